This design comes from an exercise in tuning for small area, a short achievable clock period and few clock cycles per item on the open sky130 flow, not from production work.
The RTL was checked by simulation tests, not by an equivalence proof against the original design.
Runs are listed by start time; runs that overlapped did not see each other's results, and the first one shown may already differ from the original design.
The series may have gaps, and a smaller design here may also do less where the tests do not look.

$ cat design.v
`timescale 1ns / 1ps
module receive_reorder_window (
	input  logic                  clk,
	input  logic                  arst_n,
	input  logic                  req_valid,
	output logic                  req_stall,
	input  logic [32:0]           req,
	output logic                  rsp_valid,
	input  logic                  rsp_stall,
	output logic [105:0]          rsp,
	input  logic                  cfg_valid,
	output logic                  cfg_ready,
	input  logic [6:0]            cfg_data
);
	localparam logic [2:0] ST_OK       = 3'd0;
	localparam logic [2:0] ST_OVERFLOW = 3'd1;
	localparam logic [2:0] ST_ALREADY  = 3'd2;
	localparam logic [2:0] ST_NO_DATA  = 3'd3;
	localparam logic [2:0] ST_MISMATCH = 3'd4;
	logic [15:0] pay_mem [64];
	logic [63:0] occ_q;       
	logic [63:0] hi_q;        
	logic [63:0] full_q;      
	logic [15:0] base_q;
	logic [6:0]  count_q;
	logic [6:0]  range_q;
	logic [32:0] q_ent [2];
	logic        q_wp, q_rp;
	logic [1:0]  q_cnt;
	logic        stall_q;
	logic        v1;
	logic        mode1;
	logic [15:0] d1;
	logic [5:0]  idx1;
	logic [15:0] pay1;
	logic        wb_v;
	logic [5:0]  wb_idx;
	logic [15:0] wb_data;
	logic        rsp_valid_q;
	logic [2:0]  status_q;
	logic [15:0] payout_q;
	logic acc, exe, mv;
	logic [32:0] head;
	assign acc       = req_valid && !stall_q;
	assign exe       = v1 && (!rsp_valid_q || !rsp_stall);
	assign mv        = !v1 || exe;
	assign head      = q_ent[q_rp];
	assign req_stall = stall_q;
	assign cfg_ready = 1'b1;
	logic        neg, over, g2, k_occ, k_hi, addok, popok, pop_full;
	logic [5:0]  p;
	logic [2:0]  status_w;
	assign p        = d1[5:0];
	assign g2       = d1[6];
	assign neg      = d1[15];
	assign over     = !neg && ((d1[14:7] != '0) || (d1[6:0] >= range_q));
	assign k_occ    = occ_q[p];
	assign k_hi     = hi_q[p];
	assign pop_full = full_q[0];
	assign popok    = mode1 && pop_full && occ_q[0] && !hi_q[0];
	always_comb begin
		addok = 1'b0;
		if (!mode1) begin
			if (over) begin
				status_w = ST_OVERFLOW;
			end else if (neg) begin
				status_w = ST_ALREADY;
			end else if (!g2) begin
				if (!k_occ) begin
					status_w = ST_OK;
					addok = 1'b1;
				end else if (!k_hi) begin
					status_w = ST_ALREADY;
				end else begin
					status_w = ST_OVERFLOW;
				end
			end else begin
				if (k_occ && !k_hi) begin
					status_w = ST_OK;
					addok = 1'b1;
				end else begin
					status_w = ST_ALREADY;
				end
			end
		end else begin
			if (!pop_full)  status_w = ST_NO_DATA;
			else if (popok) status_w = ST_OK;
			else            status_w = ST_MISMATCH;
		end
	end
	logic [63:0] wr;
	assign wr = {63'b0, addok} << p;
	logic [15:0] rdata;
	assign rdata = (wb_v && wb_idx == base_q[5:0]) ? wb_data : pay_mem[base_q[5:0]];
	always_ff @(posedge clk or negedge arst_n) begin
		if (!arst_n) begin
			occ_q       <= '0;
			hi_q        <= '0;
			full_q      <= '0;
			base_q      <= '0;
			count_q     <= '0;
			range_q     <= 7'd64;
			q_wp        <= 1'b0;
			q_rp        <= 1'b0;
			q_cnt       <= '0;
			stall_q     <= 1'b0;
			v1          <= 1'b0;
			wb_v        <= 1'b0;
			rsp_valid_q <= 1'b0;
		end else begin
			if (cfg_valid && cfg_ready) begin
				range_q <= cfg_data;
			end
			if (acc) begin
				q_wp <= !q_wp;
			end
			if (mv && q_cnt != 2'd0) begin
				q_rp <= !q_rp;
			end
			q_cnt   <= q_cnt + 2'(acc) - 2'(mv && q_cnt != 2'd0);
			stall_q <= (q_cnt + 2'(acc) - 2'(mv && q_cnt != 2'd0)) >= 2'd2;
			if (mv) begin
				v1 <= (q_cnt != 2'd0);
			end
			wb_v <= exe && addok;
			if (exe) begin
				if (popok) begin
					occ_q  <= {1'b0, occ_q[63:1]};
					hi_q   <= {1'b0, hi_q[63:1]};
					full_q <= {1'b0, full_q[63:1]};
					base_q <= base_q + 16'd1;
					if (count_q != 7'd0) count_q <= count_q - 7'd1;
				end else begin
					occ_q  <= occ_q | wr;
					hi_q   <= (hi_q & ~wr) | (wr & {64{g2}});
					full_q <= (full_q | wr) & ~{63'b0, mode1};
					if (addok && count_q != 7'd127) count_q <= count_q + 7'd1;
				end
			end
			if (exe) begin
				rsp_valid_q <= 1'b1;
			end else if (!rsp_stall) begin
				rsp_valid_q <= 1'b0;
			end
		end
	end
	always_ff @(posedge clk) begin
		if (acc) begin
			q_ent[q_wp] <= req;
		end
		if (mv) begin
			mode1 <= head[32];
			d1    <= (v1 && popok) ? (head[31:16] + ~base_q) : (head[31:16] - base_q);
			idx1  <= head[21:16];
			pay1  <= head[15:0];
		end
		wb_idx  <= idx1;
		wb_data <= pay1;
		if (wb_v) begin
			pay_mem[wb_idx] <= wb_data;
		end
		if (exe) begin
			status_q <= status_w;
			payout_q <= (mode1 && popok) ? rdata : 16'd0;
		end
	end
	logic [63:0] keep;
	always_comb begin
		for (int k = 0; k < 64; k++) begin
			keep[k] = (7'(k) < range_q);
		end
	end
	assign rsp_valid = rsp_valid_q;
	assign rsp       = {status_q, payout_q, occ_q & keep, base_q, count_q};
endmodule
$ cat run.sh
#!/bin/bash
# synth_recipe.tcl (not shown) runs the flow's synth.tcl, then flattens the netlist and writes it again
# the make line also repeats each setting of config.mk as NAME=value (left out here)
make -C /OpenROAD-flow-scripts/flow DESIGN_CONFIG=/design/flow/config.mk WORK_HOME=/design/flow/orfs CLKGATE_MAP_FILE= SYNTH_SCRIPT=/design/flow/synth_recipe.tcl finish
$ cat config.mk
export PLATFORM = sky130hd
export DESIGN_NAME = receive_reorder_window
export DESIGN_NICKNAME = receive_reorder_window
export VERILOG_FILES = /design/flow/design.v
export SDC_FILE = /design/flow/constraint.sdc
export NUM_CORES = 4
export LEC_CHECK = 0
export CAP_MARGIN = 20
export CORE_MARGIN = 2
export CORE_UTILIZATION = 40
export SLEW_MARGIN = 20
$ cat constraint.sdc
create_clock -name core_clock -period 8.0 [get_ports {clk}]
set_input_delay 1.6000 -clock core_clock [delete_from_list [all_inputs] [get_ports {clk}]]
set_output_delay 1.6000 -clock core_clock [all_outputs]
set_load 0.01 [all_outputs]
==> results of run 1 <==
## logic make-up after synthesis
family	after synthesis	synth area share, %
AO/OA/AOI/OAI	440	5.975
XOR/XNOR	59	0.9043
adder cells (fa/ha/maj)	33	0.7488
buffers and inverters	198	1.476
flip-flops	1399	71.13
multiplexers	498	16.58
other	1	0.006562
AND/OR/NAND/NOR	389	3.181
## critical path, cell delays in order, from the launching register on
cell and delay (ns):
dfrtp_1 0.56, clkinv_1 0.42, nor2_1 0.60, nand2_1 0.17, a21o_1 0.25, a21boi_0 0.34
clkdlybuf4s50_1 0.61
## area by class of cell
class / count / area, um^2
inverters: 24 / 90.09
multi-input cells: 1420 / 15820
repair buffers: 263 / 2389
well taps: 1890 / 2365
fillers: 11868 / 75660
clock inverters: 73 / 792.0
flip-flops and latches: 1399 / 40690
clock buffers: 191 / 3956
diodes: 1 / 2.502
## per-layer routing
| layer | GRT usage, % | vias up |
|---|---|---|
| li1 | - | 12841 |
| met1 | 28.22 | 16161 |
| met2 | 32.97 | 1176 |
| met3 | 4.127 | 211 |
| met4 | 5.628 | 2 |
| met5 | 0 | - |
## state kept, by name, indices dropped and copies added (netlist names), 2 cells and up, named ones only
name and cells:
pay_mem 1024, q_ent 66, full_q 64, occ_q 64, base_q 16, d1 16, pay1 16, payout_q 16
wb_data 16, count_q 7, range_q 7, idx1 6, wb_idx 6, status_q 3, q_cnt 2
## per-stage QoR
| stage | utilization [%] | std cells | cell area, um^2 | hold WS (ns) |
|---|---|---|---|---|
| after floorplan | - | 3017 | 57150 | 0.3233 |
| after global placement | 43.26 | 4996 | 61330 | 0.3239 |
| after detailed placement | 43.27 | 4996 | 61330 | 0.3278 |
| after CTS | 46.62 | 5260 | 66080 | 0.3413 |
| after global routing | 46.62 | 5260 | 66090 | 0.3497 |
| final | 46.62 | 5261 | 66090 | 0.3404 |
## worst min path at each step
stage	from	end	slack, ns	cells past startpoint
final	pay1[0]	wb_data[0]	0.34	0
after global routing	pay1[4]	wb_data[4]	0.35	0
after CTS	pay1[6]	wb_data[6]	0.34	0
after detailed placement	pay1[6]	wb_data[6]	0.33	0
after global placement	idx1[3]	wb_idx[3]	0.32	0
after floorplan	pay1[0]	wb_data[0]	0.32	0
## cell usage after synthesis (all sizes together), types with 43 or more instances
| cell | number |
|---|---|
| a21oi | 44 |
| a22o | 66 |
| buf | 51 |
| clkbuf | 123 |
| dfrtp | 228 |
| edfxtp | 1148 |
| mux2 | 108 |
| mux2i | 43 |
| mux4 | 347 |
| nand2 | 101 |
| nor2 | 131 |
| o22a | 125 |
| o31ai | 68 |
==> impl_metrics.csv, run 1 <==
group,metric,value,unit
sta,tns,0,ns
floorplan,placementRows,138,
drt,wl_met1,62210,um
final_layout,nNetsFinal,3333,
critical_path,reg2regPathDepth,9,
drt,final_antenna_net_count,0,
placed_design,portBuffers,152,
run_status,status,"finished clean",
critical_path,ff2ff_setup_slack,3.06,ns
cts,cts_setup_buffers,0,
drt,via_per_inst,5.777,
cts,path_clk_slew,0.06,ns
cts,clk_latency,0.77,ns
global_routing,antenna_found_initial,3,
synth,ys_seq_elements,1399,
placed_design,gp_congestion,0.8569,
synth,ys_warn_count,1,
sta,timing_worst_slew_pin_value,1.147,ns
cts,cts_tree,"built",
global_routing,overflow,0,
synth,netlist_area,57150,um^2
cts,postCtsHoldBufs,0,
placed_design,dpl_worst_slack,2.819,ns
synth,synthTopCellsByArea,"edfxtp_1, mux4_2, dfrtp_1",
global_routing,first_global_vias,30728,
sta,finalHoldViolations,0,
final_layout,drive_gt1_share,25.07,%
final_layout,layout_commonest_cell,"edfxtp_1",
drt,dr_total_vias,30391,
critical_path,critPathLaunchType,"flop",
critical_path,required,6.40,ns
drt,met2_wirelength,72430,um
global_routing,grt_max_degree,104,
sta,finalCritPeriodShare,66.48,%
final_layout,layout_common_cells,"edfxtp_1, mux4_2, dfrtp_1, clkdlybuf4s50_1, clkbuf_16",
sta,fin_ws,2.682,ns
cts,cts_sinks,1399,
drt,wl_met3,10590,um
synth,synth-main-ff-cell,"edfxtp_1",
cts,cts_root_buf,"clkbuf_16",
drt,dr.max_layer_used,"met5",
job,maxCapViolations,0,
synth,synth_fp_nets,3095,
synth,async_flop_share,16.37,%
sta,layout_min_cycle_time,5.318,ns
synth,synthDistinctLibCells,66,
cts,cts_resized,0,
sta,setup_viol,0,
floorplan,start_util,40.31,%
global_routing,track_usage,20.40,%
synth,synth_top_area_cell,"edfxtp_1",
critical_path,endpoint,"rsp[68]",
sta,drv_slew,0,
floorplan,num_io_pins,154,
synth,synth_top_area_share,60.32,%
drt,wl,148700,um
floorplan,chipHeight,382.0,um
min_path,hold_path.class,"flop to flop",
final_layout,syn2layout_area_growth,15.66,%
global_routing,grt_first_pass_wirelength,216800,um
critical_path,crit_start,"range_q[2]",
critical_path,r2r-end,"count_q[4]",
drt,wl_per_cell,28.26,um
drt,drt_iter0_drc,2921,
sta,fmax,188.0,MHz
floorplan,core,141800,um^2
sta,skew,0.04119,ns
critical_path,cp_data_arrival_time,3.72,ns
floorplan,dieArea,145900,um^2
synth,syn_inst,3017,
synth,synth_edf_count,1148,
critical_path,reg2reg_from,"d1[0]",
critical_path,path_max_fanout,12,
synth,yosysSeqAreaShare,71.13,%
cts,h-tree-depth,4,
placed_design,dp_hpwl,89750,um
cts,cts_buffer_depth,3,
critical_path,worstSetupEndpointType,"primary output",
sta,rsz0062_at_grt,"false",
critical_path,worstSetupPathType,"flop to primary output",
cts,cts_made_buffers,147,
floorplan,fp.dieW,382.0,um
drt,drtPass1Iterations,6,
drt,drc,0,
synth,avgSynthCellArea,18.94,um^2
sta,slew_headroom,23.53,%
Testbench counts, summed over its fixed seeds: cycles 13,693, items 12,000.
Power of run 1 is not shown: the default activity estimate is doubtful for this run.
==> run 2, diff against run 1 <==
--- a/config.mk
+++ b/config.mk
@@ -5,7 +5,9 @@
 export SDC_FILE = /design/flow/constraint.sdc
 export NUM_CORES = 4
 export LEC_CHECK = 0
+export ABC_CLOCK_PERIOD_IN_PS = 2500
 export CAP_MARGIN = 20
 export CORE_MARGIN = 2
 export CORE_UTILIZATION = 40
+export SETUP_SLACK_MARGIN = 5
 export SLEW_MARGIN = 20
==> run 2 against run 1 <==
Synthesized cell count did not move. Critical path depth is 1 higher. Worst hold slack got worse by 0.0017 ns. Die area stayed put. Synthesized area unchanged. Critical endpoint is now rsp[36]. Clock-buffer cell count grew 10.
==> impl_metrics.csv, run 2 <==
group,metric,value,unit
cts,path_clk_slew,0.06,ns
final_layout,top_regs,"pay_mem x1024, q_ent x66",
sta,layout_min_cycle_time,3.894,ns
final_layout,regMostFlops,"pay_mem",
placed_design,dp_hpwl,90710,um
synth,netlist_area,57150,um^2
synth,avgSynthCellArea,18.94,um^2
final_layout,syn2layout_area_growth,26.21,%
critical_path,path_max_fanout,7,
final_layout,final.fill_count,11267,
cts,cts_root_buf,"clkbuf_16",
critical_path,worstSetupPathType,"flop to primary output",
sta,skew,0.03155,ns
synth,synth_top_area_cell,"edfxtp_1",
job,maxCapViolations,0,
global_routing,antenna_found_initial,5,
run_status,status,"finished clean",
min_path,hold_path.class,"flop to flop",
synth,syn_inst,3017,
drt,wl_per_cell,30.63,um
floorplan,placementRows,138,
sta,tns,0,ns
floorplan,start_util,40.31,%
sta,drv_slew,0,
min_path,whs_path_depth,0,
cts,clk_latency,0.79,ns
critical_path,required,6.40,ns
synth,synth-main-ff-cell,"edfxtp_1",
synth,yosysSeqAreaShare,71.13,%
synth,synth_compound_area_share,5.975,%
critical_path,reg2reg_from,"range_q[6]",
sta,setup_viol,0,
synth,synth_comb_area_leader,"multiplexers",
final_layout,largest_reg_flops,1024,
global_routing,track_usage,23.11,%
synth,yosysMostFrequentCell,"edfxtp_1",
placed_design,portBuffers,152,
final_layout,drive_gt1_share,40.59,%
critical_path,reg2regPathDepth,15,
synth,synthDistinctLibCells,66,
synth,synth_xor_area_share,0.9043,%
global_routing,grt_max_degree,125,
synth,yosys.area_share.adder,0.7488,%
synth,synth_fp_nets,3095,
drt,drc,0,
synth,ys_seq_elements,1399,
synth,synth_edf_count,1148,
final_layout,seq_area,40720,um^2
final_layout,stdcell_count,5579,
global_routing,overflow,0,
final_layout,nNetsFinal,3655,
final_layout,final_core_util,50.88,%
sta,finalHoldViolations,0,
final_layout,layout_commonest_cell,"edfxtp_1",
min_path,holdCritStartpoint,"pay1[2]",
floorplan,core,141800,um^2
synth,synth_simple_gate_area_share,3.181,%
sta,fmax,256.8,MHz
placed_design,placed_cells,4996,
drt,wl,170900,um
synth,ys_warn_count,1,
floorplan,chipHeight,382.0,um
cts,cts_made_buffers,147,
sta,rsz0062_at_grt,"true",
drt,drt_iter0_drc,3534,
drt,final_antenna_net_count,0,
min_path,hold-path-endpoint,"wb_data[2]",
final_layout,multi_input_area,17880,um^2
cts,cts_sinks,1399,
floorplan,dieArea,145900,um^2
sta,finalCritPeriodShare,48.67,%
drt,drtPass1Iterations,5,
synth,synthTopCellsByArea,"edfxtp_1, mux4_2, dfrtp_1",
floorplan,fp.dieW,382.0,um
cts,cts_buffer_depth,3,
drt,dr_total_vias,33101,
drt,via_per_inst,5.933,
sta,timing_worst_slew_pin_value,1.106,ns
critical_path,ff2ff_setup_slack,4.28,ns
synth,async_flop_share,16.37,%
critical_path,critPathLaunchType,"flop",
cts,cts_tree,"built",
cts,postCtsHoldBufs,0,
synth,synth_top_area_share,60.32,%
critical_path,cp_data_arrival_time,2.29,ns
sta,fin_ws,4.106,ns
synth,synth_mux_area_share,16.58,%
global_routing,first_global_vias,32908,
floorplan,num_io_pins,154,
critical_path,worstSetupEndpointType,"primary output",
cts,h-tree-depth,4,
synth,ys_top_cells_by_count,"edfxtp_1, mux4_2, dfrtp_1, nor2_1, o22a_1",
global_routing,grt_first_pass_wirelength,242100,um
placed_design,gp_congestion,0.8409,
placed_design,dpl_worst_slack,3.052,ns
final_layout,layout_common_cells,"edfxtp_1, mux4_2, buf_4, dfrtp_1, clkbuf_16",
sta,slew_headroom,26.02,%
## run 2: layout make-up
| type | count | share of cell area, % |
|---|---|---|
| inverters | 24 | 0.2359 |
| well taps | 1890 | 3.279 |
| clock inverters | 59 | 0.8066 |
| multi-input cells | 1423 | 24.79 |
| flip-flops and latches | 1399 | 56.45 |
| repair buffers | 580 | 8.851 |
| diodes | 1 | 0.003469 |
| repair inverters | 2 | 0.02429 |
| clock buffers | 201 | 5.563 |
## run 2: how the worst max path moves through the flow
stage / startpoint / endpoint / slack, ns / depth (start not counted)
finish: range_q[6] / rsp[36] / 4.11 / 7
floorplan: req_valid / q_ent[0][0] / 4.46 / 2
detailed placement: rsp_stall / flop / 3.05 / 8
global route: range_q[2] / rsp[49] / 4.04 / 8
global placement: rsp_stall / flop / 3.14 / 8
CTS: range_q[2] / rsp[63] / 4.12 / 6
## run 2: cell families (layout without fill, tap and decap cells)
| logic type | count (synthesis) | after routing |
|---|---|---|
| DFF | 1399 | 1399 |
| muxes | 498 | 498 |
| AOI/OAI and AO/OA | 440 | 440 |
| and+or+nand+nor | 389 | 392 |
| buffers and inverters | 198 | 866 |
| xor gates and xnor gates | 59 | 59 |
| adders and majority gates | 33 | 33 |
| other | 1 | 2 |
## run 2: metrics by stage
step	instance area (um^2)	hold WS, ns
5_1_grt	72120	0.3489
4_1_cts	70960	0.3406
6_report	72130	0.3387
3_5_place_dp	62560	0.3269
3_3_place_gp	62560	0.3243
2_1_floorplan	58590	0.3233
## run 2: layer usage
layer / vias to the layer above / track usage (%) / part of all wire (%)
li1: 13549 / - / -
met1: 17779 / 32.23 / 41
met2: 1443 / 36.79 / 48
met3: 328 / 4.211 / 7.5
met4: 2 / 7.677 / 3.5
met5: - / 0 / 0.0047
## run 2: critical path: stages, from the launching register on
cell,delay (ns)
dfstp_4,0.68
buf_12,0.14
inv_16,0.05
nand2_8,0.08
nor2_4,0.08
buf_6,0.13
a21boi_2,0.19
buf_2,0.17
## run 2: timing repair
action,4_1_cts,5_1_grt
pin swaps,204,100
cloned,45,5
setup endpoints to repair,350,330
resized for setup,818,123
setup buffers,204,67
Power of run 2 is not shown: the default activity estimate is doubtful for this run.
==> run 3, diff against run 2 <==
==> design.v (replaced) <==
`timescale 1ns / 1ps
module receive_reorder_window (
	input  logic                  clk,
	input  logic                  arst_n,
	input  logic                  req_valid,
	output logic                  req_stall,
	input  logic [32:0]           req,
	output logic                  rsp_valid,
	input  logic                  rsp_stall,
	output logic [105:0]          rsp,
	input  logic                  cfg_valid,
	output logic                  cfg_ready,
	input  logic [6:0]            cfg_data
);
	localparam logic [2:0] ST_OK       = 3'd0;
	localparam logic [2:0] ST_OVERFLOW = 3'd1;
	localparam logic [2:0] ST_ALREADY  = 3'd2;
	localparam logic [2:0] ST_NO_DATA  = 3'd3;
	localparam logic [2:0] ST_MISMATCH = 3'd4;
	logic [15:0] pay_mem [64];
	logic [63:0] occ_q;       
	logic [63:0] hi_q;        
	logic [63:0] full_q;      
	logic [15:0] base_q;
	logic [6:0]  count_q;
	logic [6:0]  range_q;
	logic [63:0] keep_q;      
	logic [32:0] sk;
	logic        vs;
	logic        v1;
	logic        mode1;
	logic        over1;       
	logic        neg1;        
	logic        g2_1;        
	logic [5:0]  p1;          
	logic        kocc1, khi1;
	logic [15:0] pay1;
	logic        wb_v;
	logic [5:0]  wb_idx;
	logic [15:0] wb_data;
	logic        rsp_valid_q;
	logic [2:0]  status_q;
	logic [15:0] payout_q;
	logic acc, exe, mv;
	logic [32:0] head;
	assign acc       = req_valid && !vs;
	assign exe       = v1 && (!rsp_valid_q || !rsp_stall);
	assign mv        = !v1 || exe;
	assign head      = vs ? sk : req;
	assign req_stall = vs;
	assign cfg_ready = 1'b1;
	logic        addok, popok, pop_full;
	logic [2:0]  status_w;
	assign pop_full = full_q[0];
	assign popok    = mode1 && pop_full && occ_q[0] && !hi_q[0];
	always_comb begin
		addok = 1'b0;
		if (!mode1) begin
			if (over1) begin
				status_w = ST_OVERFLOW;
			end else if (neg1) begin
				status_w = ST_ALREADY;
			end else if (!g2_1) begin
				if (!kocc1) begin
					status_w = ST_OK;
					addok = 1'b1;
				end else if (!khi1) begin
					status_w = ST_ALREADY;
				end else begin
					status_w = ST_OVERFLOW;
				end
			end else begin
				if (kocc1 && !khi1) begin
					status_w = ST_OK;
					addok = 1'b1;
				end else begin
					status_w = ST_ALREADY;
				end
			end
		end else begin
			if (!pop_full)  status_w = ST_NO_DATA;
			else if (popok) status_w = ST_OK;
			else            status_w = ST_MISMATCH;
		end
	end
	logic [63:0] wr;
	assign wr = {63'b0, addok} << p1;
	logic [15:0] hs, d0, d1;
	logic        sel1, over0, over1n, neg0, neg1n;
	logic        kocc_n, khi_n;
	logic [5:0]  q;
	assign hs     = head[31:16];
	assign d0     = hs - base_q;
	assign d1     = hs + ~base_q;
	assign sel1   = v1 && popok;
	assign neg0   = d0[15];
	assign neg1n  = d1[15];
	assign over0  = !d0[15] && ((d0[14:7] != '0) || (d0[6:0] >= range_q));
	assign over1n = !d1[15] && ((d1[14:7] != '0) || (d1[6:0] >= range_q));
	assign q      = d0[5:0];
	always_comb begin
		if (sel1 && q == 6'd0) begin
			kocc_n = 1'b0;
			khi_n  = 1'b0;
		end else if (v1 && addok && q == p1) begin
			kocc_n = 1'b1;
			khi_n  = g2_1;
		end else begin
			kocc_n = occ_q[q];
			khi_n  = hi_q[q];
		end
	end
	logic [15:0] rdata, mdata;
	logic [63:0] rsel;
	always_comb begin
		rsel  = 64'd1 << base_q[5:0];
		mdata = '0;
		for (int i = 0; i < 64; i++) begin
			mdata = mdata | (pay_mem[i] & {16{rsel[i]}});
		end
	end
	assign rdata = (wb_v && wb_idx == base_q[5:0]) ? wb_data : mdata;
	logic [6:0]  range_n;
	logic [63:0] keep_n;
	assign range_n = cfg_valid ? cfg_data : range_q;
	always_comb begin
		for (int k = 0; k < 64; k++) begin
			keep_n[k] = (7'(k) < range_n);
		end
	end
	always_ff @(posedge clk or negedge arst_n) begin
		if (!arst_n) begin
			occ_q       <= '0;
			hi_q        <= '0;
			full_q      <= '0;
			base_q      <= '0;
			count_q     <= '0;
			range_q     <= 7'd64;
			keep_q      <= '1;
			vs          <= 1'b0;
			v1          <= 1'b0;
			wb_v        <= 1'b0;
			rsp_valid_q <= 1'b0;
		end else begin
			range_q <= range_n;
			keep_q  <= keep_n;
			if (mv) begin
				v1 <= vs || acc;
				vs <= 1'b0;
			end else if (acc) begin
				vs <= 1'b1;
			end
			wb_v <= exe && addok;
			if (exe) begin
				if (popok) begin
					occ_q  <= {1'b0, occ_q[63:1]};
					hi_q   <= {1'b0, hi_q[63:1]};
					full_q <= {1'b0, full_q[63:1]};
					base_q <= base_q + 16'd1;
					if (count_q != 7'd0) count_q <= count_q - 7'd1;
				end else begin
					occ_q  <= occ_q | wr;
					hi_q   <= (hi_q & ~wr) | (wr & {64{g2_1}});
					full_q <= (full_q | wr) & ~{63'b0, mode1};
					if (addok && count_q != 7'd127) count_q <= count_q + 7'd1;
				end
			end
			if (exe) begin
				rsp_valid_q <= 1'b1;
			end else if (!rsp_stall) begin
				rsp_valid_q <= 1'b0;
			end
		end
	end
	always_ff @(posedge clk) begin
		if (acc && !mv) begin
			sk <= req;
		end
		if (mv) begin
			mode1 <= head[32];
			over1 <= sel1 ? over1n : over0;
			neg1  <= sel1 ? neg1n : neg0;
			g2_1  <= sel1 ? d1[6] : d0[6];
			p1    <= sel1 ? d1[5:0] : d0[5:0];
			kocc1 <= kocc_n;
			khi1  <= khi_n;
			pay1  <= head[15:0];
		end
		wb_idx  <= base_q[5:0] + p1;
		wb_data <= pay1;
		if (wb_v) begin
			pay_mem[wb_idx] <= wb_data;
		end
		if (exe) begin
			status_q <= status_w;
			payout_q <= (mode1 && popok) ? rdata : 16'd0;
		end
	end
	assign rsp_valid = rsp_valid_q;
	assign rsp       = {status_q, payout_q, occ_q & keep_q, base_q, count_q};
endmodule
==> run 3 against run 2 <==
Via count is 21% higher. Cell count is 15% higher. Core utilization is 0.63 points higher. Worst setup slack better by 0.20 ns. Synthesized cell count is 26% higher. Register-to-register slack better by 0.22 ns. Final area is 0.11% lower. Routed wire length is 23% higher. Global-route usage is 5.0 points higher. Largest cell class unchanged.
==> impl_metrics.csv, run 3 <==
group,metric,value,unit
run_status,status,"finished clean",
drt,wl,210900,um
final_layout,nNetsFinal,4519,
synth,ys_top_cells_by_count,"edfxtp_1, a22oi_1, nand2_1, nor2_1, dfrtp_1",
final_layout,syn2layout_area_growth,27.43,%
cts,clk_latency,0.80,ns
final_layout,top_regs,"pay_mem x1024, full_q x64, occ_q x64",
cts,h-tree-depth,4,
floorplan,num_io_pins,154,
sta,finalCritPeriodShare,46.13,%
drt,final_antenna_net_count,0,
critical_path,critical_path.top_delay_family,"simple AND/OR/NAND/NOR gates",
drt,dr_total_vias,40204,
critical_path,endpoint,"over1",
synth,syn_inst,3815,
synth,ys_seq_elements,1415,
final_layout,regMostFlops,"pay_mem",
cts,cts_buffer_depth,3,
sta,holdWs,0.3351,ns
global_routing,antenna_found_initial,4,
critical_path,worstSetupEndpointType,"flop",
drt,met2_wirelength,93080,um
critical_path,worstSetupPathType,"primary input to flop",
synth,synth_comb_area_leader,"compound AO/OA/AOI/OAI gates",
synth,yosysMostFrequentCell,"edfxtp_1",
global_routing,grt_first_pass_wirelength,288000,um
synth,async_flop_share,20.42,%
sta,rsz0062_at_grt,"true",
synth,synth_compound_area_share,12.46,%
sta,tns,0,ns
job,maxCapViolations,0,
critical_path,reg2regPathDepth,14,
critical_path,reg2reg_from,"base_q[4]",
synth,netlist_area,56540,um^2
synth,yosys.area_share.adder,1.160,%
synth,synthDistinctLibCells,94,
global_routing,overflow,0,
placed_design,dp_hpwl,118200,um
critical_path,crit_chain,"buf_2 -> mux2_4 -> ha_4 -> nand3_4 -> buf_12 -> o221ai_4 -> xor2_2 -> ha_1 -> nand3_1 -> a21oi_1 -> o31ai_1 -> nand3_1 -> nor4_2 -> o22ai_1",
critical_path,critPathLaunchType,"primary input",
sta,fmax,271.0,MHz
final_layout,largest_reg_flops,1024,
critical_path,path_max_fanout,6,
placed_design,gp_congestion,0.9003,
floorplan,chipHeight,380.0,um
floorplan,start_util,40.42,%
drt,wl_met1,79900,um
floorplan,dieArea,144400,um^2
cts,path_clk_slew,0.06,ns
sta,drv_slew,0,
final_layout,layout_common_cells,"edfxtp_1, a22oi_1, buf_4, nand2_1, dfrtp_1",
cts,cts_tree,"built",
final_layout,layout_commonest_cell,"edfxtp_1",
drt,drt_iter0_drc,6602,
floorplan,placementRows,137,
drt,dr.max_layer_used,"met5",
cts,cts_root_buf,"clkbuf_16",
critical_path,cp_common_cell,"nand3_1",
synth,synth_fp_nets,3910,
critical_path,crit_cells,14,
drt,wl_met3,29230,um
critical_path,crit_start,"req[20]",
critical_path,critical_path_buf_inv_count,2,
cts,cts_made_buffers,146,
synth,ys_warn_count,1,
floorplan,fp.dieW,380.0,um
placed_design,portBuffers,152,
sta,slew_headroom,18.73,%
critical_path,required,8.53,ns
global_routing,track_usage,28.07,%
sta,timing_worst_slew_pin_value,1.216,ns
synth,avgSynthCellArea,14.82,um^2
synth,synthTopCellsByArea,"edfxtp_1, dfrtp_1, a22oi_1",
critical_path,cp_data_arrival_time,4.22,ns
min_path,hold_path.class,"flop to flop",
critical_path,ff2ff_setup_slack,4.50,ns
synth,synth-main-ff-cell,"edfxtp_1",
sta,finalHoldViolations,0,
synth,synth_top_area_cell,"edfxtp_1",
sta,layout_min_cycle_time,3.691,ns
critical_path,crit_slowest_cell,"ha_4",
critical_path,r2r-end,"over1",
synth,synth_simple_gate_area_share,8.206,%
cts,postCtsHoldBufs,0,
cts,cts_sinks,1415,
drt,wl_per_cell,32.85,um
synth,synth_xor_area_share,0.8631,%
drt,via_per_inst,6.260,
sta,setup_viol,0,
drt,drtPass1Iterations,8,
floorplan,core,139900,um^2
drt,drc,0,
synth,synth_mux_area_share,2.957,%
synth,synth_top_area_share,58.64,%
sta,skew,0.04947,ns
global_routing,grt_max_degree,165,
critical_path,slowest_delay,0.35,ns
final_layout,final.fill_count,11491,
synth,yosysSeqAreaShare,72.35,%
synth,synth_edf_count,1104,
final_layout,drive_gt1_share,32.70,%
final_layout,final_core_util,51.51,%
global_routing,first_global_vias,37402,
[run 3: kinds of logic after synthesis]
family | after synthesis
xor+xnor | 51
simple gates | 949
other cells | 1
flops | 1415
fa+ha+maj | 50
buf+inv | 254
mux | 114
compound gates | 981
[run 3: stage by stage]
stage                     area (um^2)  setup WS (ns)  std cells
final                           72040          4.309       6422
after detailed placement        61140          2.337       5772
after global routing            72040          4.199       6420
after CTS                       70220          4.274       6323
after floorplan                 56770          3.589       3815
after global placement          61120          2.376       5771
[run 3: per-layer routing]
layer  up-vias  track usage (%)
li1      16245                -
met1     20470            39.01
met2      2997            42.07
met3       490            7.874
met4         2            10.32
met5         -                0
[run 3: layout make-up]
type                       instances  area, um^2  area share, %
timing repair inverter             1       8.758        0.01216
clock inverter                    78       798.3          1.108
tap                             1876        2347          3.258
timing repair buffer             645        6465          8.974
clock buffer                     190        3954          5.488
inverter                          62       277.8         0.3855
multi-input combinational       2153       17200          23.88
antenna                            2       5.005       0.006947
sequential                      1415       40990          56.89
[run 3: repair_timing]
item,CTS,global route
endpoints found under the setup margin,384,235
pin swaps,160,118
cloned,11,11
resized for setup,975,221
setup buffers,272,86
[run 3: worst min-delay path by stage]
| stage | from | to | slack, ns | cells after the start |
|---|---|---|---|---|
| after global routing | pay1[4] | wb_data[4] | 0.34 | 0 |
| after detailed placement | pay1[11] | wb_data[11] | 0.33 | 0 |
| final | pay1[4] | wb_data[4] | 0.34 | 0 |
| after global placement | pay1[7] | wb_data[7] | 0.32 | 0 |
| after CTS | pay1[4] | wb_data[4] | 0.34 | 0 |
| after floorplan | pay1[0] | wb_data[0] | 0.32 | 0 |
Testbench counts for the RTL of run 3, summed over its fixed seeds: cycles 13,683, items 12,000.
Power of run 3 is not shown: the default activity estimate is doubtful for this run.
==> run 4, diff against run 3 <==
--- a/design.v
+++ b/design.v
@@ -25,8 +25,10 @@
 	logic [6:0]  count_q;
 	logic [6:0]  range_q;
 	logic [63:0] keep_q;      
-	logic [32:0] sk;
-	logic        vs;
+	logic [32:0] q_ent [2];
+	logic        q_wp, q_rp;
+	logic [1:0]  q_cnt;
+	logic        stall_q;
 	logic        v1;
 	logic        mode1;
 	logic        over1;       
@@ -43,11 +45,11 @@
 	logic [15:0] payout_q;
 	logic acc, exe, mv;
 	logic [32:0] head;
-	assign acc       = req_valid && !vs;
+	assign acc       = req_valid && !stall_q;
 	assign exe       = v1 && (!rsp_valid_q || !rsp_stall);
 	assign mv        = !v1 || exe;
-	assign head      = vs ? sk : req;
-	assign req_stall = vs;
+	assign head      = q_ent[q_rp];
+	assign req_stall = stall_q;
 	assign cfg_ready = 1'b1;
 	logic        addok, popok, pop_full;
 	logic [2:0]  status_w;
@@ -137,18 +139,26 @@
 			count_q     <= '0;
 			range_q     <= 7'd64;
 			keep_q      <= '1;
-			vs          <= 1'b0;
+			q_wp        <= 1'b0;
+			q_rp        <= 1'b0;
+			q_cnt       <= '0;
+			stall_q     <= 1'b0;
 			v1          <= 1'b0;
 			wb_v        <= 1'b0;
 			rsp_valid_q <= 1'b0;
 		end else begin
 			range_q <= range_n;
 			keep_q  <= keep_n;
+			if (acc) begin
+				q_wp <= !q_wp;
+			end
+			if (mv && q_cnt != 2'd0) begin
+				q_rp <= !q_rp;
+			end
+			q_cnt   <= q_cnt + 2'(acc) - 2'(mv && q_cnt != 2'd0);
+			stall_q <= (q_cnt + 2'(acc) - 2'(mv && q_cnt != 2'd0)) >= 2'd2;
 			if (mv) begin
-				v1 <= vs || acc;
-				vs <= 1'b0;
-			end else if (acc) begin
-				vs <= 1'b1;
+				v1 <= (q_cnt != 2'd0);
 			end
 			wb_v <= exe && addok;
 			if (exe) begin
@@ -173,8 +183,8 @@
 		end
 	end
 	always_ff @(posedge clk) begin
-		if (acc && !mv) begin
-			sk <= req;
+		if (acc) begin
+			q_ent[q_wp] <= req;
 		end
 		if (mv) begin
 			mode1 <= head[32];
==> run 4 against run 3 <==
Core utilization decreased by 2.2 points. Register-to-register slack got worse by 0.19 ns. Synthesized area about the same. Global-route usage decreased by 1.3 points. Via count decreased by 6.1%. Critical path depth unchanged. Worst hold slack improved by 0.0048 ns.
==> impl_metrics.csv, run 4 <==
group,metric,value,unit
critical_path,critPathLaunchType,"flop",
cts,cts_made_buffers,145,
global_routing,antenna_found_initial,1,
synth,netlist_area,56550,um^2
cts,cts_buffer_depth,3,
drt,drc,0,
synth,synthTopCellsByArea,"edfxtp_1, dfrtp_1, a22oi_1",
synth,avgSynthCellArea,15.53,um^2
sta,finalHoldViolations,0,
synth,async_flop_share,20.12,%
final_layout,largest_reg_flops,1024,
sta,setup_viol,0,
floorplan,dieArea,144400,um^2
floorplan,num_io_pins,154,
final_layout,layout_commonest_cell,"edfxtp_1",
synth,ys_top_cells_by_count,"edfxtp_1, a22oi_1, nor2_1, dfrtp_1, a21oi_1",
floorplan,chipHeight,380.0,um
sta,drv_slew,0,
sta,tns,0,ns
global_routing,grt_first_pass_wirelength,275200,um
drt,drtPass1Iterations,6,
global_routing,first_global_vias,35624,
global_routing,overflow,0,
min_path,hold_path.class,"flop to flop",
critical_path,crit_chain,"buf_12 -> buf_6 -> mux2_4 -> ha_4 -> and3_4 -> a221oi_4 -> xnor2_2 -> ha_1 -> a21o_1 -> a221oi_2 -> and4_1 -> nand4_1 -> nor4_2 -> o32ai_2",
cts,cts_tree,"built",
cts,cts_sinks,1451,
final_layout,layout_common_cells,"edfxtp_1, a22oi_1, nor2_1, dfrtp_1, a21oi_1",
critical_path,cp_data_arrival_time,4.20,ns
cts,cts_root_buf,"clkbuf_16",
synth,ys_seq_elements,1451,
synth,yosysSeqAreaShare,74.21,%
critical_path,critical_path.top_delay_family,"simple AND/OR/NAND/NOR gates",
final_layout,regMostFlops,"pay_mem",
cts,postCtsHoldBufs,0,
critical_path,critical_path_buf_inv_count,2,
synth,ys_warn_count,1,
floorplan,placementRows,137,
sta,slew_headroom,20.22,%
sta,holdWs,0.3398,ns
sta,finalCritPeriodShare,46.15,%
placed_design,dp_hpwl,114500,um
critical_path,slowest_delay,0.47,ns
critical_path,crit_slowest_cell,"dfrtp_2",
cts,clk_latency,0.79,ns
synth,syn_inst,3641,
final_layout,nNetsFinal,4111,
sta,fmax,270.8,MHz
synth,synth_top_area_cell,"edfxtp_1",
drt,dr_total_vias,37741,
drt,wl_per_cell,33.31,um
sta,rsz0062_at_grt,"true",
synth,synthDistinctLibCells,73,
drt,drt_iter0_drc,5884,
drt,wl,200100,um
critical_path,worstSetupEndpointType,"flop",
cts,h-tree-depth,4,
final_layout,diodes,0,
drt,final_antenna_net_count,0,
final_layout,drive_gt1_share,26.89,%
synth,synth-main-ff-cell,"edfxtp_1",
synth,synth_fp_nets,3738,
final_layout,top_regs,"pay_mem x1024, q_ent x66",
floorplan,start_util,40.43,%
job,maxCapViolations,0,
placed_design,portBuffers,152,
final_layout,final.fill_count,11759,
synth,synth_top_area_share,60.37,%
global_routing,grt_max_degree,110,
final_layout,syn2layout_area_growth,22.03,%
synth,synth_edf_count,1137,
synth,yosysMostFrequentCell,"edfxtp_1",
placed_design,gp_congestion,0.8938,
global_routing,track_usage,26.78,%
run_status,status,"finished clean",
cts,path_clk_slew,0.06,ns
sta,layout_min_cycle_time,3.692,ns
floorplan,fp.dieW,380.0,um
critical_path,worstSetupPathType,"flop to flop",
floorplan,core,139900,um^2
sta,timing_worst_slew_pin_value,1.194,ns
drt,via_per_inst,6.283,
critical_path,required,8.51,ns
sta,skew,0.02906,ns
critical_path,path_max_fanout,6,
[run 4: cell count changes in the layout (fill, tap and decap cells not counted), moves of 40 or more]
| cell | previous run | this run |
|---|---|---|
| o22a_1 | 85 | 125 |
| a22o_1 | 47 | 94 |
| a221oi_1 | 11 | 63 |
| a21oi_1 | 141 | 188 |
| buf_4 | 341 | 183 |
| a22oi_2 | 53 | 7 |
| nand2_1 | 254 | 66 |
| buf_6 | 138 | 98 |
| nor2_1 | 155 | 222 |
[run 4: final timing paths]
kind / startpoint / end / slack, ns / depth (start not counted)
max reg2reg: q_rp / over1 / 4.31 / 14
max: q_rp / over1 / 4.31 / 14
min in group asynchronous: arst_n / full_q[29] / 0.92 / 1
min reg2reg: pay1[1] / wb_data[1] / 0.34 / 0
min: pay1[1] / wb_data[1] / 0.34 / 0
max in group asynchronous: arst_n / occ_q[41] / 5.70 / 2
[run 4: cell families (layout without fill, tap and decap cells)]
group                      Yosys count  in the layout  share of synthesized area [%]
and+or+nand+nor                    730            731                          6.303
AOI/OAI and AO/OA                 1023           1023                          13.15
DFF                               1451           1451                          74.21
other                                1              1                       0.006631
adders and majority gates           52             52                          1.204
buffers and inverters              229            718                          1.608
muxes                               91             91                          2.509
xor gates and xnor gates            64             64                          1.004
[run 4: area by class of cell]
class / instances / area, um^2 / area share (%)
inverter: 56 / 234.0 / 0.3390
sequential: 1451 / 42030 / 60.90
timing repair buffer: 397 / 3882 / 5.626
clock inverter: 86 / 797.0 / 1.155
clock buffer: 178 / 3908 / 5.662
tap: 1876 / 2347 / 3.401
timing repair inverter: 1 / 8.758 / 0.01269
multi-input combinational: 1962 / 15810 / 22.91
[run 4: layer usage]
layer	GRT usage, %	vias up	part of all wire (%)
li1	-	15275	-
met1	36.29	19338	38
met2	41.41	2674	46
met3	6.546	454	12
met4	11.03	0	4.2
met5	0.03307	-	0
[run 4: stage by stage]
| step | cells | area (um^2) | utilization, % | setup slack [ns] |
|---|---|---|---|---|
| 2_1_floorplan | 3641 | 56670 | - | 4.450 |
| 3_3_place_gp | 5618 | 61180 | 43.74 | 3.446 |
| 3_5_place_dp | 5619 | 61200 | 43.75 | 3.343 |
| 4_1_cts | 5951 | 67560 | 48.30 | 4.421 |
| 5_1_grt | 6007 | 69010 | 49.34 | 4.137 |
| 6_report | 6007 | 69010 | 49.34 | 4.308 |
[run 4: repair_timing]
action                                 4_1_cts  5_1_grt
setup endpoints to repair                  394      237
pin swaps                                   56       86
gates resized for setup                    802      182
setup buffers                               64       50
cloned                                       4        4
endpoints found under the hold margin        0        0
Testbench counts for the RTL of run 4, summed over its fixed seeds: cycles 13,693, items 12,000.
Power of run 4 is not shown: the default activity estimate is doubtful for this run.
==> run 5, diff against run 4 <==
--- a/config.mk
+++ b/config.mk
@@ -5,9 +5,8 @@
 export SDC_FILE = /design/flow/constraint.sdc
 export NUM_CORES = 4
 export LEC_CHECK = 0
-export ABC_CLOCK_PERIOD_IN_PS = 2500
 export CAP_MARGIN = 20
 export CORE_MARGIN = 2
-export CORE_UTILIZATION = 40
-export SETUP_SLACK_MARGIN = 5
+export CORE_UTILIZATION = 60
+export SETUP_SLACK_MARGIN = 4.8
 export SLEW_MARGIN = 20
==> run 5 against run 4 <==
Maximum frequency fell by 2.9%. Die area fell by 33%. Core utilization rose by 22 points. First-iteration DRC count rose by 7.1%. Via count barely moved. Final area fell by 4.1%. Clock skew rose by 0.0055 ns. Non-clock buffer count fell by 37. Worst hold slack got worse by 0.0025 ns. Critical endpoint unchanged. Highest routed layer is now met5.
==> impl_metrics.csv, run 5 <==
group,metric,value,unit
run_status,status,"finished clean",
sta,fmax,263.0,MHz
job,maxCapViolations,0,
synth,ys_seq_elements,1451,
synth,synth_edf_count,1137,
drt,drtPass1Iterations,6,
synth,synth_mux_area_share,2.509,%
final_layout,syn2layout_area_growth,17.02,%
synth,synth_simple_gate_area_share,6.303,%
critical_path,critPathLaunchType,"flop",
sta,tns,0,ns
synth,synth_xor_area_share,1.004,%
final_layout,top_regs,"pay_mem x1024, q_ent x66",
final_layout,seq_area,42010,um^2
drt,wl_per_cell,35.46,um
drt,drt_iter0_drc,6303,
global_routing,track_usage,38.73,%
cts,path_clk_slew,0.07,ns
sta,skew,0.03456,ns
global_routing,antenna_found_initial,7,
global_routing,grt_max_degree,160,
final_layout,layout_common_cells,"edfxtp_1, a22oi_1, nor2_1, dfrtp_1, a21oi_1",
cts,h-tree-depth,4,
synth,syn_inst,3641,
final_layout,layout_commonest_cell,"edfxtp_1",
placed_design,gp_congestion,0.9467,
critical_path,required,8.50,ns
sta,slew_headroom,17.43,%
synth,netlist_area,56550,um^2
synth,synth_top_area_share,60.37,%
floorplan,fp.dieW,311.0,um
synth,synth_comb_area_leader,"compound AO/OA/AOI/OAI gates",
sta,rsz0062_at_grt,"true",
placed_design,portBuffers,152,
global_routing,first_global_vias,36025,
final_layout,largest_reg_flops,1024,
cts,clk_latency,0.77,ns
synth,synth-main-ff-cell,"edfxtp_1",
drt,via_per_inst,7.064,
synth,async_flop_share,20.12,%
cts,cts_tree,"built",
drt,dr_total_vias,37756,
final_layout,nNetsFinal,4073,
global_routing,grt_first_pass_wirelength,263000,um
sta,setup_viol,0,
sta,finalHoldViolations,0,
synth,ys_top_cells_by_count,"edfxtp_1, a22oi_1, nor2_1, dfrtp_1, a21oi_1",
drt,wl,189500,um
critical_path,cp_common_cell,"ha_2",
floorplan,placementRows,112,
synth,synth_top_area_cell,"edfxtp_1",
cts,cts_made_buffers,144,
final_layout,final.fill_count,6131,
final_layout,drive_gt1_share,20.57,%
critical_path,worstSetupEndpointType,"flop",
synth,yosysMostFrequentCell,"edfxtp_1",
drt,final_antenna_net_count,0,
synth,synthTopCellsByArea,"edfxtp_1, dfrtp_1, a22oi_1",
sta,layout_min_cycle_time,3.803,ns
floorplan,core,93330,um^2
synth,synthDistinctLibCells,73,
synth,yosysSeqAreaShare,74.21,%
critical_path,crit_slowest_cell,"dfrtp_2",
final_layout,multi_input_area,14830,um^2
floorplan,dieArea,96730,um^2
critical_path,path_max_fanout,6,
critical_path,crit_chain,"mux2i_2 -> ha_2 -> inv_2 -> fa_2 -> a31o_4 -> xor2_1 -> buf_6 -> ha_2 -> a21o_1 -> a221o_1 -> nor4_2 -> nand4_1 -> nor4_4 -> o32ai_2",
placed_design,dp_hpwl,110300,um
critical_path,cp_data_arrival_time,4.30,ns
floorplan,chipHeight,311.0,um
sta,timing_worst_slew_pin_value,1.236,ns
synth,synth_fp_nets,3738,
sta,finalCritPeriodShare,47.53,%
drt,drc,0,
global_routing,overflow,0,
critical_path,slowest_delay,0.48,ns
final_layout,regMostFlops,"pay_mem",
min_path,hold_path.class,"flop to flop",
floorplan,num_io_pins,154,
cts,cts_sinks,1451,
sta,drv_slew,0,
floorplan,start_util,60.59,%
cts,cts_root_buf,"clkbuf_16",
synth,yosys.area_share.adder,1.204,%
critical_path,worstSetupPathType,"flop to flop",
synth,avgSynthCellArea,15.53,um^2
synth,ys_warn_count,1,
cts,cts_buffer_depth,3,
synth,synth_compound_area_share,13.15,%
## run 5: cell types whose count changed in the layout (fill, tap and decap cells not counted), sizes merged, moves of 2 or more
cell,previous run,this run
buf,348,272
dlygate4sd2,0,41
clkbuf,185,202
clkinv,59,43
clkinvlp,11,5
bufinv,11,7
diode,0,2
## run 5: final cells by class
cell class	instances	share of cell area, %
flip-flops and latches	1451	63.48
inverters	56	0.3422
clock buffers	198	5.952
diodes	2	0.007562
clock inverters	61	0.8394
multi-input cells	1963	22.41
well taps	1254	2.371
repair buffers	360	4.600
## run 5: logic make-up (layout without fill, tap and decap cells)
kind of cell / after synthesis / count (layout)
other: 1 / 3
flip-flops: 1451 / 1451
AND/OR/NAND/NOR: 730 / 732
XOR/XNOR: 64 / 64
AO/OA/AOI/OAI: 1023 / 1023
adder cells (fa/ha/maj): 52 / 52
multiplexers: 91 / 91
buffers and inverters: 229 / 675
## run 5: metrics by stage
stage	utilization, %	instances	setup WS [ns]	area [um^2]	hold slack, ns
2_1_floorplan	-	3641	4.450	56660	0.3233
3_3_place_gp	64.67	5009	3.190	60360	0.3248
3_5_place_dp	64.69	5010	3.013	60380	0.3278
4_1_cts	69.91	5292	4.277	65250	0.3417
5_1_grt	70.90	5343	3.961	66170	0.3499
6_report	70.91	5345	4.197	66180	0.3373
## run 5: worst paths after layout
check                         from          to  slack, ns  depth (start not counted)
min in group asynchronous   arst_n  full_q[46]       0.72                          1
hold reg to reg            pay1[0]  wb_data[0]       0.34                          0
hold / removal             pay1[0]  wb_data[0]       0.34                          0
setup reg to reg              q_rp       over1       4.20                         14
setup / recovery              q_rp       over1       4.20                         14
max in group asynchronous   arst_n   base_q[4]       5.49                          3
## run 5: critical path: cells and delay by family (launching register included)
| family | cells | cell delay, ns |
|---|---|---|
| DFF | 1 | 0.48 |
| adders and majority gates | 3 | 0.79 |
| and+or+nand+nor | 3 | 0.78 |
| AOI/OAI and AO/OA | 4 | 0.87 |
| buffers and inverters | 2 | 0.17 |
| muxes | 1 | 0.30 |
| xor gates and xnor gates | 1 | 0.14 |
## run 5: layer usage
| layer | track usage (%) | wire length (um) |
|---|---|---|
| met5 | 0 | 41 |
| met4 | 19.85 | 11600 |
| met3 | 9.771 | 24680 |
| met2 | 60.56 | 87800 |
| met1 | 50.84 | 65420 |
## run 5: timing repair
action                     CTS  global route
setup buffers               22            46
setup endpoints to repair  274            96
hold buffers                 0             0
resized for setup          445            87
cloned                       1             4
pin swaps                   11            33
Power of run 5 is not shown: the default activity estimate is doubtful for this run.
==> run 6, diff against run 5 <==
--- a/design.v
+++ b/design.v
@@ -24,11 +24,12 @@
 	logic [15:0] base_q;
 	logic [6:0]  count_q;
 	logic [6:0]  range_q;
+	logic [15:0] lim_q;       
 	logic [63:0] keep_q;      
-	logic [32:0] q_ent [2];
-	logic        q_wp, q_rp;
-	logic [1:0]  q_cnt;
-	logic        stall_q;
+	logic [32:0] hd;
+	logic        vh;
+	logic [32:0] sk;
+	logic        vs;
 	logic        v1;
 	logic        mode1;
 	logic        over1;       
@@ -43,13 +44,12 @@
 	logic        rsp_valid_q;
 	logic [2:0]  status_q;
 	logic [15:0] payout_q;
-	logic acc, exe, mv;
-	logic [32:0] head;
-	assign acc       = req_valid && !stall_q;
+	logic acc, exe, mv, hld;
+	assign acc       = req_valid && !vs;
 	assign exe       = v1 && (!rsp_valid_q || !rsp_stall);
 	assign mv        = !v1 || exe;
-	assign head      = q_ent[q_rp];
-	assign req_stall = stall_q;
+	assign hld       = vh && !mv;    
+	assign req_stall = vs;
 	assign cfg_ready = 1'b1;
 	logic        addok, popok, pop_full;
 	logic [2:0]  status_w;
@@ -87,18 +87,20 @@
 	end
 	logic [63:0] wr;
 	assign wr = {63'b0, addok} << p1;
-	logic [15:0] hs, d0, d1;
+	logic [15:0] hs, d0, d1, e0, e1;
 	logic        sel1, over0, over1n, neg0, neg1n;
 	logic        kocc_n, khi_n;
 	logic [5:0]  q;
-	assign hs     = head[31:16];
+	assign hs     = hd[31:16];
 	assign d0     = hs - base_q;
 	assign d1     = hs + ~base_q;
+	assign e0     = hs - lim_q;
+	assign e1     = hs + ~lim_q;
 	assign sel1   = v1 && popok;
 	assign neg0   = d0[15];
 	assign neg1n  = d1[15];
-	assign over0  = !d0[15] && ((d0[14:7] != '0) || (d0[6:0] >= range_q));
-	assign over1n = !d1[15] && ((d1[14:7] != '0) || (d1[6:0] >= range_q));
+	assign over0  = !d0[15] && !e0[15];
+	assign over1n = !d1[15] && !e1[15];
 	assign q      = d0[5:0];
 	always_comb begin
 		if (sel1 && q == 6'd0) begin
@@ -123,8 +125,10 @@
 	end
 	assign rdata = (wb_v && wb_idx == base_q[5:0]) ? wb_data : mdata;
 	logic [6:0]  range_n;
+	logic [15:0] base_n;
 	logic [63:0] keep_n;
 	assign range_n = cfg_valid ? cfg_data : range_q;
+	assign base_n  = (exe && popok) ? base_q + 16'd1 : base_q;
 	always_comb begin
 		for (int k = 0; k < 64; k++) begin
 			keep_n[k] = (7'(k) < range_n);
@@ -138,27 +142,25 @@
 			base_q      <= '0;
 			count_q     <= '0;
 			range_q     <= 7'd64;
+			lim_q       <= 16'd64;
 			keep_q      <= '1;
-			q_wp        <= 1'b0;
-			q_rp        <= 1'b0;
-			q_cnt       <= '0;
-			stall_q     <= 1'b0;
+			vh          <= 1'b0;
+			vs          <= 1'b0;
 			v1          <= 1'b0;
 			wb_v        <= 1'b0;
 			rsp_valid_q <= 1'b0;
 		end else begin
 			range_q <= range_n;
+			lim_q   <= base_n + {9'd0, range_n};
 			keep_q  <= keep_n;
-			if (acc) begin
-				q_wp <= !q_wp;
-			end
-			if (mv && q_cnt != 2'd0) begin
-				q_rp <= !q_rp;
-			end
-			q_cnt   <= q_cnt + 2'(acc) - 2'(mv && q_cnt != 2'd0);
-			stall_q <= (q_cnt + 2'(acc) - 2'(mv && q_cnt != 2'd0)) >= 2'd2;
 			if (mv) begin
-				v1 <= (q_cnt != 2'd0);
+				v1 <= vh;
+			end
+			if (!hld) begin
+				vh <= vs || acc;
+				vs <= 1'b0;
+			end else if (acc) begin
+				vs <= 1'b1;
 			end
 			wb_v <= exe && addok;
 			if (exe) begin
@@ -166,7 +168,7 @@
 					occ_q  <= {1'b0, occ_q[63:1]};
 					hi_q   <= {1'b0, hi_q[63:1]};
 					full_q <= {1'b0, full_q[63:1]};
-					base_q <= base_q + 16'd1;
+					base_q <= base_n;
 					if (count_q != 7'd0) count_q <= count_q - 7'd1;
 				end else begin
 					occ_q  <= occ_q | wr;
@@ -183,18 +185,21 @@
 		end
 	end
 	always_ff @(posedge clk) begin
-		if (acc) begin
-			q_ent[q_wp] <= req;
+		if (acc && hld) begin
+			sk <= req;
+		end
+		if (!hld) begin
+			hd <= vs ? sk : req;
 		end
 		if (mv) begin
-			mode1 <= head[32];
+			mode1 <= hd[32];
 			over1 <= sel1 ? over1n : over0;
 			neg1  <= sel1 ? neg1n : neg0;
 			g2_1  <= sel1 ? d1[6] : d0[6];
 			p1    <= sel1 ? d1[5:0] : d0[5:0];
 			kocc1 <= kocc_n;
 			khi1  <= khi_n;
-			pay1  <= head[15:0];
+			pay1  <= hd[15:0];
 		end
 		wb_idx  <= base_q[5:0] + p1;
 		wb_data <= pay1;
==> run 6 against run 5 <==
Still clean. Synthesized area is 2.2% higher. Worst setup slack better by 0.33 ns. Cell count is 5.7% higher. Largest cell class unchanged.
==> impl_metrics.csv, run 6 <==
group,metric,value,unit
synth,ys_top_cells_by_count,"edfxtp_1, a22oi_1, nor2_1, dfrtp_1, a21oi_1",
synth,avgSynthCellArea,15.09,um^2
synth,syn_inst,3830,
synth,synthTopCellsByArea,"edfxtp_1, dfrtp_1, a22oi_1",
synth,yosysMostFrequentCell,"edfxtp_1",
cts,clk_latency,0.78,ns
final_layout,largest_reg_flops,1024,
critical_path,ff2ff_setup_slack,4.53,ns
critical_path,reg2reg_from,"base_q[0]",
critical_path,path_max_fanout,13,
cts,cts_buffer_depth,3,
cts,cts_sinks,1465,
sta,fin_ws,4.525,ns
final_layout,nNetsFinal,4353,
sta,skew,0.03112,ns
synth,async_flop_share,20.89,%
final_layout,seq_area,42370,um^2
synth,ys_warn_count,1,
critical_path,critPathLaunchType,"flop",
run_status,status,"finished clean",
critical_path,cp_data_arrival_time,4.00,ns
min_path,holdCritStartpoint,"pay1[5]",
job,maxCapViolations,0,
drt,drt_iter0_drc,7291,
cts,h-tree-depth,4,
final_layout,drive_gt1_share,23.49,%
synth,synthDistinctLibCells,76,
critical_path,worstSetupPathType,"flop to flop",
min_path,hold_path.class,"flop to flop",
synth,synth_top_area_share,59.07,%
global_routing,grt_max_degree,158,
final_layout,final.fill_count,6071,
drt,final_antenna_net_count,0,
placed_design,portBuffers,152,
placed_design,dp_hpwl,123600,um
final_layout,syn2layout_area_growth,20.26,%
synth,synth_edf_count,1137,
floorplan,start_util,60.66,%
sta,rsz0062_at_grt,"true",
global_routing,antenna_found_initial,6,
placed_design,dpl_worst_slack,2.591,ns
placed_design,dpl_cell_area,61790,um^2
synth,yosysSeqAreaShare,73.22,%
global_routing,track_usage,41.36,%
floorplan,core,95290,um^2
sta,drv_slew,0,
drt,drc,0,
sta,fmax,287.8,MHz
sta,tns,0,ns
cts,cts_made_buffers,148,
sta,setup_viol,0,
floorplan,num_io_pins,154,
drt,wl_per_cell,36.56,um
sta,layout_min_cycle_time,3.475,ns
placed_design,placed_cells,5210,
final_layout,layout_commonest_cell,"edfxtp_1",
synth,synth_top_area_cell,"edfxtp_1",
sta,finalHoldViolations,0,
global_routing,first_global_vias,38084,
drt,via_per_inst,7.138,
drt,dr_total_vias,40308,
sta,slew_headroom,18.04,%
final_layout,fin_area,69510,um^2
final_layout,layout_common_cells,"edfxtp_1, a22oi_1, nor2_1, buf_4, dfrtp_1",
synth,synth_fp_nets,3933,
drt,drtPass1Iterations,9,
sta,timing_worst_slew_pin_value,1.226,ns
floorplan,chipHeight,314.4,um
floorplan,placementRows,113,
final_layout,top_regs,"pay_mem x1024, full_q x64, occ_q x64",
critical_path,required,8.53,ns
placed_design,gp_congestion,0.9361,
cts,cts_root_buf,"clkbuf_16",
critical_path,crit_start,"base_q[0]",
global_routing,grt_first_pass_wirelength,283200,um
sta,finalCritPeriodShare,43.43,%
global_routing,overflow,0,
final_layout,stdcell_count,5647,
floorplan,fp.dieW,314.4,um
cts,path_clk_slew,0.07,ns
synth,netlist_area,57800,um^2
cts,postCtsHoldBufs,0,
final_layout,multi_input_area,16160,um^2
critical_path,worstSetupEndpointType,"flop",
cts,cts_tree,"built",
floorplan,dieArea,98830,um^2
drt,wl,206500,um
synth,synth-main-ff-cell,"edfxtp_1",
final_layout,regMostFlops,"pay_mem",
synth,ys_seq_elements,1465,
[run 6: cell types whose count changed after synthesis, sizes merged, moves of 10 or more]
cell	before	now
nand2	86	145
a22oi	371	415
mux2	36	52
a22o	94	15
a221oi	101	32
a32oi	2	17
clkbuf	132	159
dfrtp	228	241
a21oi	204	227
mux2i	18	59
buf	41	31
nand4	93	78
nor2	317	329
[run 6: worst max-delay path, cell delays in order (launching register included)]
cell	delay, ns
dfrtp_2	0.37
buf_4	0.13
buf_4	0.12
ha_1	0.16
inv_1	0.07
fa_2	0.64
buf_12	0.19
mux4_2	0.35
mux2i_4	0.25
mux2i_1	0.16
mux2i_2	0.34
mux2i_1	0.15
mux2_2	0.28
[run 6: timing repair]
action	4_1_cts	5_1_grt
resized for setup	515	154
gates cloned	7	3
pin swaps	42	58
setup buffers	83	61
endpoints found under the setup margin	354	185
[run 6: area by class of cell]
cell class / instances / area share, %
sequential: 1465 / 60.95
multi-input combinational: 2114 / 23.24
timing repair buffer: 459 / 5.972
clock buffer: 202 / 5.935
tap: 1265 / 2.277
clock inverter: 70 / 1.217
inverter: 62 / 0.3708
antenna: 10 / 0.03600
[run 6: metrics by stage]
step	hold slack, ns	util [%]
final	0.3395	72.94
after global routing	0.3425	72.92
after CTS	0.3401	71.51
after detailed placement	0.3268	64.84
after global placement	0.3284	64.80
after floorplan	0.3233	-
[run 6: final timing paths]
| check | to | depth (start not counted) |
|---|---|---|
| max in group asynchronous | base_q[5] | 2 |
| setup reg to reg | khi1 | 12 |
| hold / removal | wb_data[5] | 0 |
| hold reg to reg | wb_data[5] | 0 |
| setup / recovery | khi1 | 12 |
| min in group asynchronous | occ_q[36] | 1 |
[run 6: per-layer routing]
metal,vias up,wire (um),GRT usage [%]
met5,-,117,0
met1,19955,71900,56.12
li1,15984,-,-
met4,6,12010,19.06
met2,3625,88360,58.64
met3,738,34070,17.13
[run 6: cell families (layout without fill, tap and decap cells)]
logic type | count (synthesis) | in the layout | synth area share, %
muxes | 147 | 147 | 3.437
buffers and inverters | 252 | 793 | 1.682
and+or+nand+nor | 818 | 819 | 6.756
xor gates and xnor gates | 67 | 67 | 1.015
other | 1 | 11 | 0.006488
DFF | 1465 | 1465 | 73.22
AOI/OAI and AO/OA | 1022 | 1022 | 12.56
adders and majority gates | 58 | 58 | 1.320
Testbench counts for the RTL of run 6, summed over its fixed seeds: cycles 13,693, items 12,000.
Power of run 6 is not shown: the default activity estimate is doubtful for this run.
==> run 7, diff against run 6 <==
--- a/design.v
+++ b/design.v
@@ -125,10 +125,8 @@
 	end
 	assign rdata = (wb_v && wb_idx == base_q[5:0]) ? wb_data : mdata;
 	logic [6:0]  range_n;
-	logic [15:0] base_n;
 	logic [63:0] keep_n;
 	assign range_n = cfg_valid ? cfg_data : range_q;
-	assign base_n  = (exe && popok) ? base_q + 16'd1 : base_q;
 	always_comb begin
 		for (int k = 0; k < 64; k++) begin
 			keep_n[k] = (7'(k) < range_n);
@@ -151,7 +149,11 @@
 			rsp_valid_q <= 1'b0;
 		end else begin
 			range_q <= range_n;
-			lim_q   <= base_n + {9'd0, range_n};
+			if (exe && popok) begin
+				lim_q <= lim_q + 16'd1;
+			end else if (cfg_valid) begin
+				lim_q <= base_q + {9'd0, cfg_data};
+			end
 			keep_q  <= keep_n;
 			if (mv) begin
 				v1 <= vh;
@@ -168,7 +170,7 @@
 					occ_q  <= {1'b0, occ_q[63:1]};
 					hi_q   <= {1'b0, hi_q[63:1]};
 					full_q <= {1'b0, full_q[63:1]};
-					base_q <= base_n;
+					base_q <= base_q + 16'd1;
 					if (count_q != 7'd0) count_q <= count_q - 7'd1;
 				end else begin
 					occ_q  <= occ_q | wr;
==> run 7 against run 6 <==
Non-clock buffer count decreased by 25. Clock-buffer cell count decreased by 15. Critical endpoint is now payout_q[4]. Routed wire length decreased by 3.7%. Synthesized cell count increased by 4.6%. Still clean on timing, DRC and antenna. Core utilization decreased by 1.6 points. Clock skew decreased by 0.0031 ns. Synthesized area increased by 0.74%.
==> impl_metrics.csv, run 7 <==
group,metric,value,unit
critical_path,critical_path.top_delay_family,"simple AND/OR/NAND/NOR gates",
cts,cts_sinks,1465,
synth,synth_fp_nets,4110,
drt,final_antenna_net_count,0,
synth,synthTopCellsByArea,"edfxtp_1, dfrtp_1, a22oi_1",
floorplan,core,96420,um^2
sta,skew,0.02801,ns
sta,fin_ws,4.511,ns
synth,async_flop_share,20.89,%
synth,ys_warn_count,1,
sta,fmax,286.7,MHz
floorplan,dieArea,99560,um^2
sta,setup_viol,0,
placed_design,dp_hpwl,114400,um
synth,synth_edf_count,1137,
sta,rsz0062_at_grt,"true",
sta,finalCritPeriodShare,43.61,%
drt,wl,198800,um
critical_path,critical_path_buf_inv_count,2,
global_routing,antenna_found_initial,4,
critical_path,required,8.51,ns
final_layout,stdcell_count,5796,
drt,via_per_inst,6.990,
synth,avgSynthCellArea,14.54,um^2
placed_design,placed_cells,5388,
synth,synth_top_area_cell,"edfxtp_1",
synth,synthDistinctLibCells,87,
floorplan,placementRows,114,
synth,yosysMostFrequentCell,"edfxtp_1",
drt,dr_total_vias,40514,
critical_path,path_max_fanout,6,
placed_design,portBuffers,152,
final_layout,drive_gt1_share,22.37,%
critical_path,slowest_delay,0.69,ns
critical_path,worstSetupPathType,"flop to flop",
cts,h-tree-depth,4,
synth,ys_seq_elements,1465,
synth,synth_top_area_share,58.63,%
floorplan,chipHeight,315.5,um
drt,drc,0,
drt,drtPass1Iterations,7,
critical_path,crit_chain,"buf_12 -> ha_4 -> ha_4 -> and4b_2 -> buf_8 -> a22o_4 -> a221oi_4 -> nand4_1 -> or4_4 -> nor4b_4 -> nor2_1",
critical_path,cp_common_cell,"ha_4",
sta,timing_worst_slew_pin_value,1.268,ns
synth,syn_inst,4006,
final_layout,fin_area,68790,um^2
critical_path,cp_data_arrival_time,4.00,ns
critical_path,worstSetupEndpointType,"flop",
global_routing,grt_max_degree,165,
drt,wl_per_cell,34.29,um
cts,path_clk_slew,0.07,ns
drt,drt_iter0_drc,7973,
placed_design,dpl_worst_slack,2.969,ns
floorplan,start_util,60.39,%
final_layout,top_regs,"pay_mem x1024, full_q x64, occ_q x64",
global_routing,overflow,0,
final_layout,syn2layout_area_growth,18.13,%
placed_design,gp_congestion,0.9205,
final_layout,layout_common_cells,"edfxtp_1, nor2_1, a22oi_1, nand2_1, dfrtp_1",
sta,tns,0,ns
global_routing,track_usage,39.60,%
sta,drv_slew,0,
floorplan,fp.dieW,315.5,um
sta,layout_min_cycle_time,3.489,ns
job,maxCapViolations,0,
sta,slew_headroom,15.28,%
run_status,status,"finished clean",
cts,cts_root_buf,"clkbuf_16",
final_layout,layout_commonest_cell,"edfxtp_1",
sta,finalHoldViolations,0,
synth,synth-main-ff-cell,"edfxtp_1",
cts,cts_tree,"built",
cts,clk_latency,0.78,ns
cts,cts_made_buffers,147,
placed_design,dpl_cell_area,62000,um^2
min_path,hold_path.class,"flop to flop",
synth,yosysSeqAreaShare,72.68,%
final_layout,nNetsFinal,4501,
final_layout,regMostFlops,"pay_mem",
final_layout,final.fill_count,6308,
synth,ys_top_cells_by_count,"edfxtp_1, nor2_1, a22oi_1, nand2_1, dfrtp_1",
floorplan,num_io_pins,154,
global_routing,first_global_vias,37910,
critical_path,crit_slowest_cell,"or4_4",
cts,cts_buffer_depth,3,
synth,netlist_area,58230,um^2
final_layout,largest_reg_flops,1024,
global_routing,grt_first_pass_wirelength,275200,um
critical_path,critPathLaunchType,"flop",
==> run 7: cell count changes in the layout (fill, tap and decap cells not counted), moves of 14 or more <==
cell,before,now
o21ai_0,55,72
nor2_1,263,429
a22oi_1,409,380
nand2_1,134,261
mux2i_1,47,23
a22o_1,15,42
buf_4,235,218
mux2_2,52,38
o221a_2,0,62
o22a_1,125,1
clkbuf_1,40,21
==> run 7: cell families after synthesis <==
kind of cell	synth area share, %
other	0.006440
buffers and inverters	1.902
flip-flops	72.68
multiplexers	2.679
XOR/XNOR	0.9175
AO/OA/AOI/OAI	11.50
adder cells (fa/ha/maj)	1.332
AND/OR/NAND/NOR	8.981
==> run 7: final timing paths <==
kind	from	endpoint	slack, ns	cells after the start
setup reg to reg	base_q[0]	payout_q[4]	4.51	11
min in group asynchronous	arst_n	full_q[43]	0.72	1
max in group asynchronous	arst_n	base_q[5]	5.89	2
hold / removal	pay1[6]	wb_data[6]	0.34	0
hold reg to reg	pay1[6]	wb_data[6]	0.34	0
setup / recovery	base_q[0]	payout_q[4]	4.51	11
==> run 7: area by class of cell <==
cell class / count / area, um^2 / area share [%]
Tap cell: 1276 / 1597 / 2.321
Clock inverter: 80 / 581.8 / 0.8458
Timing Repair inverter: 1 / 7.507 / 0.01091
Multi-Input combinational cell: 2285 / 16030 / 23.31
Antenna cell: 5 / 12.51 / 0.01819
Clock buffer: 187 / 4098 / 5.957
Timing Repair Buffer: 434 / 3851 / 5.599
Sequential cell: 1465 / 42360 / 61.58
Inverter: 63 / 245.2 / 0.3565
==> run 7: routing by layer <==
metal	track usage [%]	vias to the layer above	routed length [um]
met5	0	-	14
met2	56.76	3357	86050
met3	12.67	588	30580
met1	56.16	20249	72190
met4	17.46	2	9925
li1	-	16318	-
==> run 7: per-stage QoR <==
stage          hold slack (ns)  utilization [%]
2_1_floorplan           0.3233                -
3_3_place_gp            0.3237            64.29
3_5_place_dp            0.3268            64.30
4_1_cts                 0.3423            70.36
5_1_grt                 0.3437            71.33
6_report                0.3379            71.34
==> run 7: repair_timing <==
action | in CTS | in global routing
resized for setup | 499 | 91
setup endpoints to repair | 400 | 228
pin swaps | 38 | 56
hold endpoints to repair | 0 | 0
setup buffers | 72 | 52
gates cloned | 6 | 4
hold buffers | 0 | 0
==> run 7: worst register-to-register path: cells and delay by family, from the launching register on <==
family / cells / cell delay, ns
simple gates: 5 / 1.61
buf+inv: 2 / 0.29
compound gates: 2 / 0.50
fa+ha+maj: 2 / 0.38
flops: 1 / 0.45
Testbench counts for the RTL of run 7, summed over its fixed seeds: cycles 13,693, items 12,000.
Power of run 7 is not shown: the default activity estimate is doubtful for this run.
==> run 8, diff against run 7 <==
--- a/config.mk
+++ b/config.mk
@@ -8,5 +8,8 @@
 export CAP_MARGIN = 20
 export CORE_MARGIN = 2
 export CORE_UTILIZATION = 60
+export CTS_BUF_LIST = sky130_fd_sc_hd__clkbuf_16
+export CTS_CLUSTER_DIAMETER = 80
+export CTS_CLUSTER_SIZE = 30
 export SETUP_SLACK_MARGIN = 4.8
 export SLEW_MARGIN = 20
==> run 8 against run 7 <==
Maximum frequency down 0.84%. Worst setup slack worse by 0.030 ns. Critical endpoint unchanged. Cell count decreased by 3.1%.
==> impl_metrics.csv, run 8 <==
group,metric,value,unit
run_status,status,"finished clean",
cts,clk_latency,0.75,ns
sta,finalCritPeriodShare,43.98,%
final_layout,drive_gt1_share,19.96,%
floorplan,fp.dieW,315.5,um
cts,h-tree-depth,2,
critical_path,reg2reg_from,"base_q[0]",
synth,yosysMostFrequentCell,"edfxtp_1",
global_routing,antenna_found_initial,6,
drt,via_per_inst,7.021,
final_layout,syn2layout_area_growth,13.14,%
drt,wl,197000,um
min_path,hold_path.class,"flop to flop",
drt,drt_iter0_drc,7362,
final_layout,regMostFlops,"pay_mem",
drt,wl_per_cell,35.06,um
critical_path,required,8.51,ns
min_path,holdCritStartpoint,"pay1[5]",
floorplan,core,96420,um^2
placed_design,dp_hpwl,114400,um
cts,cts_sinks,1465,
cts,path_clk_slew,0.11,ns
critical_path,slowest_delay,0.71,ns
global_routing,grt_first_pass_wirelength,271900,um
placed_design,gp_congestion,0.9205,
drt,final_antenna_net_count,0,
synth,yosysSeqAreaShare,72.68,%
floorplan,start_util,60.39,%
critical_path,critical_path_buf_inv_count,3,
sta,tns,0,ns
critical_path,r2r-end,"payout_q[4]",
synth,synth_top_area_cell,"edfxtp_1",
sta,skew,0.03665,ns
critical_path,cp_data_arrival_time,4.03,ns
final_layout,fin_area,65890,um^2
synth,netlist_area,58230,um^2
final_layout,nNetsFinal,4404,
critical_path,reg2regPathDepth,11,
floorplan,chipHeight,315.5,um
sta,slew_headroom,20.05,%
synth,synth_fp_nets,4110,
final_layout,layout_commonest_cell,"edfxtp_1",
final_layout,largest_reg_flops,1024,
synth,ys_warn_count,1,
placed_design,portBuffers,152,
critical_path,cp_common_cell,"ha_4",
synth,ys_seq_elements,1465,
placed_design,dpl_cell_area,62000,um^2
critical_path,critPathLaunchType,"flop",
synth,syn_inst,4006,
sta,drv_slew,0,
critical_path,crit_chain,"buf_12 -> ha_4 -> ha_4 -> buf_4 -> buf_6 -> and4bb_4 -> a221oi_4 -> nand4_1 -> or4_4 -> nor4b_4 -> nor2_1",
synth,synth-main-ff-cell,"edfxtp_1",
synth,ys_top_cells_by_count,"edfxtp_1, nor2_1, a22oi_1, nand2_1, dfrtp_1",
cts,cts_made_buffers,59,
critical_path,critical_path.top_delay_family,"simple AND/OR/NAND/NOR gates",
critical_path,ff2ff_setup_slack,4.48,ns
synth,synth_top_area_share,58.63,%
sta,timing_worst_slew_pin_value,1.196,ns
drt,dr_total_vias,39443,
global_routing,first_global_vias,37174,
critical_path,path_max_fanout,8,
global_routing,track_usage,38.98,%
cts,cts_buffer_depth,3,
floorplan,placementRows,114,
floorplan,num_io_pins,154,
drt,drc,0,
sta,rsz0062_at_grt,"true",
min_path,hold-path-endpoint,"wb_data[5]",
cts,cts_tree,"built",
cts,cts_root_buf,"clkbuf_16",
job,maxCapViolations,0,
sta,holdWs,0.3399,ns
final_layout,final.fill_count,6656,
final_layout,final_core_util,68.33,%
critical_path,worstSetupEndpointType,"flop",
synth,synthTopCellsByArea,"edfxtp_1, dfrtp_1, a22oi_1",
sta,finalHoldViolations,0,
final_layout,layout_common_cells,"edfxtp_1, nor2_1, a22oi_1, nand2_1, dfrtp_1",
drt,drtPass1Iterations,7,
critical_path,worstSetupPathType,"flop to flop",
synth,avgSynthCellArea,14.54,um^2
critical_path,crit_slowest_cell,"or4_4",
sta,layout_min_cycle_time,3.518,ns
floorplan,dieArea,99560,um^2
cts,postCtsHoldBufs,0,
final_layout,top_regs,"pay_mem x1024, full_q x64, occ_q x64",
global_routing,overflow,0,
sta,fmax,284.2,MHz
synth,async_flop_share,20.89,%
synth,synthDistinctLibCells,87,
synth,synth_edf_count,1137,
min_path,whs_path_depth,0,
sta,setup_viol,0,
global_routing,grt_max_degree,165,
-- run 8: layout make-up --
class | instances | area [um^2] | area share [%]
repair buffers | 425 | 3752 | 5.695
well taps | 1276 | 1597 | 2.423
diodes | 4 | 10.01 | 0.01519
repair inverters | 1 | 5.005 | 0.007596
inverters | 63 | 245.2 | 0.3722
multi-input cells | 2285 | 16120 | 24.46
clock inverters | 39 | 292.8 | 0.4444
flip-flops and latches | 1465 | 42370 | 64.30
clock buffers | 60 | 1501 | 2.279
-- run 8: cells by family after synthesis --
kind of cell / count (synthesis) / synth area share [%]
other: 1 / 0.006440
buffers and inverters: 258 / 1.902
DFF: 1465 / 72.68
AOI/OAI and AO/OA: 930 / 11.50
muxes: 106 / 2.679
xor gates and xnor gates: 61 / 0.9175
adders and majority gates: 59 / 1.332
and+or+nand+nor: 1126 / 8.981
-- run 8: worst reg2reg max path, cell delays in order, from the launching register on --
cell and delay, ns:
dfrtp_2 0.47, buf_12 0.14, ha_4 0.18, ha_4 0.21
buf_4 0.15, buf_6 0.12, and4bb_4 0.27, a221oi_4 0.40
nand4_1 0.33, or4_4 0.71, nor4b_4 0.24, nor2_1 0.08
-- run 8: per-layer routing --
layer / track usage [%] / part of all wire [%] / vias to the layer above
met5: 0 / 0.0066 / -
li1: - / - / 16003
met3: 12.06 / 15 / 526
met4: 15.46 / 4.7 / 2
met1: 55.87 / 37 / 19750
met2: 56.36 / 43 / 3162
-- run 8: worst max-delay path by stage --
stage | slack, ns | to | start | depth (start not counted)
6_report | 4.48 | payout_q[4] | base_q[0] | 11
3_5_place_dp | 2.97 | count_q[6] | rsp_stall | 8
3_3_place_gp | 3.08 | keep_q[34] | cfg_valid | 7
4_1_cts | 4.55 | khi1 | base_q[1] | 8
2_1_floorplan | 3.20 | sk[0] | rsp_stall | 2
5_1_grt | 4.47 | khi1 | base_q[1] | 8
-- run 8: repair_timing --
item	4_1_cts	5_1_grt
cloned	7	3
pin swaps	37	45
endpoints found under the setup margin	400	252
setup buffers	70	45
resized for setup	482	113
-- run 8: stage by stage --
stage          instances  setup slack [ns]
2_1_floorplan       4006             3.201
3_3_place_gp        5387             3.082
3_5_place_dp        5388             2.969
4_1_cts             5564             4.546
5_1_grt             5614             4.468
6_report            5618             4.482
Power of run 8 is not shown: the default activity estimate is doubtful for this run.
==> run 9, diff against run 8 <==
--- a/design.v
+++ b/design.v
@@ -22,13 +22,16 @@
 	logic [63:0] hi_q;        
 	logic [63:0] full_q;      
 	logic [15:0] base_q;
+	logic [63:0] bsel_q;      
 	logic [6:0]  count_q;
 	logic [6:0]  range_q;
 	logic [15:0] lim_q;       
 	logic [63:0] keep_q;      
 	logic [32:0] hd;
+	logic [5:0]  hq;
 	logic        vh;
 	logic [32:0] sk;
+	logic [5:0]  sq;
 	logic        vs;
 	logic        v1;
 	logic        mode1;
@@ -101,7 +104,7 @@
 	assign neg1n  = d1[15];
 	assign over0  = !d0[15] && !e0[15];
 	assign over1n = !d1[15] && !e1[15];
-	assign q      = d0[5:0];
+	assign q      = hq;
 	always_comb begin
 		if (sel1 && q == 6'd0) begin
 			kocc_n = 1'b0;
@@ -115,15 +118,19 @@
 		end
 	end
 	logic [15:0] rdata, mdata;
-	logic [63:0] rsel;
-	always_comb begin
-		rsel  = 64'd1 << base_q[5:0];
+	always_comb begin
 		mdata = '0;
 		for (int i = 0; i < 64; i++) begin
-			mdata = mdata | (pay_mem[i] & {16{rsel[i]}});
+			mdata = mdata | (pay_mem[i] & {16{bsel_q[i]}});
 		end
 	end
 	assign rdata = (wb_v && wb_idx == base_q[5:0]) ? wb_data : mdata;
+	logic [5:0]  rq0, rq1, pos_in;
+	logic        pe;
+	assign pe     = exe && popok;
+	assign rq0    = req[21:16] - base_q[5:0];
+	assign rq1    = req[21:16] + ~base_q[5:0];
+	assign pos_in = vs ? (pe ? sq - 6'd1 : sq) : (pe ? rq1 : rq0);
 	logic [6:0]  range_n;
 	logic [63:0] keep_n;
 	assign range_n = cfg_valid ? cfg_data : range_q;
@@ -138,6 +145,7 @@
 			hi_q        <= '0;
 			full_q      <= '0;
 			base_q      <= '0;
+			bsel_q      <= 64'd1;
 			count_q     <= '0;
 			range_q     <= 7'd64;
 			lim_q       <= 16'd64;
@@ -171,6 +179,7 @@
 					hi_q   <= {1'b0, hi_q[63:1]};
 					full_q <= {1'b0, full_q[63:1]};
 					base_q <= base_q + 16'd1;
+					bsel_q <= {bsel_q[62:0], bsel_q[63]};
 					if (count_q != 7'd0) count_q <= count_q - 7'd1;
 				end else begin
 					occ_q  <= occ_q | wr;
@@ -189,16 +198,18 @@
 	always_ff @(posedge clk) begin
 		if (acc && hld) begin
 			sk <= req;
+			sq <= rq0;
 		end
 		if (!hld) begin
 			hd <= vs ? sk : req;
+			hq <= pos_in;
 		end
 		if (mv) begin
 			mode1 <= hd[32];
 			over1 <= sel1 ? over1n : over0;
 			neg1  <= sel1 ? neg1n : neg0;
 			g2_1  <= sel1 ? d1[6] : d0[6];
-			p1    <= sel1 ? d1[5:0] : d0[5:0];
+			p1    <= sel1 ? hq - 6'd1 : hq;
 			kocc1 <= kocc_n;
 			khi1  <= khi_n;
 			pay1  <= hd[15:0];
--- a/config.mk
+++ b/config.mk
@@ -9,7 +9,7 @@
 export CORE_MARGIN = 2
 export CORE_UTILIZATION = 60
 export CTS_BUF_LIST = sky130_fd_sc_hd__clkbuf_16
-export CTS_CLUSTER_DIAMETER = 80
-export CTS_CLUSTER_SIZE = 30
+export CTS_CLUSTER_DIAMETER = 60
+export CTS_CLUSTER_SIZE = 24
 export SETUP_SLACK_MARGIN = 4.8
 export SLEW_MARGIN = 20
==> run 9 against run 8 <==
Flip-flop and latch count is 76 higher. Critical endpoint is now payout_q[9]. Cell count fell by 2.2%. Sequential share of layout area rose by 0.68 points. Critical path type unchanged.
==> impl_metrics.csv, run 9 <==
group,metric,value,unit
placed_design,gp_congestion,0.9449,
final_layout,layout_common_cells,"edfxtp_1, a22o_1, dfrtp_1, a221oi_1, nand2_1",
job,maxCapViolations,0,
critical_path,worstSetupEndpointType,"flop",
drt,drc,0,
drt,wl,214700,um
min_path,hold_path.class,"flop to flop",
sta,fmax,306.0,MHz
drt,dr_total_vias,40171,
global_routing,grt_first_pass_wirelength,296500,um
critical_path,crit_slowest_cell,"nand4_1",
placed_design,dp_hpwl,128500,um
cts,cts_root_buf,"clkbuf_16",
drt,wl_per_cell,39.08,um
synth,synth_compound_area_share,13.07,%
critical_path,slowest_delay,0.59,ns
critical_path,cp_common_cell,"nor2_1",
final_layout,seq_area,44370,um^2
synth,synth_top_area_cell,"edfxtp_1",
global_routing,track_usage,41.78,%
cts,cts_made_buffers,106,
sta,rsz0062_at_grt,"true",
final_layout,syn2layout_area_growth,13.36,%
sta,slew_headroom,11.85,%
synth,synthDistinctLibCells,70,
final_layout,largest_reg_flops,1024,
synth,netlist_area,60230,um^2
floorplan,placementRows,116,
synth,yosysMostFrequentCell,"edfxtp_1",
critical_path,cp_data_arrival_time,3.77,ns
critical_path,critPathLaunchType,"flop",
synth,ys_top_cells_by_count,"edfxtp_1, dfrtp_1, a22o_1, a221oi_1, nand2_1",
sta,layout_min_cycle_time,3.268,ns
sta,setup_viol,0,
cts,path_clk_slew,0.09,ns
critical_path,path_max_fanout,13,
synth,avgSynthCellArea,15.42,um^2
synth,synth_mux_area_share,2.871,%
synth,yosys.area_share.adder,1.325,%
sta,drv_slew,0,
drt,drtPass1Iterations,6,
global_routing,first_global_vias,38803,
floorplan,chipHeight,320.8,um
synth,yosysSeqAreaShare,73.52,%
placed_design,portBuffers,152,
synth,synth_xor_area_share,1.076,%
sta,finalHoldViolations,0,
sta,finalCritPeriodShare,40.85,%
placed_design,dpl_cell_area,63930,um^2
final_layout,drive_gt1_share,19.20,%
final_layout,layout_commonest_cell,"edfxtp_1",
floorplan,start_util,60.32,%
cts,cts_buffer_depth,3,
critical_path,crit_chain,"buf_4 -> a22o_1 -> a221oi_1 -> nand4_1 -> nor4_1 -> nor2_1 -> a21oi_1 -> nor2_1",
final_layout,regMostFlops,"pay_mem",
synth,synth_comb_area_leader,"compound AO/OA/AOI/OAI gates",
drt,final_antenna_net_count,0,
global_routing,overflow,0,
cts,postCtsHoldBufs,0,
synth,syn_inst,3906,
sta,skew,0.05525,ns
floorplan,core,99860,um^2
synth,synthTopCellsByArea,"edfxtp_1, dfrtp_1, a22o_1",
final_layout,multi_input_area,15600,um^2
global_routing,antenna_found_initial,7,
synth,synth_top_area_share,57.28,%
synth,synth_fp_nets,4011,
floorplan,fp.dieW,320.8,um
final_layout,final.fill_count,6767,
cts,clk_latency,0.76,ns
drt,drt_iter0_drc,6736,
run_status,status,"finished clean",
synth,async_flop_share,24.01,%
drt,via_per_inst,7.313,
synth,ys_seq_elements,1541,
final_layout,fin_area,68280,um^2
synth,ys_warn_count,1,
floorplan,num_io_pins,154,
cts,h-tree-depth,3,
synth,synth_edf_count,1149,
critical_path,required,8.50,ns
synth,synth_simple_gate_area_share,6.151,%
synth,synth-main-ff-cell,"edfxtp_1",
floorplan,dieArea,102900,um^2
cts,cts_sinks,1541,
global_routing,grt_max_degree,141,
cts,cts_tree,"built",
sta,tns,0,ns
critical_path,worstSetupPathType,"flop to flop",
sta,timing_worst_slew_pin_value,1.319,ns
final_layout,nNetsFinal,4204,
[run 9: cell count changes in the layout (fill, tap and decap cells not counted), moves of 62 or more]
cell and delta:
o22a_1 +124, a221oi_1 +241, a22o_1 +249, o221a_2 -63, buf_4 -62, nor2_1 -254
a22oi_1 -347
[run 9: stage by stage]
step                      utilization (%)  std cells  worst slack (ns)  hold slack (ns)
after global placement              63.97       5223             3.236           0.3251
after detailed placement            64.02       5226             3.077           0.3268
final                               68.38       5493             4.732           0.3445
after floorplan                         -       3906             1.350           0.3233
after CTS                           67.87       5462             4.801           0.3458
after global routing                68.37       5490             4.780           0.3522
[run 9: cells by family (layout without fill, tap and decap cells)]
kind of cell	after synthesis	after routing
other	1	4
flip-flops	1541	1541
multiplexers	118	118
AND/OR/NAND/NOR	787	790
XOR/XNOR	74	74
buffers and inverters	308	591
AO/OA/AOI/OAI	1016	1016
adder cells (fa/ha/maj)	61	61
[run 9: path summary, 6_finish.rpt]
check,startpoint,endpoint,slack [ns],cells past startpoint
setup / recovery,bsel_q[28],payout_q[9],4.73,8
hold / removal,pay1[7],wb_data[7],0.34,0
setup reg to reg,bsel_q[28],payout_q[9],4.73,8
hold reg to reg,pay1[7],wb_data[7],0.34,0
max in group asynchronous,arst_n,range_q[5],5.54,2
min in group asynchronous,arst_n,bsel_q[46],0.89,1
[run 9: timing repair]
action	in CTS	in global routing
hold endpoints to repair	0	0
pin swaps	13	10
cloned	3	0
gates resized for setup	363	42
setup endpoints to repair	340	189
setup buffers	32	21
[run 9: routing by layer]
layer / share of wire (%) / wire (um) / up-vias / global-route usage (%)
li1: - / - / 15802 / -
met4: 8.2 / 17590 / 10 / 29.22
met5: 0.025 / 53 / - / 0
met3: 14 / 29410 / 759 / 12.54
met2: 44 / 95180 / 3289 / 62.01
met1: 34 / 72450 / 20311 / 53.16
[run 9: layout make-up]
cell class / count / share of cell area, %
tap: 1298 / 2.379
clock inverter: 92 / 1.484
multi-input combinational: 2060 / 22.84
sequential: 1541 / 64.98
clock buffer: 109 / 3.995
timing repair buffer: 325 / 3.934
antenna: 3 / 0.01100
inverter: 65 / 0.3720
[run 9: worst max-delay path, delay by kind of cell (launching register included)]
kind	cells	cell delay, ns
AO/OA/AOI/OAI	3	0.96
AND/OR/NAND/NOR	4	1.17
flip-flops	1	0.54
buffers and inverters	1	0.33
Testbench counts for the RTL of run 9, summed over its fixed seeds: cycles 13,693, items 12,000.
Power of run 9 is not shown: the default activity estimate is doubtful for this run.
==> run 10, diff against run 9 <==
--- a/config.mk
+++ b/config.mk
@@ -9,7 +9,7 @@
 export CORE_MARGIN = 2
 export CORE_UTILIZATION = 60
 export CTS_BUF_LIST = sky130_fd_sc_hd__clkbuf_16
-export CTS_CLUSTER_DIAMETER = 60
-export CTS_CLUSTER_SIZE = 24
+export CTS_CLUSTER_DIAMETER = 50
+export CTS_CLUSTER_SIZE = 20
 export SETUP_SLACK_MARGIN = 4.8
 export SLEW_MARGIN = 20
==> run 10 against run 9 <==
Cell count is 0.67% higher. Global-route usage up 0.31 points. Die area unchanged. Clock skew is 0.020 ns lower. Core utilization is 0.91 points higher. Routed wire length increased by 0.61%. Maximum frequency fell by 1.2%. Clock-buffer cell count is 38 higher. Final area up 1.3%. Sequential share of layout area down 0.86 points. Flip-flop and latch count stayed put. Worst setup slack got worse by 0.041 ns.
==> impl_metrics.csv, run 10 <==
group,metric,value,unit
run_status,status,"finished clean",
floorplan,placementRows,116,
synth,synth_xor_area_share,1.076,%
sta,finalHoldViolations,0,
floorplan,core,99860,um^2
cts,h-tree-depth,4,
synth,async_flop_share,24.01,%
sta,setup_viol,0,
sta,finalCritPeriodShare,41.37,%
global_routing,grt_max_degree,141,
synth,synth_compound_area_share,13.07,%
floorplan,start_util,60.32,%
drt,drtPass1Iterations,8,
cts,cts_made_buffers,140,
synth,avgSynthCellArea,15.42,um^2
global_routing,grt_first_pass_wirelength,298000,um
floorplan,chipHeight,320.8,um
synth,synth_mux_area_share,2.871,%
synth,yosys.area_share.adder,1.325,%
sta,skew,0.03545,ns
drt,drt_iter0_drc,6822,
global_routing,first_global_vias,39014,
final_layout,nNetsFinal,4227,
global_routing,overflow,0,
synth,synth_top_area_share,57.28,%
final_layout,layout_common_cells,"edfxtp_1, a22o_1, dfrtp_1, a221oi_1, nand2_1",
critical_path,cp_data_arrival_time,3.81,ns
global_routing,track_usage,42.09,%
sta,tns,0,ns
job,maxCapViolations,0,
sta,rsz0062_at_grt,"true",
floorplan,num_io_pins,154,
final_layout,regMostFlops,"pay_mem",
drt,dr_total_vias,40351,
critical_path,crit_slowest_cell,"or4_4",
min_path,hold_path.class,"flop to flop",
sta,drv_slew,0,
synth,synth_fp_nets,4011,
critical_path,crit_chain,"buf_4 -> a221oi_2 -> nand4_1 -> or4_4 -> mux2i_2 -> nor2_1",
critical_path,worstSetupPathType,"flop to flop",
final_layout,largest_reg_flops,1024,
critical_path,slowest_delay,0.76,ns
synth,synthTopCellsByArea,"edfxtp_1, dfrtp_1, a22o_1",
placed_design,gp_congestion,0.9449,
synth,ys_warn_count,1,
cts,cts_root_buf,"clkbuf_16",
global_routing,grt_util_met1,52.81,%
critical_path,required,8.50,ns
synth,synth_comb_area_leader,"compound AO/OA/AOI/OAI gates",
drt,wl,216000,um
floorplan,fp.dieW,320.8,um
final_layout,final.fill_count,6708,
synth,synth_simple_gate_area_share,6.151,%
final_layout,layout_commonest_cell,"edfxtp_1",
synth,netlist_area,60230,um^2
critical_path,critical_path_buf_inv_count,1,
global_routing,antenna_found_initial,6,
synth,yosysMostFrequentCell,"edfxtp_1",
critical_path,path_max_fanout,10,
placed_design,portBuffers,152,
cts,path_clk_slew,0.07,ns
sta,fmax,302.2,MHz
global_routing,met2_usage,62.79,%
floorplan,dieArea,102900,um^2
synth,synthDistinctLibCells,70,
synth,ys_top_cells_by_count,"edfxtp_1, dfrtp_1, a22o_1, a221oi_1, nand2_1",
critical_path,critical_path.top_delay_family,"simple AND/OR/NAND/NOR gates",
final_layout,syn2layout_area_growth,14.86,%
cts,cts_buffer_depth,3,
sta,slew_headroom,11.62,%
cts,postCtsHoldBufs,0,
synth,synth_edf_count,1149,
drt,wl_per_cell,39.06,um
cts,clk_latency,0.77,ns
placed_design,dp_hpwl,128500,um
final_layout,drive_gt1_share,19.48,%
cts,cts_tree,"built",
synth,synth_top_area_cell,"edfxtp_1",
synth,synth-main-ff-cell,"edfxtp_1",
critical_path,worstSetupEndpointType,"flop",
drt,drc,0,
synth,yosysSeqAreaShare,73.52,%
synth,syn_inst,3906,
final_layout,final_core_util,69.28,%
sta,layout_min_cycle_time,3.310,ns
drt,via_per_inst,7.297,
global_routing,met3_usage,13.78,%
critical_path,critPathLaunchType,"flop",
sta,timing_worst_slew_pin_value,1.323,ns
global_routing,top_usage_layer,"met2",
synth,ys_seq_elements,1541,
cts,cts_sinks,1541,
drt,final_antenna_net_count,0,
==> run 10: cell types whose count changed in the layout (fill, tap and decap cells not counted), sizes merged <==
| cell | change |
|---|---|
| buf | -11 |
| bufinv | +8 |
| clkbuf | +38 |
| clkdlybuf4s50 | -1 |
| clkinv | +8 |
| clkinvlp | +8 |
| diode | -1 |
| dlygate4sd2 | -1 |
| dlymetal6s2s | +2 |
| inv | -13 |
==> run 10: cell type report <==
class	count	area (um^2)	area share (%)
Timing Repair Buffer	314	2708	3.914
Inverter	65	250.2	0.3617
Clock buffer	147	3679	5.317
Antenna cell	2	5.005	0.007234
Clock inverter	103	978.4	1.414
Sequential cell	1541	44360	64.12
Multi-Input combinational cell	2060	15580	22.52
Tap cell	1298	1624	2.347
==> run 10: stage by stage <==
stage               worst slack (ns)  hold slack [ns]  std cells  instance area [um^2]
global route                   4.766           0.3472       5528                 69180
finish                         4.690           0.3407       5530                 69180
detailed placement             3.077           0.3268       5226                 63930
global placement               3.236           0.3251       5223                 63880
CTS                            4.666           0.3423       5505                 68670
floorplan                      1.350           0.3233       3906                 60300
==> run 10: cell families after synthesis <==
| family | Yosys count |
|---|---|
| other cells | 1 |
| compound gates | 1016 |
| simple gates | 787 |
| buf+inv | 308 |
| flops | 1541 |
| mux | 118 |
| fa+ha+maj | 61 |
| xor+xnor | 74 |
==> run 10: final timing paths <==
kind	cells past startpoint	slack [ns]	endpoint	startpoint
max	6	4.69	payout_q[13]	bsel_q[5]
min reg2reg	0	0.34	wb_data[12]	pay1[12]
max in group asynchronous	2	5.55	range_q[1]	arst_n
min in group asynchronous	1	0.89	bsel_q[46]	arst_n
max reg2reg	6	4.69	payout_q[13]	bsel_q[5]
min	0	0.34	wb_data[12]	pay1[12]
==> run 10: timing repair <==
| action | in CTS | in global routing |
|---|---|---|
| pin swaps | 12 | 11 |
| setup buffers | 26 | 15 |
| hold endpoints to repair | 0 | 0 |
| gates cloned | 3 | 1 |
| gates resized for setup | 367 | 45 |
| setup endpoints to repair | 334 | 191 |
==> run 10: layer usage <==
metal | vias to the layer above | part of all wire, %
met3 | 789 | 14
met4 | 6 | 8.3
met1 | 20357 | 34
met5 | - | 0.038
li1 | 15875 | -
met2 | 3324 | 44
Power of run 10 is not shown: the default activity estimate is doubtful for this run.
==> run 11, diff against run 10 <==
--- a/config.mk
+++ b/config.mk
@@ -9,7 +9,7 @@
 export CORE_MARGIN = 2
 export CORE_UTILIZATION = 60
 export CTS_BUF_LIST = sky130_fd_sc_hd__clkbuf_16
-export CTS_CLUSTER_DIAMETER = 50
-export CTS_CLUSTER_SIZE = 20
+export CTS_CLUSTER_DIAMETER = 80
+export CTS_CLUSTER_SIZE = 24
 export SETUP_SLACK_MARGIN = 4.8
 export SLEW_MARGIN = 20
==> run 11 against run 10 <==
Still clean. Flip-flop and latch count unchanged. Critical path depth grew 1. Clock skew increased by 0.0012 ns. Critical path type unchanged. Highest routed layer unchanged. Maximum frequency is 1.2% higher.
==> impl_metrics.csv, run 11 <==
group,metric,value,unit
drt,via_per_inst,7.337,
global_routing,first_global_vias,38292,
cts,cts_made_buffers,75,
floorplan,dieArea,102900,um^2
synth,async_flop_share,24.01,%
critical_path,reg2reg_from,"bsel_q[27]",
critical_path,worstSetupPathType,"flop to flop",
run_status,status,"finished clean",
global_routing,grt_max_degree,141,
cts,clk_latency,0.71,ns
sta,drv_slew,0,
cts,cts_buffer_depth,3,
final_layout,layout_commonest_cell,"edfxtp_1",
synth,yosysSeqAreaShare,73.52,%
final_layout,largest_reg_flops,1024,
synth,ys_seq_elements,1541,
floorplan,placementRows,116,
sta,slew_headroom,15.79,%
synth,syn_inst,3906,
final_layout,layout_common_cells,"edfxtp_1, a22o_1, a221oi_1, dfrtp_1, nand2_1",
sta,finalCritPeriodShare,40.87,%
cts,cts_root_buf,"clkbuf_16",
global_routing,grt_first_pass_wirelength,295100,um
synth,ys_top_cells_by_count,"edfxtp_1, dfrtp_1, a22o_1, a221oi_1, nand2_1",
critical_path,cp_data_arrival_time,3.71,ns
synth,avgSynthCellArea,15.42,um^2
floorplan,fp.dieW,320.8,um
sta,fin_ws,4.731,ns
min_path,hold-path-endpoint,"wb_data[7]",
sta,setup_viol,0,
sta,fmax,305.9,MHz
placed_design,gp_congestion,0.9449,
sta,rsz0062_at_grt,"true",
final_layout,drive_gt1_share,16.89,%
placed_design,dpl_worst_slack,3.077,ns
critical_path,r2r-end,"payout_q[9]",
cts,path_clk_slew,0.09,ns
drt,dr_total_vias,39782,
synth,synthDistinctLibCells,70,
synth,synth_top_area_share,57.28,%
critical_path,path_max_fanout,18,
synth,synthTopCellsByArea,"edfxtp_1, dfrtp_1, a22o_1",
synth,synth_fp_nets,4011,
sta,layout_min_cycle_time,3.269,ns
global_routing,track_usage,41.58,%
final_layout,stdcell_count,5422,
placed_design,placed_cells,5226,
sta,tns,0,ns
synth,synth_edf_count,1149,
drt,drtPass1Iterations,6,
synth,yosysMostFrequentCell,"edfxtp_1",
synth,netlist_area,60230,um^2
critical_path,worstSetupEndpointType,"flop",
global_routing,overflow,0,
sta,timing_worst_slew_pin_value,1.260,ns
placed_design,dp_hpwl,128500,um
sta,skew,0.03669,ns
drt,drc,0,
placed_design,portBuffers,152,
final_layout,regMostFlops,"pay_mem",
synth,synth-main-ff-cell,"edfxtp_1",
cts,h-tree-depth,3,
floorplan,num_io_pins,154,
cts,postCtsHoldBufs,0,
job,maxCapViolations,0,
drt,final_antenna_net_count,0,
final_layout,nNetsFinal,4168,
drt,wl,213500,um
cts,cts_sinks,1541,
critical_path,required,8.44,ns
critical_path,reg2regPathDepth,7,
floorplan,start_util,60.32,%
cts,cts_tree,"built",
min_path,whs_path_depth,0,
min_path,hold_path.class,"flop to flop",
synth,synth_top_area_cell,"edfxtp_1",
drt,drt_iter0_drc,6516,
min_path,holdCritStartpoint,"pay1[7]",
drt,wl_per_cell,39.39,um
critical_path,critPathLaunchType,"flop",
floorplan,chipHeight,320.8,um
floorplan,core,99860,um^2
critical_path,ff2ff_setup_slack,4.73,ns
final_layout,syn2layout_area_growth,10.75,%
synth,ys_warn_count,1,
sta,finalHoldViolations,0,
global_routing,antenna_found_initial,4,
==> run 11: repair_timing <==
action | CTS | global route
gates cloned | 3 | 0
setup endpoints to repair | 343 | 129
gates resized for setup | 331 | 57
pin swaps | 12 | 8
setup buffers | 34 | 17
==> run 11: cells by family (layout without fill, tap and decap cells) <==
group / count (synthesis) / count (layout) / synth area share [%]
flip-flops: 1541 / 1541 / 73.52
AO/OA/AOI/OAI: 1016 / 1016 / 13.07
AND/OR/NAND/NOR: 787 / 790 / 6.151
buffers and inverters: 308 / 521 / 1.973
multiplexers: 118 / 118 / 2.871
XOR/XNOR: 74 / 74 / 1.076
adder cells (fa/ha/maj): 61 / 61 / 1.325
other: 1 / 3 / 0.006226
==> run 11: worst max-delay path by stage <==
stage | slack, ns | startpoint | end | cells after the start
2_1_floorplan | 1.35 | rsp_stall | sk[0] | 2
3_3_place_gp | 3.24 | cfg_valid | keep_q[0] | 8
3_5_place_dp | 3.08 | cfg_valid | keep_q[5] | 8
4_1_cts | 4.79 | cfg_valid | keep_q[5] | 8
5_1_grt | 4.70 | mode1 | count_q[6] | 11
6_report | 4.73 | bsel_q[27] | payout_q[9] | 7
==> run 11: final cells by class <==
class,instances,area (um^2)
flip-flops and latches,1541,44370
fillers,6954,33150
clock inverters,59,287.8
inverters,65,251.5
clock buffers,77,1927
well taps,1298,1624
diodes,2,5.005
repair buffers,320,2640
multi-input cells,2060,15600
==> run 11: routing by layer <==
layer | vias to the layer above | routed length (um) | GRT usage (%)
met5 | - | 25 | 0
met4 | 4 | 16900 | 26.61
met3 | 730 | 29340 | 11.91
met2 | 3249 | 94820 | 63.09
met1 | 20134 | 72470 | 53.08
li1 | 15665 | - | -
==> run 11: metrics by stage <==
| step | cell area [um^2] | hold WS (ns) | util, % |
|---|---|---|---|
| 2_1_floorplan | 60300 | 0.3233 | - |
| 3_3_place_gp | 63880 | 0.3251 | 63.97 |
| 3_5_place_dp | 63930 | 0.3268 | 64.02 |
| 4_1_cts | 66380 | 0.3483 | 66.48 |
| 5_1_grt | 66700 | 0.3536 | 66.80 |
| 6_report | 66700 | 0.3463 | 66.80 |
==> run 11: worst max-delay path: stages (launching register included) <==
cell and delay (ns):
dfrtp_2 0.78, a22o_1 0.36, a221oi_1 0.49, nand4_1 0.61, nor4_1 0.52, nor2_1 0.08, a21oi_1 0.14, nor2_1 0.05
Power of run 11 is not shown: the default activity estimate is doubtful for this run.
==> run 12, diff against run 11 <==
--- a/config.mk
+++ b/config.mk
@@ -9,7 +9,7 @@
 export CORE_MARGIN = 2
 export CORE_UTILIZATION = 60
 export CTS_BUF_LIST = sky130_fd_sc_hd__clkbuf_16
-export CTS_CLUSTER_DIAMETER = 80
-export CTS_CLUSTER_SIZE = 24
+export CTS_CLUSTER_DIAMETER = 100
+export CTS_CLUSTER_SIZE = 26
 export SETUP_SLACK_MARGIN = 4.8
 export SLEW_MARGIN = 20
==> run 12 against run 11 <==
Flip-flop and latch count unchanged. Maximum frequency decreased by 0.88%. Worst hold slack improved by 0.0022 ns. Global-route usage about the same. Non-clock buffer count decreased by 5. Synthesized area unchanged. First-iteration DRC count increased by 0.92%. Worst setup slack got worse by 0.029 ns. Critical endpoint is now payout_q[7]. Die area unchanged.
==> impl_metrics.csv, run 12 <==
group,metric,value,unit
global_routing,track_usage,41.60,%
critical_path,crit_chain,"buf_4 -> a22o_1 -> a221oi_1 -> nand4_1 -> nor4_1 -> nor2_1 -> a21oi_2 -> nor2_1",
min_path,holdCritStartpoint,"pay1[7]",
synth,async_flop_share,24.01,%
synth,syn_inst,3906,
min_path,hold_path.class,"flop to flop",
run_status,status,"finished clean",
cts,cts_made_buffers,69,
critical_path,ff2ff_setup_slack,4.70,ns
global_routing,antenna_found_initial,3,
sta,layout_min_cycle_time,3.298,ns
drt,wl,213900,um
global_routing,grt_util_met1,53.15,%
sta,slew_headroom,13.73,%
cts,cts_buffer_depth,3,
critical_path,worstSetupPathType,"flop to flop",
critical_path,crit_slowest_cell,"dfrtp_1",
synth,avgSynthCellArea,15.42,um^2
final_layout,drive_gt1_share,16.50,%
sta,tns,0,ns
global_routing,met3_usage,12.15,%
critical_path,cp_data_arrival_time,3.75,ns
synth,synth_top_area_share,57.28,%
drt,drc,0,
final_layout,final.fill_count,6975,
floorplan,placementRows,116,
job,maxCapViolations,0,
critical_path,reg2regPathDepth,8,
floorplan,start_util,60.32,%
global_routing,grt_max_degree,141,
placed_design,dp_hpwl,128500,um
cts,cts_tree,"built",
cts,cts_root_buf,"clkbuf_16",
drt,wl_per_cell,39.56,um
sta,finalHoldViolations,0,
synth,ys_seq_elements,1541,
critical_path,crit_start,"bsel_q[20]",
final_layout,regMostFlops,"pay_mem",
global_routing,overflow,0,
sta,fmax,303.2,MHz
drt,dr_total_vias,39903,
critical_path,cp_common_cell,"nor2_1",
critical_path,critical_path.top_delay_family,"simple AND/OR/NAND/NOR gates",
sta,rsz0062_at_grt,"false",
sta,finalCritPeriodShare,41.23,%
floorplan,dieArea,102900,um^2
synth,synth_top_area_cell,"edfxtp_1",
critical_path,path_max_fanout,10,
critical_path,slowest_delay,0.68,ns
global_routing,top_usage_layer,"met2",
synth,ys_top_cells_by_count,"edfxtp_1, dfrtp_1, a22o_1, a221oi_1, nand2_1",
synth,netlist_area,60230,um^2
critical_path,r2r-end,"payout_q[7]",
drt,drtPass1Iterations,6,
cts,h-tree-depth,3,
global_routing,grt_first_pass_wirelength,295300,um
min_path,whs_path_depth,0,
synth,synthTopCellsByArea,"edfxtp_1, dfrtp_1, a22o_1",
synth,synthDistinctLibCells,70,
placed_design,portBuffers,152,
cts,path_clk_slew,0.11,ns
min_path,hold-path-endpoint,"wb_data[7]",
cts,clk_latency,0.72,ns
floorplan,fp.dieW,320.8,um
critical_path,critical_path_buf_inv_count,1,
synth,synth_fp_nets,4011,
final_layout,largest_reg_flops,1024,
critical_path,reg2reg_from,"bsel_q[20]",
floorplan,chipHeight,320.8,um
final_layout,nNetsFinal,4157,
placed_design,gp_congestion,0.9449,
cts,cts_sinks,1541,
critical_path,worstSetupEndpointType,"flop",
drt,via_per_inst,7.380,
sta,timing_worst_slew_pin_value,1.291,ns
final_layout,layout_common_cells,"edfxtp_1, a22o_1, a221oi_1, dfrtp_1, nand2_1",
drt,final_antenna_net_count,0,
drt,drt_iter0_drc,6576,
global_routing,first_global_vias,38442,
sta,setup_viol,0,
sta,drv_slew,0,
synth,synth_edf_count,1149,
synth,synth-main-ff-cell,"edfxtp_1",
final_layout,syn2layout_area_growth,10.41,%
synth,yosysSeqAreaShare,73.52,%
floorplan,num_io_pins,154,
critical_path,critPathLaunchType,"flop",
synth,ys_warn_count,1,
critical_path,required,8.45,ns
global_routing,met2_usage,62.68,%
synth,yosysMostFrequentCell,"edfxtp_1",
final_layout,multi_input_area,15570,um^2
final_layout,seq_area,44370,um^2
sta,skew,0.06602,ns
floorplan,core,99860,um^2
final_layout,layout_commonest_cell,"edfxtp_1",
-- run 12: cell counts after synthesis --
Identical to the previous run, type by type.
-- run 12: per-layer routing --
layer  wire (um)  vias to the layer above
met5          11                        -
met1       73280                    20301
li1            -                    15627
met4       17060                        2
met2       94860                     3229
met3       28710                      744
-- run 12: through the flow --
stage | worst slack, ns | hold slack [ns] | area, um^2 | utilization (%) | instances
after floorplan | 1.350 | 0.3233 | 60300 | - | 3906
after CTS | 4.755 | 0.3480 | 66260 | 66.36 | 5394
after global routing | 4.789 | 0.3558 | 66500 | 66.59 | 5406
final | 4.702 | 0.3484 | 66500 | 66.60 | 5407
after global placement | 3.236 | 0.3251 | 63880 | 63.97 | 5223
after detailed placement | 3.077 | 0.3268 | 63930 | 64.02 | 5226
-- run 12: how the worst max path moves through the flow --
stage,to,depth (start not counted)
final,payout_q[7],8
after global placement,keep_q[0],8
after detailed placement,keep_q[5],8
after CTS,keep_q[40],6
after global routing,lim_q[12],7
after floorplan,sk[0],2
-- run 12: cells by family (layout without fill, tap and decap cells) --
| kind of cell | count (synthesis) | count (layout) | share of synthesized area, % |
|---|---|---|---|
| muxes | 118 | 118 | 2.871 |
| adders and majority gates | 61 | 61 | 1.325 |
| and+or+nand+nor | 787 | 790 | 6.151 |
| buffers and inverters | 308 | 507 | 1.973 |
| AOI/OAI and AO/OA | 1016 | 1016 | 13.07 |
| DFF | 1541 | 1541 | 73.52 |
| other | 1 | 2 | 0.006226 |
| xor gates and xnor gates | 74 | 74 | 1.076 |
-- run 12: what timing repair did --
action | CTS | global route
setup endpoints to repair | 347 | 128
pin swaps | 14 | 7
resized for setup | 325 | 47
setup buffers | 38 | 6
hold buffers | 0 | 0
gates cloned | 3 | 0
-- run 12: area by class of cell --
type | count | share of cell area (%)
antenna | 1 | 0.003763
clock buffer | 71 | 2.672
clock inverter | 56 | 0.3951
inverter | 65 | 0.3819
multi-input combinational | 2060 | 23.41
sequential | 1541 | 66.72
tap | 1298 | 2.442
timing repair buffer | 315 | 3.978
Power of run 12 is not shown: the default activity estimate is doubtful for this run.
==> run 13, diff against run 12 <==
--- a/config.mk
+++ b/config.mk
@@ -7,9 +7,9 @@
 export LEC_CHECK = 0
 export CAP_MARGIN = 20
 export CORE_MARGIN = 2
-export CORE_UTILIZATION = 60
+export CORE_UTILIZATION = 70
 export CTS_BUF_LIST = sky130_fd_sc_hd__clkbuf_16
-export CTS_CLUSTER_DIAMETER = 100
-export CTS_CLUSTER_SIZE = 26
+export CTS_CLUSTER_DIAMETER = 80
+export CTS_CLUSTER_SIZE = 24
 export SETUP_SLACK_MARGIN = 4.8
 export SLEW_MARGIN = 20
==> run 13 against run 12 <==
Clock skew fell by 0.019 ns. Die area fell by 14%. Flip-flop and latch count did not move. Maximum frequency fell by 2.0%. Critical path type unchanged. Synthesized cell count did not move. Worst setup slack got worse by 0.069 ns. Still clean. Sequential share of layout area fell by 0.12 points. Register-to-register slack got worse by 0.07 ns.
==> impl_metrics.csv, run 13 <==
group,metric,value,unit
synth,yosysMostFrequentCell,"edfxtp_1",
drt,via_per_inst,7.687,
synth,yosysSeqAreaShare,73.52,%
synth,async_flop_share,24.01,%
drt,drt_iter0_drc,7914,
sta,rsz0062_at_grt,"true",
final_layout,drive_gt1_share,16.07,%
final_layout,layout_commonest_cell,"edfxtp_1",
critical_path,worstSetupPathType,"flop to flop",
sta,layout_min_cycle_time,3.367,ns
sta,finalCritPeriodShare,42.09,%
floorplan,core,85280,um^2
floorplan,num_io_pins,154,
synth,synth_fp_nets,4011,
floorplan,placementRows,107,
cts,postCtsHoldBufs,0,
sta,skew,0.04673,ns
synth,synth_simple_gate_area_share,6.151,%
synth,synthTopCellsByArea,"edfxtp_1, dfrtp_1, a22o_1",
job,maxCapViolations,0,
final_layout,regMostFlops,"pay_mem",
synth,synth-main-ff-cell,"edfxtp_1",
floorplan,fp.dieW,297.3,um
synth,synthDistinctLibCells,70,
cts,clk_latency,0.69,ns
global_routing,antenna_found_initial,8,
synth,synth_edf_count,1149,
synth,ys_seq_elements,1541,
cts,h-tree-depth,3,
final_layout,nNetsFinal,4165,
cts,cts_tree,"built",
synth,syn_inst,3906,
drt,wl_per_cell,39.43,um
drt,wl,207700,um
global_routing,track_usage,46.95,%
drt,drtPass1Iterations,8,
synth,synth_xor_area_share,1.076,%
sta,slew_headroom,11.35,%
drt,dr_total_vias,40486,
synth,synth_comb_area_leader,"compound AO/OA/AOI/OAI gates",
sta,finalHoldViolations,0,
sta,tns,0,ns
critical_path,critPathLaunchType,"flop",
placed_design,placed_cells,5073,
floorplan,start_util,70.63,%
synth,synth_top_area_share,57.28,%
min_path,hold_path.class,"flop to flop",
placed_design,dp_hpwl,122200,um
final_layout,stdcell_count,5267,
synth,ys_warn_count,1,
final_layout,layout_common_cells,"edfxtp_1, a22o_1, dfrtp_1, a221oi_1, nand2_1",
sta,timing_worst_slew_pin_value,1.327,ns
drt,drc,0,
synth,ys_top_cells_by_count,"edfxtp_1, dfrtp_1, a22o_1, a221oi_1, nand2_1",
critical_path,worstSetupEndpointType,"flop",
drt,final_antenna_net_count,0,
global_routing,overflow,0,
final_layout,largest_reg_flops,1024,
cts,path_clk_slew,0.10,ns
synth,netlist_area,60230,um^2
placed_design,gp_congestion,0.9937,
synth,synth_top_area_cell,"edfxtp_1",
cts,cts_sinks,1541,
synth,synth_mux_area_share,2.871,%
floorplan,chipHeight,297.3,um
placed_design,portBuffers,152,
sta,setup_viol,0,
cts,cts_buffer_depth,3,
floorplan,dieArea,88410,um^2
synth,avgSynthCellArea,15.42,um^2
sta,drv_slew,0,
cts,cts_root_buf,"clkbuf_16",
cts,cts_made_buffers,74,
synth,synth_compound_area_share,13.07,%
critical_path,cp_data_arrival_time,3.81,ns
sta,holdWs,0.3498,ns
critical_path,path_max_fanout,18,
run_status,status,"finished clean",
sta,fmax,297.0,MHz
global_routing,grt_max_degree,156,
critical_path,required,8.44,ns
global_routing,grt_first_pass_wirelength,287500,um
synth,yosys.area_share.adder,1.325,%
global_routing,first_global_vias,38943,
final_layout,syn2layout_area_growth,10.56,%
==> run 13: cell type report <==
| cell class | count | area (um^2) |
|---|---|---|
| Antenna cell | 3 | 7.507 |
| Clock buffer | 77 | 1927 |
| Clock inverter | 59 | 306.5 |
| Fill cell | 4787 | 18690 |
| Timing Repair Buffer | 317 | 2809 |
| Inverter | 65 | 249.0 |
| Multi-Input combinational cell | 2061 | 15510 |
| Sequential cell | 1541 | 44350 |
| Tap cell | 1144 | 1431 |
==> run 13: layer usage <==
layer / wire length, um / up-vias / global-route usage (%) / part of all wire (%)
met2: 88970 / 4057 / 68.31 / 43
met5: 156 / - / 0 / 0.075
met3: 34860 / 1059 / 17.45 / 17
met4: 19660 / 14 / 33.49 / 9.5
met1: 64040 / 19725 / 58.72 / 31
li1: - / 15631 / - / -
==> run 13: logic make-up after synthesis <==
group | Yosys count
DFF | 1541
AOI/OAI and AO/OA | 1016
and+or+nand+nor | 787
buffers and inverters | 308
muxes | 118
xor gates and xnor gates | 74
adders and majority gates | 61
other | 1
==> run 13: final timing paths <==
kind	startpoint	endpoint	slack [ns]	cells after the start
max	bsel_q[58]	payout_q[4]	4.63	7
max in group asynchronous	arst_n	bsel_q[24]	5.41	2
min	pay1[0]	wb_data[0]	0.35	0
min in group asynchronous	arst_n	occ_q[26]	0.98	1
max reg2reg	bsel_q[58]	payout_q[4]	4.63	7
min reg2reg	pay1[0]	wb_data[0]	0.35	0
==> run 13: repair_timing <==
action / CTS / global route
gates cloned: 4 / 1
pin swaps: 11 / 7
setup buffers: 33 / 7
endpoints found under the setup margin: 420 / 126
resized for setup: 265 / 71
==> run 13: critical path, cell delays in order, from the launching register on <==
cell and delay (ns):
dfrtp_2 0.76, a22o_1 0.34, a221oi_1 0.65, nand4_1 0.52, nor4_1 0.57, nor2_1 0.08
a21oi_1 0.14, nor2_1 0.06
==> run 13: per-stage QoR <==
step                cell area, um^2  setup WS, ns  utilization, %
floorplan                     60300         1.350               -
global placement              63650         2.882           74.63
detailed placement            63650         2.744           74.63
CTS                           66250         4.800           77.68
global route                  66580         4.759           78.07
finish                        66590         4.633           78.08
Power of run 13 is not shown: the default activity estimate is doubtful for this run.

[what the ideal ports hide]
The flow's constraints put no driver on any port. The routed layouts listed below were extracted and timed again, unchanged, in two steps.
Step 1 (the two cells are an assumption about what drives the block):
set clk [get_ports {clk}]
set_driving_cell -lib_cell sky130_fd_sc_hd__clkbuf_16 $clk
set_driving_cell -lib_cell sky130_fd_sc_hd__buf_2 [delete_from_list [all_inputs] $clk]
Step 2 moves the port delays by t, midway between the first and last clock arrival at a register: inputs arrive t later, outputs are due t later. That takes back most of the time a late clock gives input paths.
Slacks: no drivers / after step 1 / after step 2; pairs: no drivers / after step 1.
| run | t, ns | setup slack, ns | hold WS [ns] | clock arrival spread, ns | slew at the worst register clock pin (ns) |
|---|---|---|---|---|---|
| run 1 | 0.820 | 2.682 / 2.611 / 2.774 | 0.340 / 0.340 / 0.340 | 0.043 / 0.043 | 0.06 / 0.06 |
| run 2 | 0.841 | 4.106 / 4.035 / 3.737 | 0.339 / 0.339 / 0.339 | 0.034 / 0.034 | 0.07 / 0.07 |
| run 3 | 0.847 | 4.309 / 4.350 / 3.503 | 0.335 / 0.335 / 0.335 | 0.056 / 0.056 | 0.07 / 0.07 |
| run 4 | 0.859 | 4.308 / 4.308 / 4.217 | 0.340 / 0.340 / 0.340 | 0.035 / 0.035 | 0.07 / 0.07 |
| run 5 | 0.821 | 4.197 / 4.197 / 4.095 | 0.337 / 0.337 / 0.337 | 0.042 / 0.042 | 0.07 / 0.07 |
| run 6 | 0.839 | 4.525 / 4.525 / 3.773 | 0.340 / 0.340 / 0.340 | 0.035 / 0.035 | 0.07 / 0.07 |
| run 7 | 0.837 | 4.511 / 4.511 / 4.037 | 0.338 / 0.338 / 0.338 | 0.028 / 0.029 | 0.07 / 0.07 |
| run 8 | 0.796 | 4.482 / 4.482 / 3.858 | 0.340 / 0.340 / 0.340 | 0.050 / 0.050 | 0.12 / 0.12 |
| run 9 | 0.796 | 4.732 / 4.732 / 4.003 | 0.345 / 0.345 / 0.345 | 0.062 / 0.063 | 0.10 / 0.10 |
| run 10 | 0.830 | 4.690 / 4.690 / 3.963 | 0.341 / 0.341 / 0.341 | 0.045 / 0.045 | 0.08 / 0.08 |
| run 11 | 0.756 | 4.731 / 4.731 / 4.127 | 0.346 / 0.346 / 0.346 | 0.050 / 0.051 | 0.11 / 0.11 |
| run 12 | 0.756 | 4.702 / 4.702 / 4.106 | 0.348 / 0.348 / 0.348 | 0.067 / 0.067 | 0.12 / 0.12 |
| run 13 | 0.745 | 4.633 / 4.633 / 4.113 | 0.350 / 0.350 / 0.350 | 0.048 / 0.048 | 0.10 / 0.10 |
After both steps setup and hold are still met in every run listed. The setup slack of run 3, which loses most, moves by +0.041 ns with the drivers and by -0.806 ns with both steps.
